Background: an optimization exercise with open tools, aiming at small area and a short achievable clock period. Do not read the settings as production practice. Where RTL was checked, it was by simulation tests only, not by an equivalence proof against the original. Runs are listed by start time; runs that overlapped did not see each other's results, and the first one shown may already differ from the original design. Some runs may be left out. An edit can pass the tests and still lose a function that they never use. For runs 1 and 2, only the layout was checked, not whether the RTL still works.

`design.v`:
```
module mem_unit_hs #(
    parameter int word_size   = 8,
    parameter int addr_size   = 8,
    parameter int wait_states = 2
) (
    input  logic                 clk,
    input  logic                 rst,
    input  logic                 req,
    input  logic                 write,
    input  logic [addr_size-1:0] address,
    input  logic [word_size-1:0] data_in,
    output logic [word_size-1:0] data_out,
    output logic                 ready,
    output logic                 busy,
    output logic                 err
);
    localparam int nw = 2**addr_size;
    logic p1, p2, wr3, rd3;
    logic wr_q;
    logic [addr_size-1:0] addr_q;
    logic [word_size-1:0] data_q;
    logic [word_size-1:0] mem [nw];
    logic acc;
    assign acc = !busy && req;
    assign err = 1'b0;
    always_ff @(posedge clk or posedge rst)
        if (rst) begin
            p1    <= 1'b0;
            p2    <= 1'b0;
            wr3   <= 1'b0;
            rd3   <= 1'b0;
            busy  <= 1'b0;
            ready <= 1'b0;
        end else begin
            p1    <= acc;
            p2    <= p1;
            wr3   <= p2 && wr_q;
            rd3   <= p2 && !wr_q;
            busy  <= acc || p1 || p2;
            ready <= wr3 || rd3;
        end
    always_ff @(posedge clk)
        if (!busy) begin
            wr_q   <= write;
            addr_q <= address;
            data_q <= data_in;
        end
    logic [15:0] lo, hi;
    logic [nw-1:0] sel;
    always_comb begin
        for (int k = 0; k < 16; k++) begin
            lo[k] = addr_q[3:0] == 4'(k);
            hi[k] = addr_q[7:4] == 4'(k);
        end
        for (int i = 0; i < nw; i++) sel[i] = hi[i/16] && lo[i%16];
    end
    always_ff @(posedge clk)
        for (int i = 0; i < nw; i++)
            if (wr3 && sel[i]) mem[i] <= data_q;
    logic [word_size-1:0] rd;
    always_comb begin
        rd = '0;
        for (int i = 0; i < nw; i++) rd = rd | (mem[i] & {word_size{sel[i]}});
    end
    always_ff @(posedge clk or posedge rst)
        if (rst) data_out <= '0;
        else if (rd3) data_out <= rd;
endmodule
```
`run.sh`:
```
#!/bin/bash
# synth_recipe.tcl (not shown) runs the flow's synth.tcl, then flattens the netlist and writes it again
# the make line also repeats each setting of config.mk as NAME=value (left out here)
make -C /OpenROAD-flow-scripts/flow DESIGN_CONFIG=/design/flow/config.mk WORK_HOME=/design/flow/orfs CLKGATE_MAP_FILE= SYNTH_SCRIPT=/design/flow/synth_recipe.tcl finish
```
`config.mk`:
```
export PLATFORM = sky130hd
export DESIGN_NAME = mem_unit_hs
export DESIGN_NICKNAME = mem_unit_hs
export VERILOG_FILES = /design/flow/design.v
export SDC_FILE = /design/flow/constraint.sdc
export NUM_CORES = 4
export LEC_CHECK = 0
export CAP_MARGIN = 20
export CORE_MARGIN = 2
export CORE_UTILIZATION = 40
export SLEW_MARGIN = 20
```
`constraint.sdc`:
```
create_clock -name core_clock -period 4.0 [get_ports {clk}]
set_input_delay 0.8000 -clock core_clock [delete_from_list [all_inputs] [get_ports {clk}]]
set_output_delay 0.8000 -clock core_clock [all_outputs]
set_load 0.01 [all_outputs]
```
==> load_flow_metrics.sql, run 1 <==
INSERT INTO impl_metrics (metric_group, metric, value, unit) VALUES
('status', 'run_status', 'finished with violations', ''),
('status', 'checkFailReasons', 'setup timing', ''),
('drt', 'detailroute.wirelength.met3', '105100', 'um'),
('final_layout', 'multi_input_comb_area', '15300', 'um^2'),
('drt', 'drt_wl_total', '564600', 'um'),
('drt', 'dr.max_layer_used', 'met5', ''),
('final_layout', 'ff_latch_area', '62360', 'um^2'),
('drt', 'viasPerCell', '7.756', ''),
('yosys', 'post_synth_xor_area_fraction', '0', ''),
('die', 'fp-row-count', '162', ''),
('yosys', 'yosysSeqAreaShare', '0.7932', ''),
('sta', 'fmax', '234.4', 'MHz'),
('die', 'die_w', '447.3', 'um'),
('final_layout', 'filler_cell_count', '16445', ''),
('global_route', 'grt_pass1_wl', '687600', 'um'),
('placed_design', 'hpwl', '403800', 'um'),
('die', 'pin_count', '31', ''),
('worst_setup_path', 'worst-path-buf-inv', '4', ''),
('clocking', 'clock_tree_from_tritoncts', 'done', ''),
('sta', 'setup_total_negative_slack', '-1123', 'ps'),
('die', 'floorplan.die_area', '200100', 'um^2'),
('yosys', 'synth.top_cells.by_count', '2065 x edfxtp_1, 471 x a22oi_1, 311 x nor2_1', ''),
('drt', 'dr_total_vias', '66427', ''),
('drt', 'drt-wirelength-per-cell', '65.92', 'um'),
('die', 'die_h', '447.3', 'um'),
('global_route', 'vias_in_the_first_global_route', '56471', ''),
('yosys', 'cell_with_the_most_instances_after_synthesis', 'edfxtp_1', ''),
('worst_setup_path', 'setup.worst_path.start_class', 'flip-flop', ''),
('final_layout', 'syn_to_final_growth', '25.32', '%'),
('worst_setup_path', 'max_stage_delay', '720', 'ps'),
('sta', 'worstMarginPinSlew', '1313', 'ps'),
('clocking', 'ctsLongestPathBuffers', '3', ''),
('drt', 'number_of_iterations_in_the_first_detailed_routing_pass', '9', ''),
('die', 'fp.coreArea', '195200', 'um^2'),
('clocking', 'clk-insertion-delay-late', '920', 'ps'),
('sta', 'holdWs', '330.4', 'ps'),
('yosys', 'ys_seq_elements', '2079', ''),
('yosys', 'synth_top_cell_area_share', '0.7887', ''),
('clocking', 'cts_root_buf', 'clkbuf_16', ''),
('worst_setup_path', 'crit_slowest_cell', 'nor4_2', ''),
('drt', 'detail_route.drc_violations', '0', ''),
('worst_setup_path', 'worst_setup_path_end_kind', 'flip-flop', ''),
('worst_setup_path', 'critical_path_class', 'flip-flop to flip-flop', ''),
('global_route', 'antenna_found_initial', '103', ''),
('yosys', 'yosys-mux-area-fraction', '0.0001432', ''),
('final_layout', 'layout.cells.non_filler', '8565', ''),
('final_layout', 'fraction_of_layout_cells_with_a_size_suffix_above_1', '0.2596', ''),
('worst_setup_path', 'cp_top_family', 'simple AND/OR/NAND/NOR gates', ''),
('worst_setup_path', 'cpMostUsedCell', 'buf_4', ''),
('clocking', 'register_clock_pin_slew_on_the_reported_worst_setup_and_hold_paths', '60', 'ps'),
('yosys', 'syn-instance-count', '4667', ''),
('yosys', 'syn-mean-instance-area', '16.85', 'um^2'),
('sta', 'setup_viol_count_final', '7', ''),
('worst_setup_path', 'worstPathCellList', 'buf_12, nand4bb_4, buf_4, nor2_1, a22oi_1, nand3_1, nor4_2, buf_4, nand4_1, buf_4, o32a_1', ''),
('final_layout', 'layout.nets', '5700', ''),
('worst_setup_path', 'worst-endpoint-required', '4790', 'ps'),
('yosys', 'synthAdderAreaFrac', '0', ''),
('sta', 'finalCritPeriodShare', '1.067', ''),
('drt', 'drt_iter0_markers', '16958', ''),
('yosys', 'synthDominantAreaCellType', 'edfxtp_1', ''),
('clocking', 'ctsHoldBuffers', '0', ''),
('worst_setup_path', 'critical_path_arrival', '5050', 'ps'),
('yosys', 'mappedNetlistNets', '4687', ''),
('worst_setup_path', 'cp_max_fo', '29', ''),
('yosys', 'dominant_combinational_cell_family_by_area_after_synthesis', 'compound AO/OA/AOI/OAI gates', ''),
('yosys', 'synthArstFlopShare', '0.006734', ''),
('drt', 'wl_met2', '213600', 'um'),
('flow_run', 'drv.max_cap_violation_count', '0', ''),
('drt', 'route.layer.met1.wl', '184800', 'um'),
('hold_path', 'hold_path.class', 'primary input to async pin', ''),
('sta', 'postLayoutSetupSlackWorst', '-266.9', 'ps');
[registers in the layout, indices dropped and copies added (netlist names)]
signal / count
wr3: 1
ready: 1
wr_q: 1
data_out: 8
addr_q: 8
mem: 2048
p1: 1
rd3: 1
busy: 1
p2: 1
data_q: 8
[final timing paths]
check                                     from                 endpoint  slack [ps]  cells past startpoint
min                                        rst  data_out[3]$_DFFE_PP0P_         330                      3
max in group asynchronous                  rst            wr3$_DFF_PP0_        3250                      3
max                        addr_q[7]$_DFFE_PN_  data_out[7]$_DFFE_PP0P_        -270                     11
min in group core_clock           p1$_DFF_PP0_             p2$_DFF_PP0_         380                      0
max reg2reg                addr_q[7]$_DFFE_PN_  data_out[7]$_DFFE_PP0P_        -270                     11
min reg2reg                       p1$_DFF_PP0_             p2$_DFF_PP0_         380                      0
[cells by family (layout without fill, tap and decap cells)]
family                 count (synthesis)  in the layout
multiplexers                           1              1
flip-flops                          2079           2079
AND/OR/NAND/NOR                     1138           1138
AO/OA/AOI/OAI                       1097           1097
other                                  1             80
buffers and inverters                351           1546
[worst register-to-register path, stage by stage, from the launching register on]
cell       delay (ps)
edfxtp_1          400
buf_12            240
nand4bb_4         450
buf_4             300
nor2_1            290
a22oi_1           620
nand3_1           180
nor4_2            720
buf_4             250
nand4_1           170
buf_4             220
o32a_1            340
[layout by cell type, fill, tap and decap left out, types with 9 or more instances in the layout]
master,n
edfxtp_1,2065
buf_4,935
a22oi_1,468
nor2_1,301
a32oi_1,228
nand3_1,226
clkbuf_16,223
and3_1,187
buf_12,164
o22ai_1,119
nand4_1,117
nand2_1,101
diode_2,79
a22o_1,61
clkinv_1,61
a21oi_1,57
clkbuf_1,54
clkinv_2,42
nor4_1,41
clkdlybuf4s50_1,29
a221oi_1,23
or4_1,19
nor3_1,19
a222oi_1,18
a32o_1,17
nor4_2,16
a2111oi_0,16
o211ai_1,13
dfrtp_1,13
a2111oi_2,12
nor2_2,11
nor4bb_4,9
o22a_1,9
o21ai_0,9
[area by class of cell]
class,instances,share of cell area
tap,2624,0.03332
timing repair buffer,1140,0.1088
clock inverter,124,0.008394
sequential,2079,0.6330
inverter,2,0.00007620
clock buffer,280,0.05912
antenna,79,0.002007
multi-input combinational,2237,0.1553
[per-layer routing]
metal | up-vias | GRT usage
met3 | 2176 | 0.3313
met1 | 33945 | 0.6563
li1 | 21696 | -
met5 | - | 0.01783
met2 | 8560 | 0.7182
met4 | 50 | 0.4571
[repair_timing]
action                     4_1_cts  5_1_grt
gates resized for setup         29       11
setup endpoints to repair        7        7
pin swaps                        3        4
setup buffers                    2        8
[metrics by stage]
| step | setup WS, ps | utilization |
|---|---|---|
| final | -266.9 | 0.5047 |
| after global placement | -1742 | 0.4671 |
| after global routing | -71.56 | 0.5038 |
| after detailed placement | -571.8 | 0.4679 |
| after floorplan | -45.73 | - |
| after CTS | 0.5915 | 0.5029 |
Power of run 1 is not shown: the default activity estimate is doubtful for this run.
==> run 2: changes to the inputs <==
--- a/design.v
+++ b/design.v
@@ -15,6 +15,8 @@
     output logic                 err
 );
     localparam int nw = 2**addr_size;
+    localparam int ng = 8;             
+    localparam int gw = nw / ng;       
     logic p1, p2, wr3, rd3;
     logic wr_q;
     logic [addr_size-1:0] addr_q;
@@ -45,22 +47,37 @@
             addr_q <= address;
             data_q <= data_in;
         end
-    logic [15:0] lo, hi;
-    logic [nw-1:0] sel;
+    logic [15:0] lo, hi, hw;
+    logic [nw-1:0] sel, we, hold;
     always_comb begin
         for (int k = 0; k < 16; k++) begin
             lo[k] = addr_q[3:0] == 4'(k);
             hi[k] = addr_q[7:4] == 4'(k);
+            hw[k] = hi[k] && wr3;
         end
-        for (int i = 0; i < nw; i++) sel[i] = hi[i/16] && lo[i%16];
+        for (int i = 0; i < nw; i++) begin
+            sel[i]  = hi[i/16] && lo[i%16];
+            we[i]   = hw[i/16] && lo[i%16];
+            hold[i] = !we[i];
+        end
     end
     always_ff @(posedge clk)
         for (int i = 0; i < nw; i++)
-            if (wr3 && sel[i]) mem[i] <= data_q;
+            mem[i] <= (mem[i] & {word_size{hold[i]}}) | (data_q & {word_size{we[i]}});
+    logic [word_size-1:0] part [ng];
+    logic [word_size-1:0] part_q [ng];
+    always_comb
+        for (int g = 0; g < ng; g++) begin
+            part[g] = '0;
+            for (int w = 0; w < gw; w++)
+                part[g] = part[g] | (mem[g*gw+w] & {word_size{sel[g*gw+w]}});
+        end
+    always_ff @(posedge clk)
+        for (int g = 0; g < ng; g++) part_q[g] <= part[g];
     logic [word_size-1:0] rd;
     always_comb begin
         rd = '0;
-        for (int i = 0; i < nw; i++) rd = rd | (mem[i] & {word_size{sel[i]}});
+        for (int g = 0; g < ng; g++) rd = rd | part_q[g];
     end
     always_ff @(posedge clk or posedge rst)
         if (rst) data_out <= '0;
--- a/config.mk
+++ b/config.mk
@@ -7,5 +7,5 @@
 export LEC_CHECK = 0
 export CAP_MARGIN = 20
 export CORE_MARGIN = 2
-export CORE_UTILIZATION = 40
+export CORE_UTILIZATION = 70
 export SLEW_MARGIN = 20
==> load_flow_metrics.sql, run 2 <==
INSERT INTO impl_metrics (metric_group, metric, value, unit) VALUES
('status', 'run_status', 'no timing/DRC/antenna violations', ''),
('yosys', 'synth_enable_flop_cells', '2065', ''),
('hold_path', 'holdPathEnd', 'p2$_DFF_PP0_', ''),
('hold_path', 'hold-path-cell-count', '0', ''),
('placed_design', 'portBuffers', '29', ''),
('sta', 'timing.slew.headroom', '0.2163', ''),
('worst_setup_path', 'critical_path_arrival', '3860', 'ps'),
('yosys', 'synth-simple-area-share', '0.03583', ''),
('yosys', 'mappedNetlistNets', '4558', ''),
('global_route', 'antenna_found_initial', '10', ''),
('yosys', 'cell_with_the_most_instances_after_synthesis', 'edfxtp_1', ''),
('yosys', 'yosys-top-cells-area', 'edfxtp_1 76%, mux2i_1 5.7%, a22oi_1 2.0%', ''),
('worst_setup_path', 'worst_setup_path_end_kind', 'flip-flop', ''),
('global_route', 'grt.total_usage', '0.3622', ''),
('drt', 'drt_wl_total', '212900', 'um'),
('placed_design', 'hpwl', '132400', 'um'),
('clocking', 'clock_tree_from_tritoncts', 'done', ''),
('worst_setup_path', 'setup.worst_path.start_class', 'flip-flop', ''),
('clocking', 'ctsHoldBuffers', '0', ''),
('sta', 'slew_viol_final', '0', ''),
('yosys', 'mappedNetlistArea', '81360', 'um^2'),
('worst_setup_path', 'worst-endpoint-required', '4610', 'ps'),
('clocking', 'postCtsSetupRepairBufs', '0', ''),
('final_layout', 'fraction_of_layout_cells_with_a_size_suffix_above_1', '0.1632', ''),
('clocking', 'ctsLongestPathBuffers', '3', ''),
('yosys', 'dominant_combinational_cell_family_by_area_after_synthesis', 'multiplexers', ''),
('worst_setup_path', 'reg2reg_depth', '6', ''),
('worst_setup_path', 'cp_max_fo', '37', ''),
('drt', 'number_of_iterations_in_the_first_detailed_routing_pass', '5', ''),
('final_layout', 'filler_cell_count', '6157', ''),
('drt', 'drt_iter0_markers', '6515', ''),
('sta', 'hold_viol_final', '0', ''),
('worst_setup_path', 'r2r-start', 'addr_q[0]$_DFFE_PN_', ''),
('final_layout', 'multi_input_comb_area', '16220', 'um^2'),
('clocking', 'cts_root_buf', 'clkbuf_16', ''),
('yosys', 'syn-instance-count', '4538', ''),
('clocking', 'register_clock_pin_slew_on_the_reported_worst_setup_and_hold_paths', '60', 'ps'),
('yosys', 'syn-mean-instance-area', '17.93', 'um^2'),
('hold_path', 'hold_path.class', 'flip-flop to flip-flop', ''),
('final_layout', 'layout.nets', '4874', ''),
('drt', 'dr.max_layer_used', 'met5', ''),
('drt', 'wl_met2', '98300', 'um'),
('yosys', 'synthDominantAreaCellType', 'edfxtp_1', ''),
('yosys', 'synthArstFlopShare', '0.006533', ''),
('yosys', 'ys_seq_elements', '2143', ''),
('global_route', 'vias_in_the_first_global_route', '44401', ''),
('drt', 'viasPerCell', '6.945', ''),
('sta', 'finalCritPeriodShare', '0.8119', ''),
('final_layout', 'syn_to_final_growth', '12.98', '%'),
('final_layout', 'finish.utilization', '0.7942', ''),
('sta', 'finalCriticalPeriod', '3248', 'ps'),
('placed_design', 'finalWeightedCongestion', '0.9172', ''),
('die', 'floorplan.die_area', '119000', 'um^2'),
('final_layout', 'layout.cells.most_common', 'edfxtp_1', ''),
('sta', 'worstMarginPinSlew', '1165', 'ps'),
('worst_setup_path', 'regToRegEndpoint', 'part_q[4][5]$_DFF_P_', ''),
('die', 'pin_count', '31', ''),
('yosys', 'synth-warning-count', '4', ''),
('drt', 'dr_total_vias', '45560', ''),
('clocking', 'cts_htree_levels', '4', ''),
('die', 'die_h', '344.9', 'um'),
('drt', 'drt-wirelength-per-cell', '32.45', 'um'),
('hold_path', 'hp-start', 'p1$_DFF_PP0_', ''),
('yosys', 'synth.top_cells.by_count', '2065 x edfxtp_1, 460 x mux2i_1, 304 x nor2_1', ''),
('global_route', 'grt_pass1_wl', '305500', 'um'),
('flow_run', 'drv.max_cap_violation_count', '0', ''),
('drt', 'detail_route.drc_violations', '0', ''),
('sta', 'setup_viol_count_final', '0', ''),
('final_layout', 'ff_latch_area', '63640', 'um^2'),
('drt', 'detailroute.wirelength.met3', '26090', 'um'),
('die', 'fp.coreArea', '115700', 'um^2'),
('yosys', 'yosys-mux-area-fraction', '0.08165', ''),
('global_route', 'grt_max_degree', '168', ''),
('global_route', 'overflow', '0', ''),
('clocking', 'cts_resized', '0', ''),
('yosys', 'postSynth.topFlopCell', 'edfxtp_1', ''),
('yosys', 'synth_top_cell_area_share', '0.7622', ''),
('yosys', 'yosysSeqAreaShare', '0.7822', ''),
('die', 'die_w', '344.9', 'um'),
('yosys', 'synth_compound_area_frac', '0.08005', ''),
('die', 'fp-row-count', '125', ''),
('yosys', 'synthAdderAreaFrac', '0', ''),
('die', 'initial_utilization', '0.7030', ''),
('sta', 'clock-skew-final', '33.70', 'ps'),
('yosys', 'post_synth_xor_area_fraction', '0', ''),
('yosys', 'yosys.cell_types.count', '77', ''),
('sta', 'fmax', '307.9', 'MHz'),
('drt', 'antenna_violating_nets_post_route', '0', ''),
('clocking', 'clock_sink_count', '2143', ''),
('sta', 'grt_setup_unrepaired', 'false', ''),
('worst_setup_path', 'critical_path_class', 'flip-flop to flip-flop', ''),
('final_layout', 'mostFrequentLayoutCells', '2065 x edfxtp_1, 460 x mux2i_1, 339 x buf_4', ''),
('clocking', 'clk-insertion-delay-late', '800', 'ps'),
('drt', 'route.layer.met1.wl', '78520', 'um'),
('clocking', 'numCtsBuffers', '202', ''),
('worst_setup_path', 'timing.reg2reg.setup_slack', '750', 'ps');
[run 2: kinds of logic (layout without fill, tap and decap cells)]
family	Yosys count	count (layout)
and+or+nand+nor	633	633
DFF	2143	2143
AOI/OAI and AO/OA	881	881
muxes	576	576
buffers and inverters	304	798
other	1	5
[run 2: cell type report]
class	instances	area share
Antenna cell	4	0.0001089
Clock buffer	304	0.06331
Clock inverter	78	0.006724
Inverter	6	0.0002450
Multi-Input combinational cell	2091	0.1764
Sequential cell	2143	0.6923
Tap cell	1524	0.02074
Timing Repair Buffer	410	0.04007
[run 2: how the worst max path moves through the flow]
stage / from / end / slack, ps / cells past startpoint
6_report: addr_q[0]$_DFFE_PN_ / part_q[4][5]$_DFF_P_ / 750 / 6
5_1_grt: addr_q[0]$_DFFE_PN_ / part_q[4][5]$_DFF_P_ / 690 / 6
4_1_cts: addr_q[0]$_DFFE_PN_ / part_q[1][6]$_DFF_P_ / 810 / 7
3_5_place_dp: addr_q[0]$_DFFE_PN_ / part_q[1][6]$_DFF_P_ / 870 / 7
3_3_place_gp: addr_q[0]$_DFFE_PN_ / part_q[4][5]$_DFF_P_ / 910 / 6
2_1_floorplan: data_q[7]$_DFFE_PN_ / flip-flop / -50 / 0
[run 2: per-layer routing]
metal,global-route usage,vias up
met5,0,-
met4,0.1567,4
met3,0.08135,475
met2,0.5503,3053
met1,0.5158,22907
li1,-,19121
[run 2: stage by stage]
stage / instance area [um^2] / setup slack (ps) / instances / setup TNS (ps) / hold WS [ps]
after floorplan: 81360 / -45.73 / 4538 / -93650 / 348.0
after global placement: 85450 / 913.9 / 6173 / 0 / 356.9
after detailed placement: 85450 / 868.6 / 6173 / 0 / 379.6
after CTS: 91880 / 808.3 / 6555 / 0 / 392.6
after global routing: 91910 / 694.9 / 6556 / 0 / 404.6
final: 91920 / 752.4 / 6560 / 0 / 387.6
[run 2: worst max-delay path, cell delays in order, from the launching register on]
cell and delay (ps):
edfxtp_1 660, buf_12 300, and2_2 440, buf_4 390, a221o_1 370, nor3_1 590, o221ai_1 300
Power of run 2 is not shown: the default activity estimate is doubtful for this run.
==> run 3: changes to the inputs <==
--- a/design.v
+++ b/design.v
@@ -17,50 +17,50 @@
     localparam int nw = 2**addr_size;
     localparam int ng = 8;             
     localparam int gw = nw / ng;       
-    logic p1, p2, wr3, rd3;
+    logic p1, p2, wr3, wr3n, rd3, idle;
     logic wr_q;
-    logic [addr_size-1:0] addr_q;
+    logic [15:0] lo_q, hi_q;
     logic [word_size-1:0] data_q;
     logic [word_size-1:0] mem [nw];
     logic acc;
-    assign acc = !busy && req;
+    assign acc = idle && req;
     assign err = 1'b0;
     always_ff @(posedge clk or posedge rst)
         if (rst) begin
             p1    <= 1'b0;
             p2    <= 1'b0;
             wr3   <= 1'b0;
+            wr3n  <= 1'b1;
             rd3   <= 1'b0;
             busy  <= 1'b0;
+            idle  <= 1'b1;
             ready <= 1'b0;
         end else begin
             p1    <= acc;
             p2    <= p1;
             wr3   <= p2 && wr_q;
+            wr3n  <= !(p2 && wr_q);
             rd3   <= p2 && !wr_q;
             busy  <= acc || p1 || p2;
+            idle  <= !(acc || p1 || p2);
             ready <= wr3 || rd3;
         end
     always_ff @(posedge clk)
-        if (!busy) begin
+        if (idle) begin
             wr_q   <= write;
-            addr_q <= address;
             data_q <= data_in;
+            for (int k = 0; k < 16; k++) begin
+                lo_q[k] <= address[3:0] == 4'(k);
+                hi_q[k] <= address[7:4] == 4'(k);
+            end
         end
-    logic [15:0] lo, hi, hw;
     logic [nw-1:0] sel, we, hold;
-    always_comb begin
-        for (int k = 0; k < 16; k++) begin
-            lo[k] = addr_q[3:0] == 4'(k);
-            hi[k] = addr_q[7:4] == 4'(k);
-            hw[k] = hi[k] && wr3;
+    always_comb
+        for (int i = 0; i < nw; i++) begin
+            sel[i]  = hi_q[i/16] && lo_q[i%16];
+            we[i]   = sel[i] && wr3;
+            hold[i] = !sel[i] || wr3n;
         end
-        for (int i = 0; i < nw; i++) begin
-            sel[i]  = hi[i/16] && lo[i%16];
-            we[i]   = hw[i/16] && lo[i%16];
-            hold[i] = !we[i];
-        end
-    end
     always_ff @(posedge clk)
         for (int i = 0; i < nw; i++)
             mem[i] <= (mem[i] & {word_size{hold[i]}}) | (data_q & {word_size{we[i]}});
--- a/config.mk
+++ b/config.mk
@@ -5,7 +5,9 @@
 export SDC_FILE = /design/flow/constraint.sdc
 export NUM_CORES = 4
 export LEC_CHECK = 0
+export ABC_CLOCK_PERIOD_IN_PS = 2000
 export CAP_MARGIN = 20
 export CORE_MARGIN = 2
 export CORE_UTILIZATION = 70
+export SETUP_SLACK_MARGIN = 1.9
 export SLEW_MARGIN = 20
==> load_flow_metrics.sql, run 3 <==
INSERT INTO impl_metrics (metric_group, metric, value, unit) VALUES
('status', 'run_status', 'no timing/DRC/antenna violations', ''),
('drt', 'wl_met2', '121200', 'um'),
('worst_setup_path', 'timing.reg2reg.setup_slack', '1720', 'ps'),
('die', 'pin_count', '31', ''),
('yosys', 'synth_enable_flop_cells', '41', ''),
('worst_setup_path', 'cp_max_fo', '2', ''),
('flow_run', 'drv.max_cap_violation_count', '0', ''),
('hold_path', 'hold_path.class', 'flip-flop to flip-flop', ''),
('final_layout', 'layout.nets', '7735', ''),
('yosys', 'cell_with_the_most_instances_after_synthesis', 'dfxtp_1', ''),
('clocking', 'clk-insertion-delay-late', '860', 'ps'),
('worst_setup_path', 'regToRegEndpoint', 'mem[16][0]$_DFF_P_', ''),
('clocking', 'cts_root_buf', 'clkbuf_16', ''),
('placed_design', 'hpwl', '174600', 'um'),
('final_layout', 'largest_register_ffs', '2048', ''),
('clocking', 'ctsLongestPathBuffers', '3', ''),
('global_route', 'grt.total_usage', '0.4869', ''),
('placed_design', 'place_ws', '1239', 'ps'),
('drt', 'route.layer.met1.wl', '106400', 'um'),
('final_layout', 'layout.cells.most_common', 'dfxtp_1', ''),
('die', 'die_w', '341.2', 'um'),
('hold_path', 'holdPathEnd', 'p2$_DFF_PP0_', ''),
('worst_setup_path', 'crit_slowest_cell', 'dfrtp_2', ''),
('drt', 'detailroute.wirelength.met3', '47030', 'um'),
('yosys', 'mappedNetlistNets', '8031', ''),
('final_layout', 'mostFrequentLayoutCells', '2112 x dfxtp_1, 1536 x a22o_1, 1351 x nand2_1', ''),
('yosys', 'synth.top_cells.by_count', '2112 x dfxtp_1, 1536 x a22o_1, 1381 x nand2_1', ''),
('worst_setup_path', 'worst-path-buf-inv', '1', ''),
('worst_setup_path', 'r2r-start', 'wr3$_DFF_PP0_', ''),
('drt', 'number_of_iterations_in_the_first_detailed_routing_pass', '7', ''),
('die', 'floorplan.die_area', '116400', 'um^2'),
('yosys', 'synth-warning-count', '4', ''),
('clocking', 'clock_tree_from_tritoncts', 'done', ''),
('worst_setup_path', 'crit_path_start', 'data_out[0]$_DFFE_PP0P_', ''),
('yosys', 'synthDominantAreaCellType', 'dfxtp_1', ''),
('yosys', 'yosysSeqAreaShare', '0.5516', ''),
('sta', 'timing.slew.headroom', '0.06511', ''),
('yosys', 'synthArstFlopShare', '0.007377', ''),
('die', 'fp.coreArea', '112700', 'um^2'),
('worst_setup_path', 'reg2reg_depth', '3', ''),
('worst_setup_path', 'max_stage_delay', '490', 'ps'),
('final_layout', 'filler_cell_count', '7131', ''),
('drt', 'drt_wl_total', '298900', 'um'),
('sta', 'clock-skew-final', '34.89', 'ps'),
('sta', 'setup_total_negative_slack', '0', 'ps'),
('yosys', 'syn-mean-instance-area', '9.938', 'um^2'),
('hold_path', 'hold-path-cell-count', '0', ''),
('worst_setup_path', 'critical_path_class', 'flip-flop to primary output', ''),
('die', 'initial_utilization', '0.7067', ''),
('global_route', 'grt_pass1_wl', '424600', 'um'),
('sta', 'grt_setup_unrepaired', 'true', ''),
('drt', 'drt_iter0_markers', '11668', ''),
('sta', 'fmax', '436.9', 'MHz'),
('drt', 'viasPerCell', '7.435', ''),
('worst_setup_path', 'worst-endpoint-required', '3200', 'ps'),
('sta', 'worstMarginPinSlew', '1390', 'ps'),
('yosys', 'ys_seq_elements', '2169', ''),
('drt', 'dr_total_vias', '69929', ''),
('global_route', 'overflow', '0', ''),
('sta', 'setup_viol_count_final', '0', ''),
('worst_setup_path', 'cp_top_family', 'flip-flops', ''),
('die', 'fp-row-count', '123', ''),
('sta', 'hold_viol_final', '0', ''),
('final_layout', 'fraction_of_layout_cells_with_a_size_suffix_above_1', '0.1241', ''),
('sta', 'finalCritPeriodShare', '0.5722', ''),
('worst_setup_path', 'worstPathCellList', 'buf_6', ''),
('worst_setup_path', 'setup.worst_path.start_class', 'flip-flop', ''),
('placed_design', 'portBuffers', '29', ''),
('global_route', 'grt_max_degree', '107', ''),
('sta', 'slew_viol_final', '0', ''),
('clocking', 'register_clock_pin_slew_on_the_reported_worst_setup_and_hold_paths', '70', 'ps'),
('yosys', 'postSynth.topFlopCell', 'dfxtp_1', ''),
('yosys', 'synth_top_cell_area_share', '0.5311', ''),
('hold_path', 'hp-start', 'p1$_DFF_PP0_', ''),
('sta', 'finalCriticalPeriod', '2289', 'ps'),
('drt', 'drt-wirelength-per-cell', '31.78', 'um'),
('yosys', 'mappedNetlistArea', '79620', 'um^2'),
('final_layout', 'top_regs', 'mem: 2048 flops, part_q: 64 flops', ''),
('worst_setup_path', 'critical_path_arrival', '1490', 'ps'),
('final_layout', 'max_flop_register', 'mem', ''),
('final_layout', 'syn_to_final_growth', '12.50', '%'),
('placed_design', 'finalWeightedCongestion', '0.9777', ''),
('worst_setup_path', 'worst_setup_path_end_kind', 'primary output', ''),
('global_route', 'vias_in_the_first_global_route', '63566', ''),
('global_route', 'antenna_found_initial', '26', ''),
('yosys', 'yosys-top-cells-area', 'dfxtp_1 53%, a22o_1 17%, nand2_1 6.5%', ''),
('drt', 'antenna_violating_nets_post_route', '0', ''),
('yosys', 'syn-instance-count', '8011', ''),
('drt', 'detail_route.drc_violations', '0', ''),
('drt', 'dr.max_layer_used', 'met5', ''),
('clocking', 'numCtsBuffers', '202', ''),
('clocking', 'clock_sink_count', '2169', ''),
('sta', 'postLayoutSetupSlackWorst', '1711', 'ps'),
('clocking', 'cts_htree_levels', '4', ''),
('die', 'die_h', '341.2', 'um'),
('yosys', 'yosys.cell_types.count', '34', '');
-- run 3: cell count changes after synthesis, sizes merged, moves of 352 or more --
cell    before   now
dfxtp       64  2112
a22o        22  1536
clkbuf     103   455
o21ai       78  1024
nand2      146  1381
mux2i      460     0
edfxtp    2065    41
-- run 3: kinds of logic after synthesis --
| logic type | count (synthesis) | share of synthesized area |
|---|---|---|
| DFF | 2169 | 0.5516 |
| other | 1 | 0.00004710 |
| AOI/OAI and AO/OA | 3264 | 0.3071 |
| buffers and inverters | 832 | 0.04987 |
| and+or+nand+nor | 1745 | 0.09145 |
-- run 3: layout make-up --
class                      count  area, um^2  share of cell area
sequential                  2169       43930              0.4905
multi-input combinational   5011       32930              0.3677
clock buffer                 290        5973             0.06669
timing repair buffer         321        3541             0.03953
tap                         1500        1877             0.02095
clock inverter                82        1221             0.01363
antenna                       22       55.05           0.0006147
inverter                      10       37.54           0.0004191
-- run 3: worst max-delay path by stage --
stage / to / slack [ps] / cells past startpoint
2_1_floorplan: part_q[0][2]$_DFF_P_ / 2330 / 7
3_3_place_gp: mem[23][5]$_DFF_P_ / 1290 / 5
3_5_place_dp: mem[28][5]$_DFF_P_ / 1240 / 5
4_1_cts: data_out[5] / 1750 / 1
5_1_grt: data_out[7] / 1720 / 1
6_report: data_out[0] / 1710 / 1
-- run 3: per-layer routing --
layer	global-route usage	up-vias
met1	0.6373	33552
met5	0.005310	-
li1	-	29353
met4	0.3126	16
met2	0.6782	5606
met3	0.1774	1402
-- run 3: per-stage QoR --
stage                     hold slack, ps    util  std cells  instance area (um^2)
final                              375.5  0.7951       9405                 89570
after global routing               399.8  0.7947       9387                 89520
after CTS                          382.3  0.7828       9345                 88180
after detailed placement           373.1  0.7079       8901                 79750
after global placement             354.2  0.7079       8901                 79740
after floorplan                    348.0       -       8011                 79620
-- run 3: timing repair --
item / CTS / global route
cloned: 3 / 9
endpoints found under the setup margin: 1985 / 844
hold buffers: 0 / 0
gates resized for setup: 156 / 178
pin swaps: 8 / 24
setup buffers: 69 / 29
Power of run 3 is not shown: the default activity estimate is doubtful for this run.
==> run 4: changes to the inputs <==
--- a/config.mk
+++ b/config.mk
@@ -5,9 +5,11 @@
 export SDC_FILE = /design/flow/constraint.sdc
 export NUM_CORES = 4
 export LEC_CHECK = 0
-export ABC_CLOCK_PERIOD_IN_PS = 2000
 export CAP_MARGIN = 20
 export CORE_MARGIN = 2
 export CORE_UTILIZATION = 70
+export CTS_BUF_LIST = sky130_fd_sc_hd__clkbuf_4 sky130_fd_sc_hd__clkbuf_8 sky130_fd_sc_hd__clkbuf_16
+export CTS_CLUSTER_DIAMETER = 80
+export CTS_CLUSTER_SIZE = 30
 export SETUP_SLACK_MARGIN = 1.9
 export SLEW_MARGIN = 20
==> load_flow_metrics.sql, run 4 <==
INSERT INTO impl_metrics (metric_group, metric, value, unit) VALUES
('final_layout', 'fraction_of_layout_cells_with_a_size_suffix_above_1', '0.09393', ''),
('flow_run', 'drv.max_cap_violation_count', '0', ''),
('yosys', 'synth.top_cells.by_count', '2112 x dfxtp_1, 1536 x a22o_1, 1381 x nand2_1', ''),
('drt', 'antenna_violating_nets_post_route', '0', ''),
('sta', 'worstMarginPinSlew', '1291', 'ps'),
('yosys', 'mappedNetlistArea', '79620', 'um^2'),
('yosys', 'cell_with_the_most_instances_after_synthesis', 'dfxtp_1', ''),
('drt', 'drt-wirelength-per-cell', '31.83', 'um'),
('yosys', 'synthArstFlopShare', '0.007377', ''),
('yosys', 'syn-instance-count', '8011', ''),
('final_layout', 'syn_to_final_growth', '6.305', '%'),
('die', 'pin_count', '31', ''),
('hold_path', 'hp-start', 'p1$_DFF_PP0_', ''),
('hold_path', 'hold-path-cell-count', '0', ''),
('sta', 'clock-skew-final', '35.53', 'ps'),
('worst_setup_path', 'worstPathCellList', 'buf_8, nand2_4, buf_16, o21ai_0', ''),
('sta', 'grt_setup_unrepaired', 'true', ''),
('worst_setup_path', 'worst-path-buf-inv', '2', ''),
('sta', 'setup_total_negative_slack', '0', 'ps'),
('drt', 'number_of_iterations_in_the_first_detailed_routing_pass', '13', ''),
('clocking', 'ctsLongestPathBuffers', '3', ''),
('worst_setup_path', 'reg2reg_depth', '4', ''),
('worst_setup_path', 'max_stage_delay', '620', 'ps'),
('clocking', 'cts_htree_levels', '3', ''),
('drt', 'dr_total_vias', '68221', ''),
('die', 'fp.coreArea', '112700', 'um^2'),
('worst_setup_path', 'regToRegEndpoint', 'mem[13][7]$_DFF_P_', ''),
('yosys', 'yosysSeqAreaShare', '0.5516', ''),
('clocking', 'register_clock_pin_slew_on_the_reported_worst_setup_and_hold_paths', '120', 'ps'),
('yosys', 'synthDominantAreaCellType', 'dfxtp_1', ''),
('yosys', 'yosys-top-cells-area', 'dfxtp_1 53%, a22o_1 17%, nand2_1 6.5%', ''),
('yosys', 'syn-mean-instance-area', '9.938', 'um^2'),
('final_layout', 'largest_register_ffs', '2048', ''),
('yosys', 'synth_top_cell_area_share', '0.5311', ''),
('final_layout', 'layout.nets', '7610', ''),
('global_route', 'grt_pass1_wl', '414400', 'um'),
('status', 'run_status', 'no timing/DRC/antenna violations', ''),
('final_layout', 'top_regs', 'mem: 2048 flops, part_q: 64 flops', ''),
('worst_setup_path', 'timing.reg2reg.setup_slack', '1740', 'ps'),
('yosys', 'ys_seq_elements', '2169', ''),
('global_route', 'grt_max_degree', '107', ''),
('die', 'floorplan.die_area', '116400', 'um^2'),
('yosys', 'postSynth.topFlopCell', 'dfxtp_1', ''),
('drt', 'viasPerCell', '7.475', ''),
('global_route', 'antenna_found_initial', '16', ''),
('clocking', 'clk-insertion-delay-late', '760', 'ps'),
('worst_setup_path', 'critical_path_arrival', '2900', 'ps'),
('clocking', 'cts_root_buf', 'clkbuf_16', ''),
('die', 'die_w', '341.2', 'um'),
('worst_setup_path', 'worst_setup_path_end_kind', 'flip-flop', ''),
('sta', 'finalCriticalPeriod', '2257', 'ps'),
('yosys', 'mappedNetlistNets', '8031', ''),
('die', 'fp-row-count', '123', ''),
('final_layout', 'mostFrequentLayoutCells', '2112 x dfxtp_1, 1536 x a22o_1, 1359 x nand2_1', ''),
('hold_path', 'holdPathEnd', 'p2$_DFF_PP0_', ''),
('sta', 'timing.slew.headroom', '0.1313', ''),
('sta', 'setup_viol_count_final', '0', ''),
('worst_setup_path', 'cp_max_fo', '79', ''),
('final_layout', 'filler_cell_count', '8000', ''),
('sta', 'hold_viol_final', '0', ''),
('worst_setup_path', 'r2r-start', 'wr3$_DFF_PP0_', ''),
('global_route', 'overflow', '0', ''),
('global_route', 'vias_in_the_first_global_route', '61188', ''),
('final_layout', 'layout.cells.most_common', 'dfxtp_1', ''),
('drt', 'drt_wl_total', '290500', 'um'),
('worst_setup_path', 'setup.worst_path.start_class', 'flip-flop', ''),
('die', 'die_h', '341.2', 'um'),
('worst_setup_path', 'critical_path_class', 'flip-flop to flip-flop', ''),
('worst_setup_path', 'crit_slowest_cell', 'dfrtp_4', ''),
('worst_setup_path', 'cp_top_family', 'flip-flops', ''),
('placed_design', 'hpwl', '174600', 'um'),
('die', 'initial_utilization', '0.7067', ''),
('yosys', 'yosys.cell_types.count', '34', ''),
('final_layout', 'multi_input_comb_area', '32790', 'um^2'),
('hold_path', 'hold_path.class', 'flip-flop to flip-flop', ''),
('drt', 'drt_iter0_markers', '11732', ''),
('final_layout', 'ff_latch_area', '43930', 'um^2'),
('clocking', 'numCtsBuffers', '83', ''),
('drt', 'detail_route.drc_violations', '0', ''),
('clocking', 'clock_sink_count', '2169', ''),
('final_layout', 'max_flop_register', 'mem', ''),
('clocking', 'clock_tree_from_tritoncts', 'done', ''),
('yosys', 'synth-warning-count', '4', ''),
('sta', 'finalCritPeriodShare', '0.5643', ''),
('placed_design', 'portBuffers', '29', ''),
('global_route', 'grt.total_usage', '0.4755', ''),
('sta', 'slew_viol_final', '0', ''),
('sta', 'fmax', '443.0', 'MHz'),
('worst_setup_path', 'worst-endpoint-required', '4650', 'ps'),
('yosys', 'synth_enable_flop_cells', '41', ''),
('placed_design', 'finalWeightedCongestion', '0.9777', '');
## run 4: cell counts after synthesis
No cell type changed its count.
## run 4: layout make-up
| class | count | area share |
|---|---|---|
| antenna | 15 | 0.0004435 |
| clock buffer | 101 | 0.02773 |
| clock inverter | 6 | 0.0009018 |
| inverter | 10 | 0.0004435 |
| multi-input combinational | 5013 | 0.3874 |
| sequential | 2169 | 0.5191 |
| tap | 1500 | 0.02218 |
| timing repair buffer | 313 | 0.04184 |
## run 4: repair_timing
item                       4_1_cts  5_1_grt
setup endpoints to repair     1983      748
setup buffers                   73       21
hold buffers                     0        0
gates resized for setup        150      157
cloned                           3        7
pin swaps                        8       28
## run 4: worst register-to-register path: stages (launching register included)
cell     delay, ps
dfrtp_4        620
buf_8          260
nand2_4        310
buf_16         320
o21ai_0        650
## run 4: worst max path at each step
stage                                 endpoint               start  depth (start not counted)  slack (ps)
after floorplan           part_q[0][2]$_DFF_P_  lo_q[10]$_DFFE_PP_                          7        2330
after global placement      mem[23][5]$_DFF_P_       wr3$_DFF_PP0_                          5        1290
after detailed placement    mem[28][5]$_DFF_P_       wr3$_DFF_PP0_                          5        1240
after CTS                 part_q[2][3]$_DFF_P_   lo_q[1]$_DFFE_PP_                          7        1790
after global routing      part_q[5][7]$_DFF_P_   lo_q[1]$_DFFE_PP_                          7        1710
final                       mem[13][7]$_DFF_P_       wr3$_DFF_PP0_                          4        1740
## run 4: kinds of logic after synthesis
| kind of cell | Yosys count | synth area share |
|---|---|---|
| DFF | 2169 | 0.5516 |
| buffers and inverters | 832 | 0.04987 |
| other | 1 | 0.00004710 |
| and+or+nand+nor | 1745 | 0.09145 |
| AOI/OAI and AO/OA | 3264 | 0.3071 |
## run 4: per-stage QoR
step                worst slack (ps)  utilization  instance area [um^2]  std cells  hold WS (ps)
detailed placement              1239       0.7079                 79750       8901         373.1
global placement                1294       0.7079                 79740       8901         354.2
global route                    1707       0.7510                 84600       9112         407.5
finish                          1743       0.7513                 84630       9127         394.6
CTS                             1790       0.7412                 83500       9084         405.5
floorplan                       2334            -                 79620       8011         348.0
## run 4: layer usage
metal / vias to the layer above / track usage / wire [um]
met1: 32605 / 0.6319 / 104400
met2: 5428 / 0.6612 / 117200
met4: 22 / 0.2942 / 23110
met5: - / 0 / 280
li1: 28880 / - / -
met3: 1286 / 0.1679 / 45550
Power of run 4 is not shown: the default activity estimate is doubtful for this run.
==> run 5: changes to the inputs <==
--- a/design.v
+++ b/design.v
@@ -1,3 +1,32 @@
+module mem_unit_hs_row #(
+    parameter int word_size = 8
+) (
+    input  logic                 clk,
+    input  logic                 rsel,     
+    input  logic                 wseln,    
+    input  logic                 wkeep,    
+    input  logic [15:0]          lo,       
+    input  logic [15:0]          lon,      
+    input  logic [word_size-1:0] d,
+    output logic [word_size-1:0] rd
+);
+    logic [word_size-1:0] mem [16];
+    logic [15:0] we, hold;
+    always_comb
+        for (int k = 0; k < 16; k++) begin
+            we[k]   = !(wseln || lon[k]);
+            hold[k] = !(wkeep && lo[k]);
+        end
+    always_ff @(posedge clk)
+        for (int k = 0; k < 16; k++)
+            mem[k] <= (mem[k] & {word_size{hold[k]}}) | (d & {word_size{we[k]}});
+    logic [word_size-1:0] sum;
+    always_comb begin
+        sum = '0;
+        for (int k = 0; k < 16; k++) sum = sum | (mem[k] & {word_size{lo[k]}});
+    end
+    assign rd = sum & {word_size{rsel}};
+endmodule
 module mem_unit_hs #(
     parameter int word_size   = 8,
     parameter int addr_size   = 8,
@@ -14,14 +43,11 @@
     output logic                 busy,
     output logic                 err
 );
-    localparam int nw = 2**addr_size;
     localparam int ng = 8;             
-    localparam int gw = nw / ng;       
-    logic p1, p2, wr3, wr3n, rd3, idle;
+    logic p1, p2, p3, wr3, rd3, idle;
     logic wr_q;
     logic [15:0] lo_q, hi_q;
     logic [word_size-1:0] data_q;
-    logic [word_size-1:0] mem [nw];
     logic acc;
     assign acc = idle && req;
     assign err = 1'b0;
@@ -30,7 +56,7 @@
             p1    <= 1'b0;
             p2    <= 1'b0;
             wr3   <= 1'b0;
-            wr3n  <= 1'b1;
+            p3    <= 1'b0;
             rd3   <= 1'b0;
             busy  <= 1'b0;
             idle  <= 1'b1;
@@ -39,7 +65,7 @@
             p1    <= acc;
             p2    <= p1;
             wr3   <= p2 && wr_q;
-            wr3n  <= !(p2 && wr_q);
+            p3    <= p2;
             rd3   <= p2 && !wr_q;
             busy  <= acc || p1 || p2;
             idle  <= !(acc || p1 || p2);
@@ -54,23 +80,25 @@
                 hi_q[k] <= address[7:4] == 4'(k);
             end
         end
-    logic [nw-1:0] sel, we, hold;
-    always_comb
-        for (int i = 0; i < nw; i++) begin
-            sel[i]  = hi_q[i/16] && lo_q[i%16];
-            we[i]   = sel[i] && wr3;
-            hold[i] = !sel[i] || wr3n;
-        end
-    always_ff @(posedge clk)
-        for (int i = 0; i < nw; i++)
-            mem[i] <= (mem[i] & {word_size{hold[i]}}) | (data_q & {word_size{we[i]}});
+    logic [word_size-1:0] row_rd [16];
+    for (genvar j = 0; j < 16; j++) begin : g_row
+        mem_unit_hs_row #(.word_size(word_size)) u_row (
+            .clk  (clk),
+            .rsel (hi_q[j]),
+            .wseln(!(hi_q[j] && wr3)),
+            .wkeep(hi_q[j] && p3 && wr_q),
+            .lo   (lo_q),
+            .lon  (~lo_q),
+            .d    (data_q),
+            .rd   (row_rd[j])
+        );
+    end
     logic [word_size-1:0] part [ng];
     logic [word_size-1:0] part_q [ng];
     always_comb
         for (int g = 0; g < ng; g++) begin
             part[g] = '0;
-            for (int w = 0; w < gw; w++)
-                part[g] = part[g] | (mem[g*gw+w] & {word_size{sel[g*gw+w]}});
+            for (int j = 0; j < 16/ng; j++) part[g] = part[g] | row_rd[g*(16/ng)+j];
         end
     always_ff @(posedge clk)
         for (int g = 0; g < ng; g++) part_q[g] <= part[g];
--- a/config.mk
+++ b/config.mk
@@ -5,9 +5,9 @@
 export SDC_FILE = /design/flow/constraint.sdc
 export NUM_CORES = 4
 export LEC_CHECK = 0
-export CAP_MARGIN = 20
+export CAP_MARGIN = 30
 export CORE_MARGIN = 2
-export CORE_UTILIZATION = 70
+export CORE_UTILIZATION = 80
 export CTS_BUF_LIST = sky130_fd_sc_hd__clkbuf_4 sky130_fd_sc_hd__clkbuf_8 sky130_fd_sc_hd__clkbuf_16
 export CTS_CLUSTER_DIAMETER = 80
 export CTS_CLUSTER_SIZE = 30
==> load_flow_metrics.sql, run 5 <==
INSERT INTO impl_metrics (metric_group, metric, value, unit) VALUES
('status', 'run_status', 'no timing/DRC/antenna violations', ''),
('worst_setup_path', 'max_stage_delay', '520', 'ps'),
('die', 'fp.coreArea', '98420', 'um^2'),
('worst_setup_path', 'critical_path_arrival', '2950', 'ps'),
('worst_setup_path', 'timing.reg2reg.setup_slack', '1630', 'ps'),
('clocking', 'cts_root_buf', 'clkbuf_16', ''),
('final_layout', 'layout.nets', '6263', ''),
('yosys', 'synth_enable_flop_cells', '41', ''),
('yosys', 'dominant_combinational_cell_family_by_area_after_synthesis', 'compound AO/OA/AOI/OAI gates', ''),
('yosys', 'mappedNetlistArea', '79530', 'um^2'),
('worst_setup_path', 'worst_setup_path_end_kind', 'flip-flop', ''),
('yosys', 'post_synth_xor_area_fraction', '0', ''),
('final_layout', 'stdcell_area', '84540', 'um^2'),
('final_layout', 'filler_cell_count', '4824', ''),
('worst_setup_path', 'worst-path-buf-inv', '1', ''),
('worst_setup_path', 'cp-endpoint', 'part_q[7][4]$_DFF_P_', ''),
('final_layout', 'multi_input_comb_area', '33050', 'um^2'),
('flow_run', 'drv.max_cap_violation_count', '0', ''),
('clocking', 'ctsLongestPathBuffers', '3', ''),
('final_layout', 'mostFrequentLayoutCells', '2615 x a22o_1, 2112 x dfxtp_1, 277 x a221oi_1', ''),
('worst_setup_path', 'setup.worst_path.start_class', 'flip-flop', ''),
('placed_design', 'placedInstanceArea', '78250', 'um^2'),
('yosys', 'synthDominantAreaCellType', 'dfxtp_1', ''),
('die', 'floorplan.die_area', '101900', 'um^2'),
('yosys', 'synthAdderAreaFrac', '0', ''),
('worst_setup_path', 'critical_path_class', 'flip-flop to flip-flop', ''),
('clocking', 'clock_sink_count', '2169', ''),
('sta', 'grt_setup_unrepaired', 'true', ''),
('sta', 'setup_total_negative_slack', '0', 'ps'),
('worst_setup_path', 'cp_max_fo', '119', ''),
('clocking', 'clk-insertion-delay-late', '720', 'ps'),
('die', 'die_w', '319.3', 'um'),
('worst_setup_path', 'reg2reg_depth', '5', ''),
('yosys', 'syn-instance-count', '6728', ''),
('die', 'die_h', '319.3', 'um'),
('worst_setup_path', 'crit_slowest_cell', 'edfxtp_1', ''),
('yosys', 'cell_with_the_most_instances_after_synthesis', 'a22o_1', ''),
('die', 'pin_count', '31', ''),
('yosys', 'yosysSeqAreaShare', '0.5522', ''),
('worst_setup_path', 'worstPathCellList', 'buf_12, a22o_1, a221oi_1, nand4_1, a22o_1', ''),
('yosys', 'mappedNetlistNets', '6748', ''),
('yosys', 'synth.top_cells.by_count', '2624 x a22o_1, 2112 x dfxtp_1, 512 x a221oi_1', ''),
('drt', 'drt_wl_total', '251300', 'um'),
('global_route', 'grt.total_usage', '0.4391', ''),
('clocking', 'clock_tree_from_tritoncts', 'done', ''),
('yosys', 'synth-simple-area-share', '0.04768', ''),
('worst_setup_path', 'cp_top_family', 'compound AO/OA/AOI/OAI gates', ''),
('global_route', 'groute.layer.met1.usage', '0.6059', ''),
('clocking', 'register_clock_pin_slew_on_the_reported_worst_setup_and_hold_paths', '120', 'ps'),
('final_layout', 'finish.utilization', '0.8590', ''),
('yosys', 'syn-mean-instance-area', '11.82', 'um^2'),
('worst_setup_path', 'cpMostUsedCell', 'a22o_1', ''),
('final_layout', 'top_regs', 'g_row.u_row.mem: 2048 flops, part_q: 64 flops', ''),
('final_layout', 'largest_register_ffs', '2048', ''),
('worst_setup_path', 'worst-endpoint-required', '4590', 'ps'),
('clocking', 'cts_htree_levels', '3', ''),
('placed_design', 'finalWeightedCongestion', '0.8909', ''),
('die', 'initial_utilization', '0.8081', ''),
('global_route', 'grt_max_degree', '154', ''),
('final_layout', 'fraction_of_layout_cells_with_a_size_suffix_above_1', '0.1211', ''),
('placed_design', 'portBuffers', '29', ''),
('sta', 'clock-skew-final', '37.31', 'ps'),
('worst_setup_path', 'timing.critical_path.depth', '5', ''),
('sta', 'worstMarginPinSlew', '1026', 'ps'),
('drt', 'dr_total_vias', '63809', ''),
('global_route', 'vias_in_the_first_global_route', '56976', ''),
('final_layout', 'ff_latch_area', '43920', 'um^2'),
('worst_setup_path', 'crit_path_start', 'lo_q[8]$_DFFE_PP_', ''),
('drt', 'drt_iter0_markers', '11175', ''),
('final_layout', 'max_flop_register', 'g_row.u_row.mem', ''),
('yosys', 'synth_compound_area_frac', '0.3460', ''),
('sta', 'slew_viol_final', '0', ''),
('drt', 'viasPerCell', '8.392', ''),
('yosys', 'ys_seq_elements', '2169', ''),
('drt', 'number_of_iterations_in_the_first_detailed_routing_pass', '8', ''),
('yosys', 'synth-warning-count', '8', ''),
('final_layout', 'layout.cells.non_filler', '7604', ''),
('hold_path', 'hold_path.class', 'flip-flop to flip-flop', ''),
('global_route', 'overflow', '0', ''),
('global_route', 'globalRouteMet2Util', '0.6371', ''),
('yosys', 'postSynth.topFlopCell', 'dfxtp_1', ''),
('final_layout', 'syn_to_final_growth', '6.301', '%'),
('die', 'fp-row-count', '115', ''),
('global_route', 'grt_pass1_wl', '352100', 'um'),
('sta', 'fmax', '422.7', 'MHz'),
('drt', 'detail_route.drc_violations', '0', ''),
('sta', 'timing.slew.headroom', '0.3094', ''),
('global_route', 'antenna_found_initial', '18', ''),
('sta', 'hold_viol_final', '0', ''),
('global_route', 'layer_with_the_highest_usage', 'met2', ''),
('global_route', 'grt_use_met3', '0.1282', ''),
('worst_setup_path', 'r2r-start', 'lo_q[8]$_DFFE_PP_', ''),
('yosys', 'synth_top_cell_area_share', '0.5316', ''),
('sta', 'finalCritPeriodShare', '0.5914', ''),
('final_layout', 'layout.cells.most_common', 'a22o_1', ''),
('sta', 'setup_viol_count_final', '0', ''),
('yosys', 'yosys-top-cells-area', 'dfxtp_1 53%, a22o_1 29%, a221oi_1 5.6%', ''),
('clocking', 'numCtsBuffers', '82', ''),
('sta', 'finalCriticalPeriod', '2366', 'ps'),
('drt', 'antenna_violating_nets_post_route', '0', ''),
('yosys', 'yosys.cell_types.count', '29', ''),
('yosys', 'synthArstFlopShare', '0.007377', ''),
('placed_design', 'hpwl', '126800', 'um'),
('worst_setup_path', 'regToRegEndpoint', 'part_q[7][4]$_DFF_P_', ''),
('placed_design', 'placed_cells_incl_taps', '7319', ''),
('drt', 'drt-wirelength-per-cell', '33.05', 'um'),
('yosys', 'yosys-mux-area-fraction', '0', '');
-- run 5: cell types whose count changed in the layout (fill, tap and decap cells not counted), sizes merged, moves of 64 or more --
| cell | change |
|---|---|
| a221oi | +176 |
| and3 | +80 |
| nand2 | -1121 |
| nand3 | -80 |
| a22o | +1088 |
| a222oi | -64 |
| buf | -100 |
| or2 | -112 |
| o21ai | -1024 |
| a22oi | -168 |
| nand4 | +128 |
-- run 5: how the worst min path moves through the flow --
stage | slack [ps] | start | cells past startpoint | to
after floorplan | 350 | p1$_DFF_PP0_ | 0 | p2$_DFF_PP0_
after global placement | 360 | p1$_DFF_PP0_ | 0 | p2$_DFF_PP0_
after detailed placement | 380 | p1$_DFF_PP0_ | 0 | p2$_DFF_PP0_
after CTS | 400 | p1$_DFF_PP0_ | 0 | p2$_DFF_PP0_
after global routing | 420 | p1$_DFF_PP0_ | 0 | p2$_DFF_PP0_
final | 410 | p1$_DFF_PP0_ | 0 | p2$_DFF_PP0_
-- run 5: cell families (layout without fill, tap and decap cells) --
group	Yosys count	after routing
other	1	52
buffers and inverters	813	351
AND/OR/NAND/NOR	601	601
flip-flops	2169	2169
AO/OA/AOI/OAI	3144	3144
-- run 5: per-layer routing --
metal,part of all wire,vias to the layer above
met3,0.15,1014
met4,0.058,16
met5,0.00083,-
met1,0.37,31279
met2,0.42,5422
li1,-,26078
-- run 5: metrics by stage --
step                      hold WS (ps)  setup WS [ps]
after global routing             421.5           1677
after detailed placement         379.0           1412
after global placement           356.8           1375
after CTS                        402.8           1733
after floorplan                  348.0           2478
final                            414.6           1634
-- run 5: worst register-to-register path, delay by kind of cell, from the launching register on --
| family | cells | cell delay, ps |
|---|---|---|
| DFF | 1 | 520 |
| AOI/OAI and AO/OA | 3 | 1240 |
| buffers and inverters | 1 | 260 |
| and+or+nand+nor | 1 | 220 |
-- run 5: what timing repair did --
item                                     CTS  global route
gates cloned                              20            26
pin swaps                                 42            70
hold buffers                               0             0
resized for setup                        206           243
endpoints found under the setup margin  2085           793
setup buffers                             51            26
-- run 5: cell type report --
class	instances	share of cell area
multi-input combinational	3746	0.3909
clock buffer	105	0.02735
timing repair buffer	242	0.04119
sequential	2169	0.5195
tap	1287	0.01905
antenna	51	0.001510
clock inverter	2	0.0004588
inverter	2	0.00008880
Power of run 5 is not shown: the default activity estimate is doubtful for this run.
==> run 6: changes to the inputs <==
--- a/config.mk
+++ b/config.mk
@@ -7,7 +7,7 @@
 export LEC_CHECK = 0
 export CAP_MARGIN = 30
 export CORE_MARGIN = 2
-export CORE_UTILIZATION = 80
+export CORE_UTILIZATION = 85
 export CTS_BUF_LIST = sky130_fd_sc_hd__clkbuf_4 sky130_fd_sc_hd__clkbuf_8 sky130_fd_sc_hd__clkbuf_16
 export CTS_CLUSTER_DIAMETER = 80
 export CTS_CLUSTER_SIZE = 30
==> load_flow_metrics.sql, run 6 <==
INSERT INTO impl_metrics (metric_group, metric, value, unit) VALUES
('yosys', 'synth.top_cells.by_count', '2624 x a22o_1, 2112 x dfxtp_1, 512 x a221oi_1', ''),
('worst_setup_path', 'worst-path-buf-inv', '1', ''),
('die', 'fp-row-count', '112', ''),
('placed_design', 'portBuffers', '29', ''),
('die', 'floorplan.die_area', '96030', 'um^2'),
('clocking', 'ctsHoldBuffers', '0', ''),
('placed_design', 'hpwl', '133800', 'um'),
('final_layout', 'syn_to_final_growth', '4.855', '%'),
('yosys', 'ys_seq_elements', '2169', ''),
('clocking', 'clock_sink_count', '2169', ''),
('sta', 'setup_viol_count_final', '0', ''),
('drt', 'drt-wirelength-per-cell', '32.89', 'um'),
('die', 'pin_count', '31', ''),
('die', 'die_h', '309.9', 'um'),
('yosys', 'postSynth.topFlopCell', 'dfxtp_1', ''),
('final_layout', 'ff_latch_area', '43930', 'um^2'),
('drt', 'drt_wl_total', '247800', 'um'),
('global_route', 'overflow', '0', ''),
('placed_design', 'finalWeightedCongestion', '0.9430', ''),
('sta', 'hold_viol_final', '0', ''),
('sta', 'worstMarginPinSlew', '1207', 'ps'),
('drt', 'detail_route.drc_violations', '0', ''),
('worst_setup_path', 'max_stage_delay', '560', 'ps'),
('yosys', 'synth_enable_flop_cells', '41', ''),
('worst_setup_path', 'setup.worst_path.start_class', 'flip-flop', ''),
('global_route', 'grt_max_degree', '154', ''),
('flow_run', 'drv.max_cap_violation_count', '0', ''),
('worst_setup_path', 'critical_path_arrival', '2980', 'ps'),
('worst_setup_path', 'timing.reg2reg.setup_slack', '1660', 'ps'),
('yosys', 'mappedNetlistArea', '79530', 'um^2'),
('sta', 'grt_setup_unrepaired', 'true', ''),
('yosys', 'yosys.cell_types.count', '29', ''),
('final_layout', 'max_flop_register', 'g_row.u_row.mem', ''),
('yosys', 'syn-mean-instance-area', '11.82', 'um^2'),
('die', 'fp.coreArea', '93050', 'um^2'),
('global_route', 'antenna_found_initial', '13', ''),
('yosys', 'cell_with_the_most_instances_after_synthesis', 'a22o_1', ''),
('drt', 'number_of_iterations_in_the_first_detailed_routing_pass', '14', ''),
('clocking', 'register_clock_pin_slew_on_the_reported_worst_setup_and_hold_paths', '120', 'ps'),
('clocking', 'cts_root_buf', 'clkbuf_16', ''),
('final_layout', 'fraction_of_layout_cells_with_a_size_suffix_above_1', '0.1155', ''),
('worst_setup_path', 'worstPathCellList', 'buf_12, nand2_1, a22o_1', ''),
('worst_setup_path', 'cp_max_fo', '153', ''),
('yosys', 'synth_top_cell_area_share', '0.5316', ''),
('worst_setup_path', 'critical_path_class', 'flip-flop to flip-flop', ''),
('hold_path', 'hold_path.class', 'flip-flop to flip-flop', ''),
('clocking', 'clock_tree_from_tritoncts', 'done', ''),
('hold_path', 'hold-path-cell-count', '0', ''),
('sta', 'slew_viol_final', '0', ''),
('worst_setup_path', 'regToRegEndpoint', 'g_row[11].u_row.mem[11][7]$_DFF_P_', ''),
('sta', 'finalCriticalPeriod', '2343', 'ps'),
('sta', 'timing.slew.headroom', '0.1877', ''),
('global_route', 'vias_in_the_first_global_route', '56686', ''),
('final_layout', 'layout.cells.most_common', 'a22o_1', ''),
('sta', 'clock-skew-final', '39.44', 'ps'),
('yosys', 'syn-instance-count', '6728', ''),
('drt', 'viasPerCell', '8.582', ''),
('yosys', 'synth-warning-count', '8', ''),
('clocking', 'ctsLongestPathBuffers', '3', ''),
('sta', 'finalCritPeriodShare', '0.5856', ''),
('global_route', 'grt.total_usage', '0.4560', ''),
('die', 'initial_utilization', '0.8547', ''),
('worst_setup_path', 'crit_slowest_cell', 'nand2_1', ''),
('yosys', 'yosys-top-cells-area', 'dfxtp_1 53%, a22o_1 29%, a221oi_1 5.6%', ''),
('clocking', 'clk-insertion-delay-late', '740', 'ps'),
('worst_setup_path', 'reg2reg_depth', '3', ''),
('clocking', 'cts_htree_levels', '3', ''),
('yosys', 'synthDominantAreaCellType', 'dfxtp_1', ''),
('hold_path', 'holdPathEnd', 'p2$_DFF_PP0_', ''),
('final_layout', 'largest_register_ffs', '2048', ''),
('final_layout', 'top_regs', 'g_row.u_row.mem: 2048 flops, part_q: 64 flops', ''),
('clocking', 'numCtsBuffers', '82', ''),
('final_layout', 'multi_input_comb_area', '32740', 'um^2'),
('worst_setup_path', 'worst_setup_path_end_kind', 'flip-flop', ''),
('worst_setup_path', 'r2r-start', 'lo_q[11]$_DFFE_PP_', ''),
('final_layout', 'mostFrequentLayoutCells', '2623 x a22o_1, 2112 x dfxtp_1, 329 x a221oi_1', ''),
('drt', 'dr_total_vias', '64655', ''),
('worst_setup_path', 'cp_top_family', 'simple AND/OR/NAND/NOR gates', ''),
('sta', 'setup_total_negative_slack', '0', 'ps'),
('worst_setup_path', 'worst-endpoint-required', '4640', 'ps'),
('drt', 'antenna_violating_nets_post_route', '0', ''),
('final_layout', 'layout.nets', '6244', ''),
('drt', 'drt_iter0_markers', '12098', ''),
('final_layout', 'filler_cell_count', '3902', ''),
('global_route', 'grt_pass1_wl', '344500', 'um'),
('status', 'run_status', 'no timing/DRC/antenna violations', ''),
('yosys', 'yosysSeqAreaShare', '0.5522', ''),
('hold_path', 'hp-start', 'p1$_DFF_PP0_', ''),
('yosys', 'mappedNetlistNets', '6748', ''),
('die', 'die_w', '309.9', 'um'),
('sta', 'fmax', '426.9', 'MHz'),
('yosys', 'synthArstFlopShare', '0.007377', '');
[run 6: cells by family (layout without fill, tap and decap cells)]
kind of cell	after synthesis	after routing	share of synthesized area
buffers and inverters	813	335	0.05412
AND/OR/NAND/NOR	601	601	0.04769
other	1	31	0.00004715
flip-flops	2169	2169	0.5522
AO/OA/AOI/OAI	3144	3144	0.3460
[run 6: worst max-delay path by stage]
stage / from / endpoint / slack [ps] / cells after the start
final: lo_q[11]$_DFFE_PP_ / g_row[11].u_row.mem[11][7]$_DFF_P_ / 1660 / 3
after global placement: lo_q[13]$_DFFE_PP_ / part_q[4][2]$_DFF_P_ / 1440 / 4
after detailed placement: p3$_DFF_PP0_ / g_row[5].u_row.mem[11][7]$_DFF_P_ / 1310 / 4
after global routing: lo_q[11]$_DFFE_PP_ / g_row[11].u_row.mem[11][7]$_DFF_P_ / 1690 / 3
after floorplan: lo_q[3]$_DFFE_PP_ / part_q[0][0]$_DFF_P_ / 2480 / 6
after CTS: hi_q[8]$_DFFE_PP_ / g_row[8].u_row.mem[8][7]$_DFF_P_ / 1810 / 4
[run 6: cell type report]
cell class,instances,share of cell area
Inverter,2,0.00009002
Sequential cell,2169,0.5267
Clock inverter,1,0.0003601
Clock buffer,109,0.02851
Multi-Input combinational cell,3746,0.3926
Tap cell,1254,0.01881
Antenna cell,30,0.0009002
Timing Repair Buffer,223,0.03199
[run 6: through the flow]
step | hold slack (ps) | setup WS (ps) | utilization | instances | instance area, um^2
6_report | 418.7 | 1657 | 0.8962 | 7534 | 83390
3_5_place_dp | 371.0 | 1315 | 0.8437 | 7319 | 78510
3_3_place_gp | 352.9 | 1436 | 0.8434 | 7317 | 78480
5_1_grt | 423.6 | 1694 | 0.8955 | 7507 | 83320
2_1_floorplan | 348.0 | 2478 | - | 6728 | 79530
4_1_cts | 410.0 | 1809 | 0.8799 | 7470 | 81870
[run 6: what timing repair did]
action / 4_1_cts / 5_1_grt
cloned: 2 / 9
endpoints found under the setup margin: 2087 / 1116
pin swaps: 6 / 30
gates resized for setup: 184 / 209
setup buffers: 39 / 22
[run 6: layer usage]
metal | up-vias | global-route usage | routed length (um)
met5 | - | 0.001011 | 109
met4 | 6 | 0.2292 | 17210
met3 | 1432 | 0.1030 | 36330
met2 | 6055 | 0.6753 | 106800
met1 | 31207 | 0.6315 | 87340
li1 | 25955 | - | -
Power of run 6 is not shown: the default activity estimate is doubtful for this run.
==> run 7: changes to the inputs <==
--- a/design.v
+++ b/design.v
@@ -44,9 +44,11 @@
     output logic                 err
 );
     localparam int ng = 8;             
-    logic p1, p2, p3, wr3, rd3, idle;
+    logic p1, p2, p3, rd3, idle;
+    logic [15:0] wrow_n, wrow_k;
     logic wr_q;
-    logic [15:0] lo_q, hi_q;
+    logic [15:0] lo_q [4];             
+    logic [15:0] hi_q;
     logic [word_size-1:0] data_q;
     logic acc;
     assign acc = idle && req;
@@ -55,7 +57,8 @@
         if (rst) begin
             p1    <= 1'b0;
             p2    <= 1'b0;
-            wr3   <= 1'b0;
+            wrow_n <= '1;
+            wrow_k <= '0;
             p3    <= 1'b0;
             rd3   <= 1'b0;
             busy  <= 1'b0;
@@ -64,31 +67,42 @@
         end else begin
             p1    <= acc;
             p2    <= p1;
-            wr3   <= p2 && wr_q;
+            for (int j = 0; j < 16; j++) begin
+                wrow_n[j] <= !(hi_q[j] && p2 && wr_q);
+                wrow_k[j] <= hi_q[j] && p2 && wr_q;
+            end
             p3    <= p2;
             rd3   <= p2 && !wr_q;
             busy  <= acc || p1 || p2;
             idle  <= !(acc || p1 || p2);
-            ready <= wr3 || rd3;
+            ready <= p3;
         end
-    always_ff @(posedge clk)
-        if (idle) begin
-            wr_q   <= write;
-            data_q <= data_in;
-            for (int k = 0; k < 16; k++) begin
-                lo_q[k] <= address[3:0] == 4'(k);
-                hi_q[k] <= address[7:4] == 4'(k);
-            end
+    logic hold_in;
+    logic [15:0] lo_dec, hi_dec;
+    assign hold_in = p1 || p2 || p3;
+    always_comb
+        for (int k = 0; k < 16; k++) begin
+            lo_dec[k] = address[3:0] == 4'(k);
+            hi_dec[k] = address[7:4] == 4'(k);
         end
+    logic [15:0] lon_q;
+    always_ff @(posedge clk) begin
+        wr_q   <= (wr_q & hold_in) | (write & idle);
+        data_q <= (data_q & {word_size{hold_in}}) | (data_in & {word_size{idle}});
+        for (int c = 0; c < 4; c++)
+            lo_q[c] <= (lo_q[c] & {16{hold_in}}) | (lo_dec & {16{idle}});
+        lon_q  <= (lon_q & {16{hold_in}}) | (~lo_dec & {16{idle}});
+        hi_q   <= (hi_q & {16{hold_in}}) | (hi_dec & {16{idle}});
+    end
     logic [word_size-1:0] row_rd [16];
     for (genvar j = 0; j < 16; j++) begin : g_row
         mem_unit_hs_row #(.word_size(word_size)) u_row (
             .clk  (clk),
             .rsel (hi_q[j]),
-            .wseln(!(hi_q[j] && wr3)),
-            .wkeep(hi_q[j] && p3 && wr_q),
-            .lo   (lo_q),
-            .lon  (~lo_q),
+            .wseln(wrow_n[j]),
+            .wkeep(wrow_k[j]),
+            .lo   (lo_q[j/4]),
+            .lon  (lon_q),
             .d    (data_q),
             .rd   (row_rd[j])
         );
--- a/config.mk
+++ b/config.mk
@@ -7,7 +7,7 @@
 export LEC_CHECK = 0
 export CAP_MARGIN = 30
 export CORE_MARGIN = 2
-export CORE_UTILIZATION = 85
+export CORE_UTILIZATION = 80
 export CTS_BUF_LIST = sky130_fd_sc_hd__clkbuf_4 sky130_fd_sc_hd__clkbuf_8 sky130_fd_sc_hd__clkbuf_16
 export CTS_CLUSTER_DIAMETER = 80
 export CTS_CLUSTER_SIZE = 30
==> load_flow_metrics.sql, run 7 <==
INSERT INTO impl_metrics (metric_group, metric, value, unit) VALUES
('placed_design', 'placed_cells_incl_taps', '7739', ''),
('final_layout', 'mostFrequentLayoutCells', '2649 x a22o_1, 2180 x dfxtp_1, 507 x a221oi_1', ''),
('flow_run', 'drv.max_cap_violation_count', '0', ''),
('global_route', 'antenna_found_initial', '8', ''),
('yosys', 'synthArstFlopShare', '0.02076', ''),
('sta', 'timing.slew.headroom', '0.3528', ''),
('yosys', 'synth.top_cells.by_count', '2649 x a22o_1, 2217 x dfxtp_1, 512 x a221oi_1', ''),
('worst_setup_path', 'worst-endpoint-required', '3200', 'ps'),
('clocking', 'register_clock_pin_slew_on_the_reported_worst_setup_and_hold_paths', '120', 'ps'),
('clocking', 'postCtsSetupRepairBufs', '0', ''),
('die', 'fp-row-count', '116', ''),
('die', 'die_h', '320.6', 'um'),
('yosys', 'ys_seq_elements', '2264', ''),
('yosys', 'yosys.cell_types.count', '32', ''),
('drt', 'viasPerCell', '8.110', ''),
('final_layout', 'layout.nets', '6554', ''),
('drt', 'dr_total_vias', '63816', ''),
('die', 'die_w', '320.6', 'um'),
('clocking', 'ctsLongestPathBuffers', '3', ''),
('yosys', 'yosys-top-cells-area', 'dfxtp_1 55%, a22o_1 29%, a221oi_1 5.6%', ''),
('drt', 'drt_wl_total', '242700', 'um'),
('placed_design', 'place_ws', '1372', 'ps'),
('placed_design', 'hpwl', '150200', 'um'),
('worst_setup_path', 'crit_path_start', 'data_out[0]$_DFFE_PP0P_', ''),
('die', 'fp.coreArea', '99710', 'um^2'),
('global_route', 'grt.total_usage', '0.4561', ''),
('final_layout', 'layout.cells.most_common', 'a22o_1', ''),
('final_layout', 'top_regs', 'g_row.u_row.mem: 2048 flops, lo_q: 64 flops, part_q: 64 flops', ''),
('final_layout', 'largest_register_ffs', '2048', ''),
('sta', 'holdWs', '396.9', 'ps'),
('placed_design', 'portBuffers', '29', ''),
('sta', 'finalCritPeriodShare', '0.5521', ''),
('worst_setup_path', 'crit_slowest_cell', 'dfrtp_2', ''),
('yosys', 'mappedNetlistNets', '6929', ''),
('worst_setup_path', 'critical_path_arrival', '1410', 'ps'),
('drt', 'detail_route.drc_violations', '0', ''),
('worst_setup_path', 'setup.worst_path.start_class', 'flip-flop', ''),
('worst_setup_path', 'max_stage_delay', '520', 'ps'),
('die', 'floorplan.die_area', '102800', 'um^2'),
('yosys', 'syn-mean-instance-area', '11.61', 'um^2'),
('yosys', 'synth_top_cell_area_share', '0.5534', ''),
('worst_setup_path', 'timing.reg2reg.setup_slack', '1830', 'ps'),
('clocking', 'ctsHoldBuffers', '0', ''),
('worst_setup_path', 'worstPathCellList', 'buf_6', ''),
('drt', 'antenna_violating_nets_post_route', '0', ''),
('placed_design', 'finalWeightedCongestion', '0.9592', ''),
('sta', 'clock-skew-final', '26.36', 'ps'),
('hold_path', 'hold_path.class', 'flip-flop to flip-flop', ''),
('worst_setup_path', 'cp_top_family', 'flip-flops', ''),
('die', 'pin_count', '31', ''),
('sta', 'setup_viol_count_final', '0', ''),
('global_route', 'grt_max_degree', '135', ''),
('worst_setup_path', 'critical_path_class', 'flip-flop to primary output', ''),
('yosys', 'syn-instance-count', '6909', ''),
('worst_setup_path', 'worst_setup_path_end_kind', 'primary output', ''),
('yosys', 'cell_with_the_most_instances_after_synthesis', 'a22o_1', ''),
('sta', 'grt_setup_unrepaired', 'true', ''),
('yosys', 'yosysSeqAreaShare', '0.5683', ''),
('sta', 'fmax', '452.9', 'MHz'),
('sta', 'setup_total_negative_slack', '0', 'ps'),
('yosys', 'postSynth.topFlopCell', 'dfxtp_1', ''),
('drt', 'drt-wirelength-per-cell', '30.85', 'um'),
('sta', 'hold_viol_final', '0', ''),
('status', 'run_status', 'no timing/DRC/antenna violations', ''),
('final_layout', 'max_flop_register', 'g_row.u_row.mem', ''),
('sta', 'finalCriticalPeriod', '2208', 'ps'),
('sta', 'postLayoutSetupSlackWorst', '1792', 'ps'),
('clocking', 'clk-insertion-delay-late', '730', 'ps'),
('sta', 'worstMarginPinSlew', '961.9', 'ps'),
('drt', 'drt_iter0_markers', '9559', ''),
('global_route', 'vias_in_the_first_global_route', '59861', ''),
('global_route', 'overflow', '0', ''),
('final_layout', 'fraction_of_layout_cells_with_a_size_suffix_above_1', '0.04970', ''),
('worst_setup_path', 'worst-path-buf-inv', '1', ''),
('clocking', 'cts_root_buf', 'clkbuf_16', ''),
('hold_path', 'hp-start', 'p3$_DFF_PP0_', ''),
('clocking', 'cts_htree_levels', '3', ''),
('clocking', 'numCtsBuffers', '85', ''),
('global_route', 'grt_pass1_wl', '366900', 'um'),
('final_layout', 'layout.cells.non_filler', '7869', ''),
('sta', 'slew_viol_final', '0', ''),
('drt', 'number_of_iterations_in_the_first_detailed_routing_pass', '6', ''),
('worst_setup_path', 'r2r-start', 'lo_q[3][8]$_DFF_P_', ''),
('yosys', 'synthDominantAreaCellType', 'dfxtp_1', ''),
('yosys', 'synth_enable_flop_cells', '0', ''),
('yosys', 'synth-warning-count', '10', ''),
('clocking', 'clock_sink_count', '2264', ''),
('die', 'initial_utilization', '0.8044', ''),
('final_layout', 'syn_to_final_growth', '3.820', '%'),
('clocking', 'clock_tree_from_tritoncts', 'done', ''),
('yosys', 'mappedNetlistArea', '80210', 'um^2'),
('worst_setup_path', 'cp_max_fo', '2', '');
[run 7: changes by cell type in the layout (fill, tap and decap cells not counted), moves of 23 or more]
cell      change
edfxtp_1     -41
and3_1       -41
buf_4        -23
nand2_4     -100
a221oi_2    -169
a22o_1       +26
a21o_1       +64
a221oi_1    +178
nor2_1      +252
nand2_1     +148
dfxtp_1      +68
and3_2       -99
dfxtp_2      +29
[run 7: layout make-up]
cell class,count,area (um^2)
Sequential cell,2264,45660
Multi-Input combinational cell,3999,31610
Fill cell,5729,16440
Clock buffer,112,2400
Timing Repair Buffer,164,1862
Tap cell,1298,1624
Inverter,20,75.07
Antenna cell,11,27.53
Clock inverter,1,16.27
[run 7: layer usage]
metal / global-route usage / vias to the layer above / wire (um)
li1: - / 26911 / -
met1: 0.6372 / 31191 / 93440
met2: 0.6496 / 4883 / 101100
met3: 0.1288 / 821 / 35080
met4: 0.2282 / 10 / 13060
met5: 0 / - / 60
[run 7: final timing paths]
path / end / cells past startpoint
min in group asynchronous: wrow_k[6]$_DFF_PP0_ / 2
max in group asynchronous: wrow_n[1]$_DFF_PP1_ / 4
max reg2reg: part_q[7][1]$_DFF_P_ / 5
min reg2reg: ready$_DFF_PP0_ / 0
max: data_out[0] / 1
min: ready$_DFF_PP0_ / 0
[run 7: metrics by stage]
step             util  cell area [um^2]
6_report       0.8351             83270
5_1_grt        0.8348             83240
4_1_cts        0.8334             83100
3_5_place_dp   0.8090             80660
3_3_place_gp   0.8052             80290
2_1_floorplan       -             80210
[run 7: cells by family after synthesis]
logic type	Yosys count	synth area share
compound gates	3249	0.3531
buf+inv	646	0.03806
flops	2264	0.5683
other cells	1	0.00004675
simple gates	749	0.04047
[run 7: repair_timing]
item / CTS / global route
gates resized for setup: 66 / 11
pin swaps: 0 / 1
setup endpoints to repair: 29 / 22
Power of run 7 is not shown: the default activity estimate is doubtful for this run.
==> run 8: changes to the inputs <==
==> flow/run.sh (new file) <==
#!/bin/bash
# The standard layout (standard.sh, standard synthesis included) with one
# step added after global placement: flow/outplace.tcl moves each output port's
# buffer, the register driving it and the cell driving that register's D input
# next to the port's pin, and sets the captured-address registers (which fan out
# to every row of the array) to the strongest drive of their cell type; detailed
# placement then legalizes everything as usual.
set -euo pipefail
bash standard.sh POST_GLOBAL_PLACE_TCL="$PWD/flow/outplace.tcl" finish > standard.log 2>&1
==> flow/outplace.tcl (new file) <==
# Move each output port's driving buffer, the register feeding it, and the cell
# driving that register's D input next to the port's pin (legalized later).
set block [ord::get_db_block]
set core [$block getCoreArea]
set cx0 [expr {[$core xMin] + 4000}]; set cx1 [expr {[$core xMax] - 12000}]
set cy0 [expr {[$core yMin] + 4000}]; set cy1 [expr {[$core yMax] - 4000}]
proc clampv {v lo hi} { return [expr {$v < $lo ? $lo : ($v > $hi ? $hi : $v)}] }
proc driver_of {net} {
  if {$net eq "NULL"} { return "NULL" }
  foreach it [$net getITerms] { if {[$it isOutputSignal]} { return [$it getInst] } }
  return "NULL"
}
proc place_near {inst x y} {
  if {$inst eq "NULL"} return
  if {[$inst isFixed]} return
  $inst setLocation $x $y
  $inst setPlacementStatus PLACED
}
set moved 0
set keep {}
foreach bt [$block getBTerms] {
  if {[$bt getIoType] ne "OUTPUT"} continue
  set bp [lindex [$bt getBPins] 0]
  set bb [$bp getBBox]
  set px [clampv [expr {([$bb xMin] + [$bb xMax]) / 2}] $cx0 $cx1]
  set py [clampv [expr {([$bb yMin] + [$bb yMax]) / 2}] $cy0 $cy1]
  set buf [driver_of [$bt getNet]]
  if {$buf eq "NULL"} continue
  place_near $buf $px $py
  set bm [[$buf getMaster] getName]
  if {[string match "*dly*" $bm] || [string match "*buf_1" $bm]} {
    $buf swapMaster [[ord::get_db] findMaster sky130_fd_sc_hd__buf_4]
  }
  lappend keep $buf
  # the register (or cell) driving the buffer
  set a [lindex [$buf getITerms] 0]
  foreach it [$buf getITerms] { if {[$it isInputSignal]} { set a $it } }
  set ff [driver_of [$a getNet]]
  if {$ff eq "NULL" || ![[$ff getMaster] isSequential]} continue
  place_near $ff $px $py
  incr moved
  foreach it [$ff getITerms] {
    if {[[$it getMTerm] getName] eq "D"} {
      set dd [driver_of [$it getNet]]
      if {$dd ne "NULL" && ![[$dd getMaster] isSequential]} { place_near $dd $px $py }
    }
  }
}
# Connect the supply pins of any swapped cells, then keep the port buffers as they are.
global_connect
foreach buf $keep { $buf setDoNotTouch 1 }
puts "outplace: moved $moved output registers next to their pins"

# Strengthen the registers that fan the captured low address nibble out to the rows.
set up 0
set m4 [[ord::get_db] findMaster sky130_fd_sc_hd__dfxtp_4]
foreach inst [$block getInsts] {
  set n [$inst getName]
  if {([string match "lo_q*" $n] || [string match "lon_q*" $n] || [string match "hi_q*" $n]) && [[$inst getMaster] getName] eq "sky130_fd_sc_hd__dfxtp_1"} {
    $inst swapMaster $m4
    incr up
  }
}
puts "outplace: $up address registers set to dfxtp_4"
global_connect
==> standard.sh (new file) <==
#!/bin/bash
# synth_recipe.tcl (not shown) runs the flow's synth.tcl, then flattens the netlist and writes it again
# the make line also repeats each setting of config.mk as NAME=value (left out here)
make -C /OpenROAD-flow-scripts/flow DESIGN_CONFIG=/design/flow/config.mk WORK_HOME=/design/flow/orfs CLKGATE_MAP_FILE= SYNTH_SCRIPT=/design/flow/synth_recipe.tcl "${@:-finish}"
--- a/config.mk
+++ b/config.mk
@@ -10,6 +10,6 @@
 export CORE_UTILIZATION = 80
 export CTS_BUF_LIST = sky130_fd_sc_hd__clkbuf_4 sky130_fd_sc_hd__clkbuf_8 sky130_fd_sc_hd__clkbuf_16
 export CTS_CLUSTER_DIAMETER = 80
-export CTS_CLUSTER_SIZE = 30
+export CTS_CLUSTER_SIZE = 27
 export SETUP_SLACK_MARGIN = 1.9
 export SLEW_MARGIN = 20
removed: run.sh
==> load_flow_metrics.sql, run 8 <==
INSERT INTO impl_metrics (metric_group, metric, value, unit) VALUES
('status', 'run_status', 'no timing/DRC/antenna violations', ''),
('global_route', 'grt_pass1_wl', '373100', 'um'),
('sta', 'slew_viol_final', '0', ''),
('yosys', 'mappedNetlistArea', '80210', 'um^2'),
('yosys', 'synth.top_cells.by_count', '2649 x a22o_1, 2217 x dfxtp_1, 512 x a221oi_1', ''),
('worst_setup_path', 'cp_max_fo', '2', ''),
('die', 'die_h', '320.6', 'um'),
('yosys', 'syn-instance-count', '6909', ''),
('clocking', 'clk-insertion-delay-late', '730', 'ps'),
('sta', 'hold_viol_final', '0', ''),
('drt', 'antenna_violating_nets_post_route', '0', ''),
('die', 'pin_count', '31', ''),
('yosys', 'synth_enable_flop_cells', '0', ''),
('yosys', 'cell_with_the_most_instances_after_synthesis', 'a22o_1', ''),
('die', 'floorplan.die_area', '102800', 'um^2'),
('final_layout', 'layout.cells.most_common', 'a22o_1', ''),
('final_layout', 'largest_register_ffs', '2048', ''),
('worst_setup_path', 'critical_path_arrival', '1340', 'ps'),
('sta', 'setup_viol_count_final', '0', ''),
('placed_design', 'hpwl', '154400', 'um'),
('clocking', 'cts_root_buf', 'clkbuf_16', ''),
('yosys', 'synth_top_cell_area_share', '0.5534', ''),
('clocking', 'ctsHoldBuffers', '0', ''),
('sta', 'finalCritPeriodShare', '0.5348', ''),
('final_layout', 'ff_latch_area', '45940', 'um^2'),
('drt', 'drt_iter0_markers', '10335', ''),
('worst_setup_path', 'setup.worst_path.start_class', 'flip-flop', ''),
('flow_run', 'drv.max_cap_violation_count', '0', ''),
('worst_setup_path', 'worst_setup_path_end_kind', 'primary output', ''),
('clocking', 'clock_sink_count', '2264', ''),
('global_route', 'antenna_found_initial', '14', ''),
('global_route', 'grt.total_usage', '0.4659', ''),
('worst_setup_path', 'crit_slowest_cell', 'dfrtp_2', ''),
('yosys', 'postSynth.topFlopCell', 'dfxtp_1', ''),
('yosys', 'synthDominantAreaCellType', 'dfxtp_1', ''),
('sta', 'fmax', '467.5', 'MHz'),
('clocking', 'numCtsBuffers', '93', ''),
('sta', 'timing.slew.headroom', '0.3214', ''),
('drt', 'number_of_iterations_in_the_first_detailed_routing_pass', '7', ''),
('yosys', 'yosysSeqAreaShare', '0.5683', ''),
('yosys', 'mappedNetlistNets', '6929', ''),
('hold_path', 'hold_path.class', 'flip-flop to flip-flop', ''),
('global_route', 'grt_max_degree', '135', ''),
('yosys', 'syn-mean-instance-area', '11.61', 'um^2'),
('sta', 'setup_total_negative_slack', '0', 'ps'),
('worst_setup_path', 'worst-path-buf-inv', '1', ''),
('clocking', 'register_clock_pin_slew_on_the_reported_worst_setup_and_hold_paths', '110', 'ps'),
('yosys', 'synthArstFlopShare', '0.02076', ''),
('yosys', 'ys_seq_elements', '2264', ''),
('drt', 'viasPerCell', '8.153', ''),
('die', 'initial_utilization', '0.8044', ''),
('drt', 'dr_total_vias', '64393', ''),
('die', 'die_w', '320.6', 'um'),
('worst_setup_path', 'worstPathCellList', 'buf_4', ''),
('die', 'fp-row-count', '116', ''),
('final_layout', 'filler_cell_count', '5546', ''),
('clocking', 'clock_tree_from_tritoncts', 'done', ''),
('global_route', 'overflow', '0', ''),
('global_route', 'vias_in_the_first_global_route', '59624', ''),
('sta', 'worstMarginPinSlew', '1010', 'ps'),
('final_layout', 'multi_input_comb_area', '31680', 'um^2'),
('drt', 'drt-wirelength-per-cell', '31.38', 'um'),
('final_layout', 'syn_to_final_growth', '4.614', '%'),
('sta', 'finalCriticalPeriod', '2139', 'ps'),
('worst_setup_path', 'max_stage_delay', '460', 'ps'),
('yosys', 'synth-warning-count', '10', ''),
('worst_setup_path', 'critical_path_class', 'flip-flop to primary output', ''),
('sta', 'grt_setup_unrepaired', 'true', ''),
('clocking', 'ctsLongestPathBuffers', '3', ''),
('final_layout', 'layout.nets', '6575', ''),
('worst_setup_path', 'worst-endpoint-required', '3200', 'ps'),
('final_layout', 'max_flop_register', 'g_row.u_row.mem', ''),
('final_layout', 'fraction_of_layout_cells_with_a_size_suffix_above_1', '0.06576', ''),
('clocking', 'cts_htree_levels', '3', ''),
('final_layout', 'mostFrequentLayoutCells', '2649 x a22o_1, 2113 x dfxtp_1, 511 x a221oi_1', ''),
('die', 'fp.coreArea', '99710', 'um^2'),
('yosys', 'yosys-top-cells-area', 'dfxtp_1 55%, a22o_1 29%, a221oi_1 5.6%', ''),
('placed_design', 'portBuffers', '29', ''),
('sta', 'clock-skew-final', '21.80', 'ps'),
('yosys', 'yosys.cell_types.count', '32', ''),
('drt', 'detail_route.drc_violations', '0', ''),
('final_layout', 'top_regs', 'g_row.u_row.mem: 2048 flops, lo_q: 64 flops, part_q: 64 flops', ''),
('drt', 'drt_wl_total', '247900', 'um'),
('worst_setup_path', 'cp_top_family', 'flip-flops', '');
[run 8: cell counts after synthesis]
No cell type changed its count.
[run 8: final timing paths]
| path | startpoint | slack [ps] | cells after the start | to |
|---|---|---|---|---|
| setup / recovery | data_out[2]$_DFFE_PP0P_ | 1860 | 1 | data_out[2] |
| hold / removal | wr_q$_DFF_P_ | 460 | 1 | rd3$_DFF_PP0_ |
| setup reg to reg | lo_q[3][6]$_DFF_P_ | 1920 | 5 | part_q[7][1]$_DFF_P_ |
| hold reg to reg | wr_q$_DFF_P_ | 460 | 1 | rd3$_DFF_PP0_ |
| max in group asynchronous | rst | 2620 | 4 | wrow_n[1]$_DFF_PP1_ |
| min in group asynchronous | rst | 500 | 2 | data_out[0]$_DFFE_PP0P_ |
[run 8: logic make-up after synthesis]
logic type | count (synthesis) | synth area share
AOI/OAI and AO/OA | 3249 | 0.3531
DFF | 2264 | 0.5683
and+or+nand+nor | 749 | 0.04047
buffers and inverters | 646 | 0.03806
other | 1 | 0.00004675
[run 8: stage by stage]
| step | area, um^2 | instances | hold WS [ps] | setup WS [ps] | utilization |
|---|---|---|---|---|---|
| after floorplan | 80210 | 6909 | 346.1 | 2112 | - |
| after global placement | 80290 | 7722 | 365.0 | 1370 | 0.8052 |
| after detailed placement | 81070 | 7746 | 429.1 | 1339 | 0.8130 |
| after CTS | 83800 | 7879 | 428.9 | 1879 | 0.8404 |
| after global routing | 83870 | 7884 | 440.9 | 1844 | 0.8412 |
| final | 83910 | 7898 | 455.9 | 1861 | 0.8415 |
[run 8: layer usage]
layer	GRT usage	wire (um)	vias up
met4	0.2226	13610	24
met5	0.01087	302	-
met3	0.1529	37400	955
met2	0.6583	102100	5146
met1	0.6445	94410	31303
li1	-	-	26965
[run 8: what timing repair did]
action | 4_1_cts | 5_1_grt
setup buffers | 8 | 2
gates resized for setup | 8 | 2
setup endpoints to repair | 8 | 33
[run 8: layout make-up]
class,count,share of cell area
Tap cell,1298,0.01936
Sequential cell,2264,0.5476
Inverter,20,0.0008947
Multi-Input combinational cell,3999,0.3776
Antenna cell,15,0.0004474
Timing Repair Buffer,177,0.02243
Clock inverter,1,0.0003579
Clock buffer,124,0.03134
Power of run 8 is not shown: the default activity estimate is doubtful for this run.
==> run 9: changes to the inputs <==
--- a/design.v
+++ b/design.v
@@ -85,13 +85,11 @@
             lo_dec[k] = address[3:0] == 4'(k);
             hi_dec[k] = address[7:4] == 4'(k);
         end
-    logic [15:0] lon_q;
     always_ff @(posedge clk) begin
         wr_q   <= (wr_q & hold_in) | (write & idle);
         data_q <= (data_q & {word_size{hold_in}}) | (data_in & {word_size{idle}});
         for (int c = 0; c < 4; c++)
             lo_q[c] <= (lo_q[c] & {16{hold_in}}) | (lo_dec & {16{idle}});
-        lon_q  <= (lon_q & {16{hold_in}}) | (~lo_dec & {16{idle}});
         hi_q   <= (hi_q & {16{hold_in}}) | (hi_dec & {16{idle}});
     end
     logic [word_size-1:0] row_rd [16];
@@ -102,7 +100,7 @@
             .wseln(wrow_n[j]),
             .wkeep(wrow_k[j]),
             .lo   (lo_q[j/4]),
-            .lon  (lon_q),
+            .lon  (~lo_q[j/4]),
             .d    (data_q),
             .rd   (row_rd[j])
         );
==> load_flow_metrics.sql, run 9 <==
INSERT INTO impl_metrics (metric_group, metric, value, unit) VALUES
('final_layout', 'filler_cell_count', '5568', ''),
('clocking', 'numCtsBuffers', '93', ''),
('final_layout', 'mostFrequentLayoutCells', '2632 x a22o_1, 2118 x dfxtp_1, 468 x a221oi_1', ''),
('placed_design', 'placedInstanceArea', '80450', 'um^2'),
('worst_setup_path', 'setup.worst_path.start_class', 'flip-flop', ''),
('yosys', 'mappedNetlistNets', '6964', ''),
('final_layout', 'max_flop_register', 'g_row.u_row.mem', ''),
('final_layout', 'layout.nets', '6486', ''),
('global_route', 'antenna_found_initial', '19', ''),
('yosys', 'mappedNetlistArea', '80880', 'um^2'),
('placed_design', 'portBuffers', '29', ''),
('sta', 'clock-skew-final', '32.81', 'ps'),
('final_layout', 'ff_latch_area', '45520', 'um^2'),
('global_route', 'grt_max_degree', '90', ''),
('sta', 'setup_total_negative_slack', '0', 'ps'),
('drt', 'drt-wirelength-per-cell', '29.64', 'um'),
('clocking', 'clock_tree_from_tritoncts', 'done', ''),
('yosys', 'synth.top_cells.by_count', '2633 x a22o_1, 2201 x dfxtp_1, 509 x a221oi_1', ''),
('final_layout', 'top_regs', 'g_row.u_row.mem: 2048 flops, lo_q: 64 flops, part_q: 64 flops', ''),
('flow_run', 'drv.max_cap_violation_count', '0', ''),
('die', 'die_w', '322.0', 'um'),
('yosys', 'yosys.cell_types.count', '33', ''),
('clocking', 'cts_htree_levels', '3', ''),
('sta', 'hold_viol_final', '0', ''),
('hold_path', 'hold_path.class', 'primary input to async pin', ''),
('worst_setup_path', 'worstPathCellList', 'buf_4, a221oi_1, nand4_1, a22o_1', ''),
('die', 'initial_utilization', '0.8076', ''),
('clocking', 'clk-insertion-delay-late', '730', 'ps'),
('sta', 'fmax', '462.4', 'MHz'),
('final_layout', 'multi_input_comb_area', '31610', 'um^2'),
('die', 'die_h', '322.0', 'um'),
('worst_setup_path', 'critical_path_arrival', '2790', 'ps'),
('yosys', 'synth-warning-count', '10', ''),
('global_route', 'grt_pass1_wl', '349000', 'um'),
('drt', 'drt_iter0_markers', '10240', ''),
('drt', 'detail_route.drc_violations', '0', ''),
('worst_setup_path', 'worst-endpoint-required', '4620', 'ps'),
('yosys', 'postSynth.topFlopCell', 'dfxtp_1', ''),
('final_layout', 'layout.cells.most_common', 'a22o_1', ''),
('worst_setup_path', 'worst_setup_path_end_kind', 'flip-flop', ''),
('die', 'floorplan.die_area', '103700', 'um^2'),
('sta', 'grt_setup_unrepaired', 'true', ''),
('yosys', 'syn-mean-instance-area', '11.65', 'um^2'),
('sta', 'finalCritPeriodShare', '0.5406', ''),
('sta', 'timing.slew.headroom', '0.2723', ''),
('sta', 'postLayoutSetupSlackWorst', '1837', 'ps'),
('yosys', 'yosysSeqAreaShare', '0.5596', ''),
('worst_setup_path', 'max_stage_delay', '510', 'ps'),
('status', 'run_status', 'no timing/DRC/antenna violations', ''),
('clocking', 'clock_sink_count', '2248', ''),
('drt', 'number_of_iterations_in_the_first_detailed_routing_pass', '7', ''),
('die', 'fp.coreArea', '100100', 'um^2'),
('global_route', 'vias_in_the_first_global_route', '57208', ''),
('final_layout', 'stdcell_area', '83850', 'um^2'),
('clocking', 'register_clock_pin_slew_on_the_reported_worst_setup_and_hold_paths', '110', 'ps'),
('placed_design', 'place_ws', '1492', 'ps'),
('yosys', 'synth_enable_flop_cells', '0', ''),
('die', 'pin_count', '31', ''),
('clocking', 'ctsHoldBuffers', '0', ''),
('yosys', 'cell_with_the_most_instances_after_synthesis', 'a22o_1', ''),
('yosys', 'yosys-top-cells-area', 'dfxtp_1 54%, a22o_1 29%, a221oi_1 5.5%', ''),
('drt', 'antenna_violating_nets_post_route', '0', ''),
('sta', 'worstMarginPinSlew', '1083', 'ps'),
('die', 'fp-row-count', '116', ''),
('yosys', 'ys_seq_elements', '2248', ''),
('placed_design', 'hpwl', '147500', 'um'),
('sta', 'holdWs', '467.7', 'ps'),
('yosys', 'syn-instance-count', '6944', ''),
('global_route', 'grt.total_usage', '0.4268', ''),
('drt', 'viasPerCell', '8.030', ''),
('yosys', 'synth_top_cell_area_share', '0.5448', ''),
('worst_setup_path', 'crit_slowest_cell', 'dfxtp_4', ''),
('sta', 'finalCriticalPeriod', '2163', 'ps'),
('final_layout', 'largest_register_ffs', '2048', ''),
('yosys', 'synthDominantAreaCellType', 'dfxtp_1', ''),
('clocking', 'ctsLongestPathBuffers', '3', ''),
('worst_setup_path', 'cp_max_fo', '40', ''),
('final_layout', 'syn_to_final_growth', '3.679', '%'),
('sta', 'setup_viol_count_final', '0', ''),
('worst_setup_path', 'critical_path_class', 'flip-flop to flip-flop', ''),
('drt', 'dr_total_vias', '62643', ''),
('yosys', 'synthArstFlopShare', '0.02091', ''),
('sta', 'slew_viol_final', '0', ''),
('final_layout', 'fraction_of_layout_cells_with_a_size_suffix_above_1', '0.08791', ''),
('global_route', 'overflow', '0', ''),
('drt', 'drt_wl_total', '231200', 'um'),
('clocking', 'cts_root_buf', 'clkbuf_16', '');
-- run 9: cells by family (layout without fill, tap and decap cells) --
family,count (synthesis),in the layout,share of synthesized area
AO/OA/AOI/OAI,3233,3233,0.3487
buffers and inverters,863,414,0.05476
flip-flops,2248,2248,0.5596
other,1,9,0.00004637
AND/OR/NAND/NOR,599,599,0.03688
-- run 9: metrics by stage --
step           std cells    util
2_1_floorplan       6944       -
3_3_place_gp        7601  0.7986
3_5_place_dp        7644  0.8033
4_1_cts             7776  0.8322
5_1_grt             7793  0.8371
6_report            7801  0.8373
-- run 9: worst max-delay path, delay by kind of cell (launching register included) --
family	cells	cell delay, ps
buf+inv	1	290
compound gates	2	840
simple gates	1	390
flops	1	510
-- run 9: final timing paths --
path                       cells past startpoint               start  slack, ps                    to
min in group core_clock                        1        wr_q$_DFF_P_        470         rd3$_DFF_PP0_
min reg2reg                                    1        wr_q$_DFF_P_        470         rd3$_DFF_PP0_
max reg2reg                                    4  lo_q[2][7]$_DFF_P_       1840  part_q[5][7]$_DFF_P_
min                                            2                 rst        470   wrow_k[7]$_DFF_PP0_
max in group asynchronous                      4                 rst       2690   wrow_n[8]$_DFF_PP1_
max                                            4  lo_q[2][7]$_DFF_P_       1840  part_q[5][7]$_DFF_P_
-- run 9: area by class of cell --
| cell class | instances | share of cell area |
|---|---|---|
| multi-input cells | 3833 | 0.3770 |
| diodes | 8 | 0.0002387 |
| flip-flops and latches | 2248 | 0.5429 |
| clock buffers | 123 | 0.03128 |
| repair buffers | 270 | 0.02807 |
| inverters | 20 | 0.0008953 |
| well taps | 1298 | 0.01937 |
| clock inverters | 1 | 0.0002387 |
-- run 9: timing repair --
action                                  in CTS  in global routing
hold endpoints to repair                     0                  0
pin swaps                                    4                  4
endpoints found under the setup margin     267                162
gates resized for setup                     56                 54
setup buffers                                8                  9
-- run 9: routing by layer --
| layer | part of all wire | GRT usage | up-vias |
|---|---|---|---|
| li1 | - | - | 26491 |
| met4 | 0.041 | 0.1537 | 22 |
| met3 | 0.14 | 0.1110 | 751 |
| met5 | 0.00060 | 0.0004728 | - |
| met2 | 0.42 | 0.6129 | 4508 |
| met1 | 0.40 | 0.6212 | 30871 |
Power of run 9 is not shown: the default activity estimate is doubtful for this run.

## afterwards: timing with drivers on the ports
Ports are ideal in the flow. The routed layouts listed here were re-timed in OpenROAD. Step 1, drivers: a clkbuf_16 drives clk and a buf_2 each remaining input, both assumed. Step 2 adds t to the input delays and takes it off the output delays; t is the mean of the earliest and latest rising clock arrival at the registers after step 1. Input paths then give back, and output paths get back, about the clock's delay inside the block. Slacks: no drivers / after step 1 / after step 2; pairs: no drivers / after step 1.
run | shift t [ns] | setup slack, ns | worst setup path at the end
run 1 | 0.996 | -0.267 / -0.267 / -0.267 | register to register
run 2 | 0.870 | 0.752 / 0.752 / 0.752 | register to register
run 3 | 0.924 | 1.711 / 1.626 / 1.201 | input to register
run 4 | 0.825 | 1.743 / 1.687 / 1.425 | input to register
run 5 | 0.789 | 1.634 / 1.634 / 1.495 | input to register
run 6 | 0.799 | 1.657 / 1.657 / 1.327 | input to register
run 7 | 0.789 | 1.792 / 1.717 / 1.175 | input to register
run 8 | 0.799 | 1.861 / 1.786 / 1.187 | input to register
run 9 | 0.793 | 1.837 / 1.825 / 1.275 | input to register
For run 8, which loses most, drivers alone change the setup slack by -0.075 ns; drivers and shift together by -0.674 ns.
